Context: an optimization exercise on an open-source flow, tuned for small area. The choices shown serve that exercise and are no tape-out recipe.
Function was checked by simulation only, so behaviour that the tests miss may differ from the original.
Order is by start time. A run may have started before the one above it ended, and the first run may already hold edits.
Some runs may be left out. An edit can pass the tests and still lose a function that they never use.
No activity file was given, so power comes from the tool's default toggle rates.

--- flow/run.sh ---
#!/bin/bash
# synth_recipe.tcl (not shown) runs the flow's synth.tcl, then flattens the netlist and writes it again
# the make line also repeats each setting of config.mk as NAME=value (left out here)
make -C /OpenROAD-flow-scripts/flow DESIGN_CONFIG=/design/flow/config.mk WORK_HOME=/design/flow/orfs CLKGATE_MAP_FILE= SYNTH_SCRIPT=/design/flow/synth_recipe.tcl finish
--- flow/config.mk ---
export PLATFORM = sky130hd
export DESIGN_NAME = apb_slave
export DESIGN_NICKNAME = apb_slave
export VERILOG_FILES = /design/flow/design.v
export SDC_FILE = /design/flow/constraint.sdc
export NUM_CORES = 4
export LEC_CHECK = 0
export CAP_MARGIN = 20
export CORE_MARGIN = 2
export CORE_UTILIZATION = 40
export SLEW_MARGIN = 20
--- flow/constraint.sdc ---
create_clock -name core_clock -period 5.0 [get_ports {Hclk}]
set_input_delay 1.0000 -clock core_clock [delete_from_list [all_inputs] [get_ports {Hclk}]]
set_output_delay 1.0000 -clock core_clock [all_outputs]
set_load 0.01 [all_outputs]
--- flow/design.v ---
package apb_slave_pkg;
  localparam int DEPTH     = 16;
  localparam int NUM_BANKS = 3;
  localparam int DATA_W    = 32;
  localparam int ADDR_W    = 32;
  localparam int CNT_W     = 16;
  localparam int IDX_LSB   = 2;
  localparam int IDX_MSB   = 5;
  typedef enum logic [1:0] {IDLE, SETUP, ACCESS} apb_state_t;
  function automatic logic addr_ok(input logic [ADDR_W-1:0] addr);
    addr_ok = (addr[IDX_LSB-1:0] == '0) && (addr[ADDR_W-1:IDX_MSB+1] == '0);
  endfunction
endpackage
module apb_reg_bank #(
  parameter int DEPTH = 16,
  parameter int AW    = $clog2(DEPTH)
) (
  input  logic          clk_sys,
  input  logic          clr,
  input  logic          wr_en,
  input  logic [AW-1:0] wr_idx,
  input  logic [31:0]   wr_data,
  input  logic          rd_en,
  input  logic [AW-1:0] rd_idx,
  output logic [31:0]   rd_data
);
  logic [31:0] mem [DEPTH];
  always_ff @(posedge clk_sys) begin
    if (clr) begin
      for (int i = 0; i < DEPTH; i++) mem[i] <= '0;
      rd_data <= '0;
    end else begin
      if (wr_en) mem[wr_idx] <= wr_data;
      if (rd_en) rd_data <= mem[rd_idx];
    end
  end
endmodule
module apb_slave #(
  parameter int DEPTH     = apb_slave_pkg::DEPTH,
  parameter int NUM_BANKS = apb_slave_pkg::NUM_BANKS
) (
  input  logic                 Hclk,
  input  logic                 Hreset,
  input  logic [NUM_BANKS-1:0] Pselx,
  input  logic                 Penable,
  input  logic                 Pwrite,
  input  logic [31:0]          Paddr,
  input  logic [31:0]          Pwdata,
  output logic [31:0]          Prdata,
  output logic                 proto_err,
  output logic [15:0]          wr_count,
  output logic [15:0]          rd_count
);
  localparam int AW = $clog2(DEPTH);
  apb_slave_pkg::apb_state_t state_q, state_d;
  logic [NUM_BANKS-1:0] cap_sel_q;
  logic [apb_slave_pkg::ADDR_W-1:0]    cap_addr_q;
  logic                 cap_write_q;
  logic                 cap_bad_q;
  logic [NUM_BANKS-1:0] rd_src_q;
  logic [apb_slave_pkg::DATA_W-1:0]    bank_rdata [NUM_BANKS];
  logic sel, bad_now, match, start, commit, err_d;
  assign sel     = |Pselx;
  assign bad_now = !$onehot(Pselx) || !apb_slave_pkg::addr_ok(Paddr);
  assign match   = Penable && (Pselx == cap_sel_q) && (Paddr == cap_addr_q)
                   && (Pwrite == cap_write_q);
  always_comb begin
    state_d = state_q;
    start   = 1'b0;
    commit  = 1'b0;
    err_d   = 1'b0;
    case (state_q)
      apb_slave_pkg::IDLE: begin
        if (sel && Penable) err_d = 1'b1;
        else if (sel) start = 1'b1;
      end
      apb_slave_pkg::SETUP: begin
        if (match) begin
          state_d = apb_slave_pkg::ACCESS;
          if (cap_bad_q) err_d = 1'b1;
          else commit = 1'b1;
        end else begin
          state_d = apb_slave_pkg::IDLE;
          err_d   = 1'b1;
        end
      end
      apb_slave_pkg::ACCESS: begin
        state_d = apb_slave_pkg::IDLE;
        if (sel && Penable) err_d = 1'b1;
        else if (sel) start = 1'b1;
      end
      default: state_d = apb_slave_pkg::IDLE;
    endcase
    if (start) state_d = apb_slave_pkg::SETUP;
  end
  always_ff @(posedge Hclk) begin
    if (Hreset) begin
      state_q     <= apb_slave_pkg::IDLE;
      cap_sel_q   <= '0;
      cap_addr_q  <= '0;
      cap_write_q <= 1'b0;
      cap_bad_q   <= 1'b0;
      rd_src_q    <= '0;
      proto_err   <= 1'b0;
      wr_count    <= '0;
      rd_count    <= '0;
    end else begin
      state_q   <= state_d;
      proto_err <= err_d;
      if (start) begin
        cap_sel_q   <= Pselx;
        cap_addr_q  <= Paddr;
        cap_write_q <= Pwrite;
        cap_bad_q   <= bad_now;
        if (!Pwrite) rd_src_q <= bad_now ? '0 : Pselx;
      end
      if (commit) begin
        if (cap_write_q) begin
          if (wr_count != '1) wr_count <= wr_count + 1'b1;
        end else begin
          if (rd_count != '1) rd_count <= rd_count + 1'b1;
        end
      end
    end
  end
  for (genvar n = 0; n < NUM_BANKS; n++) begin : g_bank
    apb_reg_bank #(.DEPTH(DEPTH)) u_bank (
      .clk_sys (Hclk),
      .clr     (Hreset),
      .wr_en   (commit && cap_write_q && cap_sel_q[n]),
      .wr_idx  (cap_addr_q[apb_slave_pkg::IDX_LSB +: AW]),
      .wr_data (Pwdata),
      .rd_en   (start && !Pwrite && !bad_now && Pselx[n]),
      .rd_idx  (Paddr[apb_slave_pkg::IDX_LSB +: AW]),
      .rd_data (bank_rdata[n])
    );
  end
  always_comb begin
    Prdata = '0;
    for (int n = 0; n < NUM_BANKS; n++) begin
      if (rd_src_q[n]) Prdata = Prdata | bank_rdata[n];
    end
  end
endmodule
==> results of run 1 <==
==> logic make-up (layout without fill, tap and decap cells) <==
family	Yosys count	after routing	synth area share, %
AOI/OAI and AO/OA	272	272	2.435
xor gates and xnor gates	28	28	0.3328
adders and majority gates	3	3	0.06111
buffers and inverters	527	654	3.056
DFF	1707	1707	67.23
muxes	490	490	14.82
and+or+nand+nor	2107	2107	12.06
==> critical path: stages, from the launching register on <==
cell and delay (ns):
dfxtp_2 1.02, a222oi_1 0.31, inv_1 0.36, clkdlybuf4s50_1 0.63
==> stage by stage <==
stage	hold WS [ns]	setup slack (ns)	utilization (%)	cell area, sq um
after floorplan	0.4312	1.465	-	73700
after global placement	0.4392	0.5219	42.66	78090
after detailed placement	0.4457	0.5912	42.66	78110
after CTS	0.4536	0.8359	45.71	83690
after global routing	0.4720	0.8560	45.71	83690
final	0.4526	0.8205	45.71	83690
==> path summary, 6_finish.rpt <==
check | from | endpoint
max | rd_src_q[1]$_SDFFE_PP0P_ | Prdata[29]
min | g_bank[1].u_bank.rd_data[30]$_SDFFE_PP0P_ | g_bank[1].u_bank.rd_data[30]$_SDFFE_PP0P_
max reg2reg | cap_write_q$_SDFFE_PP0P_ | g_bank[1].u_bank.mem[4][9]$_SDFFCE_PN0P_
min reg2reg | g_bank[1].u_bank.rd_data[30]$_SDFFE_PP0P_ | g_bank[1].u_bank.rd_data[30]$_SDFFE_PP0P_
==> cells in the final DEF, fill, tap and decap left out, drive strengths merged, types with 8 or more instances in the layout <==
cell type and n:
a21oi 156, a222oi 32, a31o 48, and3 9
buf 153, bufinv 11, clkbuf 245, clkdlybuf4s50 130
clkinv 57, dfxtp 171, edfxtp 1536, inv 55
mux2 10, mux4 480, nand2 384, nand3 22
nand4 16, nor2 1568, nor2b 16, nor3 17
nor4 13, o21ai 8, o31ai 16, or4 29
xnor2 28
==> cell type report <==
class	count	area share, %
clock buffers	244	5.751
multi-input cells	2900	26.36
inverters	45	0.2018
repair buffers	284	3.881
flip-flops and latches	1707	59.21
well taps	2464	3.684
clock inverters	81	0.9194
==> synth_stat cells (19+ instances only) <==
cell type / instances / area share (%)
a21oi_1: 156 / 1.1
a222oi_1: 32 / 0.43
a31o_2: 48 / 0.57
buf_1: 44 / 0.22
buf_2: 53 / 0.36
buf_6: 25 / 0.38
clkbuf_1: 358 / 1.8
dfxtp_1: 171 / 4.6
edfxtp_1: 1536 / 63
inv_1: 44 / 0.22
mux4_2: 480 / 15
nand2_1: 384 / 2.0
nand3_1: 22 / 0.15
nor2_1: 1378 / 7.0
nor2_2: 171 / 1.5
nor2_4: 19 / 0.29
or4_1: 29 / 0.30
xnor2_1: 28 / 0.33
==> flip-flops by register name, summed over array words and instances, names as in the netlist <==
register and count:
g_bank.u_bank.rd_data 96, cap_bad_q 1, rd_src_q 3, rd_count 16, wr_count 16, g_bank.u_bank.mem 1536
cap_write_q 1, state_q 2, cap_sel_q 3, proto_err 1, cap_addr_q 32
==> layer usage <==
layer / vias up / wire (microns) / share of wire [%] / GRT usage, %
met1: 23110 / 83590 / 38 / 30.60
met5: - / 32 / 0.015 / 0
met2: 2169 / 107700 / 49 / 38.85
li1: 18760 / - / - / -
met3: 357 / 19880 / 9.1 / 4.478
met4: 4 / 6872 / 3.2 / 7.734
==> where the power goes <==
part | switching [uW] | internal (uW) | total [uW] | leakage, uW
sequential | 133 | 15900 | 16100 | 0.0172
combinational | 1100 | 766 | 1870 | 0.00664
clock | 5580 | 7310 | 12900 | 0.00272
==> out/metrics.yaml, run 1 <==
peakVddDrop_v: 0.0003740
nNetsFinal: 5187
wl_mm: 218.1
dr_total_vias: 44390
postCtsSetupRepairBufs: 0
insertion_delay_ns: 0.83
ios: 136
grt_use_total_pct: 23.28
synthCells: 5134
overflow: 0
root_buffer: "clkbuf_16"
coreArea_sq_um: 183100
port_buffers: 135
rows: 157
yosys_warnings: 3
syn_area_sq_um: 73700
cp.required_ns: 4.00
clockBufferDepth: 3
maxCapViolCount: 0
ant_nets: 0
antenna_cells: 0
max_freq_mhz: 239.3
placedCellCount: 7400
dieArea_sq_um: 187700
synthFlopType: "edfxtp_1"
hp-class: "register to register"
leakagePower_uw: 0.02654
htreeDepth: 4
cts_made_buffers: 175
end_kind: "output port"
wl_per_cell_microns: 28.23
drtPass1Iterations: 7
dpl.hpwl_mm: 125.6
outcome: "finished clean"
p_per_area_nw_per_um2: 368.4
cts.sinks: 1707
initial_core_util_pct: 40.25
synth_edf_count: 1536
grt_pass1_wl_mm: 314.3
r2r_cells: 8
total_power_uw: 30830
drc: 0
worstSetupPathType: "register to output port"
fin_crit_sh_pct: 83.59
fin_cells: 7725
vias_per_cell: 5.747
cp.arrival_ns: 3.18
regArea_sq_um: 49550
slew_headroom_pct: 24.16
worst_pin_slew_ns: 1.138
clkTransAtPathRegs_ns: 0.06
ys_seq_elements: 1707
fillers: 16100
cts_hold_buf: 0
path_max_fanout: 33
syn_to_final_growth_pct: 13.56
cts_tree: "built"
async_reset_ff_share_pct: 0
grt_pass1_vias: 44050
multi_input_area_sq_um: 22060
cts.repair.resized: 0
grt_max_degree: 114
synth.distinct_cells: 49
fin_tns_setup_ns: 0
rrSetupSlack_ns: 1.39
slew_violations: 0
hold_viol: 0
hold_depth: 2
syn_avg_cell_area_sq_um: 14.35
fin_crit_ns: 4.179
die_w_microns: 433.2
drive_above_1_share_pct: 22.07
antenna_found_initial: 3
die-height_microns: 433.2
cp-start-kind: "register"
yosysSeqAreaShare_pct: 67.23
rsz0062_at_grt: "false"
clock_skew_ns: 0.04233
setup_viol: 0
gp_congestion: 0.8241
drtIter0Drc: 5186
==> inputs of run 2 (changes only) <==
==> flow/design.v (replaced) <==
package apb_slave_pkg;
  localparam int DEPTH     = 16;
  localparam int NUM_BANKS = 3;
  localparam int DATA_W    = 32;
  localparam int ADDR_W    = 32;
  localparam int CNT_W     = 16;
  localparam int IDX_LSB   = 2;
  localparam int IDX_MSB   = 5;
  localparam int NUM_RINGS = NUM_BANKS * DEPTH / 2;
  function automatic logic addr_ok(input logic [ADDR_W-1:0] addr);
    addr_ok = (addr[IDX_LSB-1:0] == '0) && (addr[ADDR_W-1:IDX_MSB+1] == '0);
  endfunction
endpackage
module apb_reg_bank (
  input  logic [31:0] from_slot1,
  input  logic        hold,
  input  logic [31:0] wdata,
  input  logic        ins,
  output logic [31:0] nxt
);
  assign nxt = (from_slot1 & {32{hold}}) | (wdata & {32{ins}});
endmodule
module apb_rd_bit (
  input  logic [47:0] sel,
  input  logic [47:0] bits,
  output logic        q
);
  logic [15:0] t_n;
  logic [3:0]  g;
  for (genvar i = 0; i < 16; i++) begin : g_aoi
    apb_aoi222 u_aoi (
      .a (sel[3*i+2:3*i]),
      .b (bits[3*i+2:3*i]),
      .y (t_n[i])
    );
  end
  for (genvar i = 0; i < 4; i++) begin : g_nand
    apb_nand4 u_nand (.a (t_n[4*i+3:4*i]), .y (g[i]));
  end
  assign q = |g;
endmodule
module apb_aoi222 (
  input  logic [2:0] a,
  input  logic [2:0] b,
  output logic       y
);
  assign y = !(|(a & b));
endmodule
module apb_nand4 (
  input  logic [3:0] a,
  output logic       y
);
  assign y = !(&a);
endmodule
module apb_slave #(
  parameter int DEPTH     = apb_slave_pkg::DEPTH,
  parameter int NUM_BANKS = apb_slave_pkg::NUM_BANKS
) (
  input  logic                 Hclk,
  input  logic                 Hreset,
  input  logic [NUM_BANKS-1:0] Pselx,
  input  logic                 Penable,
  input  logic                 Pwrite,
  input  logic [31:0]          Paddr,
  input  logic [31:0]          Pwdata,
  output logic [31:0]          Prdata,
  output logic                 proto_err,
  output logic [15:0]          wr_count,
  output logic [15:0]          rd_count
);
  localparam int NR = apb_slave_pkg::NUM_RINGS;
  logic                 setup_good_q, setup_bad_q;
  logic [NUM_BANKS-1:0] cap_sel_q;
  logic [3:0]           cap_idx_q;
  logic                 cap_write_q;
  logic                 ph_q;       
  logic                 rst_q;      
  logic                 pend_q;     
  logic [31:0]          pwdata_q;   
  logic [NR-1:0][31:0]  slot0, slot1, nxt0;
  logic sel, setup, addr_good, bad_now, start, match, commit, err_d;
  logic wr_commit, wr_now, wr_ins, clear, rd_slot1;
  logic [31:0] wdata;
  logic [NR-1:0] ins, hold, rd_s0, rd_s1;
  assign sel       = |Pselx;
  assign setup     = setup_good_q | setup_bad_q;
  assign addr_good = apb_slave_pkg::addr_ok(Paddr);
  assign bad_now   = !$onehot(Pselx) || !addr_good;
  assign start     = !setup && sel && !Penable;
  assign match     = Penable && (Pselx == cap_sel_q) && addr_good
                     && (Paddr[5:2] == cap_idx_q) && (Pwrite == cap_write_q);
  assign commit    = setup_good_q && match;
  assign err_d     = (!setup && sel && Penable) || setup_bad_q
                     || (setup_good_q && !match);
  assign wr_commit = commit && cap_write_q;
  assign wr_now    = wr_commit && (cap_idx_q[0] ^ ph_q);
  assign wr_ins    = wr_now || pend_q;
  assign clear     = Hreset || rst_q;
  assign wdata     = clear ? 32'h0 : (pend_q ? pwdata_q : Pwdata);
  always_comb begin
    for (int j = 0; j < NR; j++) begin
      ins[j]  = clear || (wr_ins && cap_sel_q[j / 8] && (cap_idx_q[3:1] == 3'(j % 8)));
      hold[j] = !ins[j];
    end
  end
  for (genvar j = 0; j < NR; j++) begin : g_ring
    apb_reg_bank u_ins (
      .from_slot1 (slot1[j]),
      .hold       (hold[j]),
      .wdata      (wdata),
      .ins        (ins[j]),
      .nxt        (nxt0[j])
    );
  end
  always_ff @(posedge Hclk) begin
    slot0 <= nxt0;
    slot1 <= slot0;
  end
  assign rd_slot1 = Paddr[2] ^ ph_q;
  always_comb begin
    for (int j = 0; j < NR; j++) begin
      rd_s0[j] = !bad_now && Pselx[j / 8] && (Paddr[5:3] == 3'(j % 8)) && !rd_slot1;
      rd_s1[j] = !bad_now && Pselx[j / 8] && (Paddr[5:3] == 3'(j % 8)) && rd_slot1;
    end
  end
  logic [31:0] rd_data;
  logic [2*NR-1:0] rd_sel;
  for (genvar j = 0; j < NR; j++) begin : g_sel
    assign rd_sel[2*j]   = rd_s0[j];
    assign rd_sel[2*j+1] = rd_s1[j];
  end
  for (genvar b = 0; b < 32; b++) begin : g_rd
    logic [2*NR-1:0] bits;
    for (genvar j = 0; j < NR; j++) begin : g_w
      assign bits[2*j]   = slot0[j][b];
      assign bits[2*j+1] = nxt0[j][b];
    end
    apb_rd_bit u_rd (
      .sel  (rd_sel),
      .bits (bits),
      .q    (rd_data[b])
    );
  end
  always_ff @(posedge Hclk) begin
    rst_q    <= Hreset;
    pwdata_q <= Pwdata;
    if (!setup) begin
      cap_sel_q   <= Pselx;
      cap_idx_q   <= Paddr[5:2];
      cap_write_q <= Pwrite;
    end
    if (Hreset) begin
      ph_q         <= 1'b0;
      setup_good_q <= 1'b0;
      setup_bad_q  <= 1'b0;
      pend_q       <= 1'b0;
      Prdata       <= '0;
      proto_err    <= 1'b0;
      wr_count     <= '0;
      rd_count     <= '0;
    end else begin
      ph_q         <= !ph_q;
      setup_good_q <= start && !bad_now;
      setup_bad_q  <= start && bad_now;
      pend_q       <= wr_commit && !(cap_idx_q[0] ^ ph_q);
      proto_err    <= err_d;
      if (start && !Pwrite) Prdata <= rd_data;
      if (commit) begin
        if (cap_write_q) begin
          if (wr_count != '1) wr_count <= wr_count + 1'b1;
        end else begin
          if (rd_count != '1) rd_count <= rd_count + 1'b1;
        end
      end
    end
  end
endmodule
--- a/flow/config.mk
+++ b/flow/config.mk
@@ -10,2 +10,3 @@
 export CORE_UTILIZATION = 40
 export SLEW_MARGIN = 20
+export SYNTH_HIERARCHICAL = 1
==> out/metrics.yaml, run 2 <==
grt_use_total_pct: 27.51
cts_made_buffers: 162
mostFrequentLayoutCells: "dfxtp_1 (1637), a22o_1 (720), a222oi_1 (512), buf_4 (447), clkbuf_16 (167)"
postCtsSetupRepairBufs: 0
synth.distinct_cells: 51
cp-start-kind: "input port"
synth_top_area_share_pct: 64.77
grt_use_met3_pct: 6.390
rows: 130
slew_violations: 0
async_reset_ff_share_pct: 0
synth_edf_count: 8
clock_skew_ns: 0.04629
crit_slowest_cell: "a222oi_1"
max_freq_mhz: 208.7
synth-xor-area-share_pct: 0.2249
cts.sinks: 1646
ant_nets: 0
final_area_sq_um: 63800
placed_area_sq_um: 58160
final_common_cell: "dfxtp_1"
root_buffer: "clkbuf_16"
drtIter0Drc: 6818
synth_top_area_cell: "dfxtp_1"
dr_total_vias: 39510
die_w_microns: 359.8
antenna_found_initial: 17
cts.repair.resized: 0
syn_avg_cell_area_sq_um: 13.41
clockBufferDepth: 3
total_power_uw: 28100
dpl.hpwl_mm: 119.0
path_max_fanout: 22
fin_crit_ns: 4.792
cts_tree: "built"
worstPathCellList: "clkdlybuf4s50_1 -> buf_4 -> xnor2_1 -> and4_1 -> and4_1 -> a31o_2 -> and2_1 -> buf_4 -> a21oi_4 -> a22o_1 -> a222oi_1 -> nand4_1 -> buf_4 -> or4_1 -> nand2_1 -> a21oi_1"
ios: 136
met1_usage_pct: 37.03
top_regs: "slot0 x768, slot1 x768"
synthSimpleGateAreaFrac_pct: 4.965
postLayoutSetupSlackWorst_ns: 0.2075
synthTopCellsByCount: "dfxtp_1 (1638), a22o_1 (720), a222oi_1 (512)"
hp-class: "register to register"
htreeDepth: 4
clkTransAtPathRegs_ns: 0.07
grt_pass1_vias: 38740
hold_depth: 0
worstHoldEndpoint: "slot1[410]$_DFF_P_"
grt_max_degree: 51
initial_core_util_pct: 40.32
place_ws_ns: -0.4153
grt_use_met2_pct: 41.63
insertion_delay_ns: 0.78
worst_pin_slew_ns: 1.225
dieArea_sq_um: 129400
drive_above_1_share_pct: 22.02
hp-start: "slot0[410]$_DFF_P_"
peakVddDrop_v: 0.0003237
p_per_area_nw_per_um2: 440.5
hold_viol: 0
cts_hold_buf: 0
fin_crit_sh_pct: 95.85
coreArea_sq_um: 125600
die-height_microns: 359.8
nNetsFinal: 4484
worstSetupPathType: "input port to register"
maxCapViolCount: 0
synthCells: 3775
fin_util_pct: 50.81
fillers: 10770
cp.arrival_ns: 5.41
synthFlopType: "dfxtp_1"
cp_common_cell: "buf_4"
busiest_layer: "met2"
whs_ns: 0.3235
slew_headroom_pct: 18.14
drc: 0
setup_viol: 0
cp.required_ns: 5.62
vias_per_cell: 6.374
synthAdderAreaFrac_pct: 0.08897
r2r-start: "cap_idx_q[3]$_DFFE_PN_"
leakagePower_uw: 0.02476
port_buffers: 135
r2r_cells: 14
timing.rr.end: "Prdata[25]$_SDFFE_PP0P_"
rsz0062_at_grt: "false"
wl_mm: 184.6
grt_pass1_wl_mm: 267.0
gp_congestion: 0.9022
outcome: "finished clean"
syn_area_sq_um: 50630
synth.mux.area_fraction_pct: 0.8057
syn_to_final_growth_pct: 26.02
synth.most_common_cell: "dfxtp_1"
end_kind: "register"
yosys_warnings: 7
ys_top_cells_by_area: "dfxtp_1 (65%), a22o_1 (12%), a222oi_1 (10%)"
slowest_delay_ns: 0.58
yosysSeqAreaShare_pct: 65.24
wl_per_cell_microns: 29.77
synth_compound_gate_area_share_pct: 25.00
synth_comb_area_leader: "compound AO/OA/AOI/OAI gates"
rrSetupSlack_ns: 0.31
overflow: 0
drtPass1Iterations: 9
ys_seq_elements: 1646
[run 2: cell types whose count changed after synthesis, sizes merged, moves of 47 or more]
cell    delta
mux4     -480
dfxtp   +1467
nor2    -1467
nand4    +121
nand2    -302
a222oi   +480
a31o      -47
a22o     +767
edfxtp  -1528
clkbuf   -324
a21oi     -84
[run 2: how the worst max path moves through the flow]
stage	from	slack (ns)	cells past startpoint	to
floorplan	Pselx[0]	0.89	10	Prdata[27]$_SDFFE_PP0P_
global placement	Paddr[3]	-0.40	18	Prdata[8]$_SDFFE_PP0P_
detailed placement	Paddr[3]	-0.42	17	Prdata[21]$_SDFFE_PP0P_
CTS	Paddr[3]	0.39	17	Prdata[21]$_SDFFE_PP0P_
global route	Paddr[3]	0.13	17	Prdata[21]$_SDFFE_PP0P_
finish	Paddr[3]	0.21	16	Prdata[25]$_SDFFE_PP0P_
[run 2: kinds of logic (layout without fill, tap and decap cells)]
group / Yosys count / count (layout)
flops: 1646 / 1646
compound gates: 1411 / 1411
simple gates: 458 / 458
buf+inv: 204 / 970
mux: 40 / 40
xor+xnor: 13 / 13
fa+ha+maj: 3 / 3
other cells: 0 / 8
[run 2: per-module statistics from Yosys, one instance, submodules excluded]
module	times used	flops+latches	cells inside	area [sq um]
apb_aoi222	512	0	1	10.01
apb_nand4	128	0	1	6.256
apb_rd_bit	32	0	1	7.507
apb_reg_bank	24	0	38	350.3
apb_slave	1	1646	2191	36050
[run 2: routing by layer]
layer	wire length, microns	vias to the layer above	share of wire [%]
li1	-	16960	-
met1	76780	19830	42
met2	80160	2330	43
met3	19120	383	10
met4	8397	16	4.5
met5	110	-	0.060
[run 2: power by group]
group / internal (uW) / leakage, uW / total [uW] / switching, uW
clock network: 7470 / 0.00277 / 12700 / 5200
registers: 13800 / 0.0135 / 14100 / 277
logic: 536 / 0.00847 / 1340 / 803
total: 21800 / 0.0248 / 28100 / 6280
[run 2: area by class of cell]
cell class / count / area (sq um) / area share, %
flip-flops and latches: 1646 / 33030 / 51.78
repair buffers: 660 / 6279 / 9.841
clock buffers: 241 / 4897 / 7.676
well taps: 1650 / 2064 / 3.236
multi-input cells: 1925 / 16730 / 26.22
clock inverters: 54 / 723.2 / 1.134
inverters: 15 / 56.30 / 0.08825
diodes: 8 / 20.02 / 0.03138
[run 2: per-stage QoR]
step           setup TNS [ns]  std cells
2_1_floorplan               0       3775
6_report                    0       6199
3_5_place_dp           -9.351       5896
4_1_cts                     0       6191
5_1_grt                     0       6191
3_3_place_gp           -8.030       5896
[run 2: critical path: cells and delay by family]
| family | cells | cell delay [ns] |
|---|---|---|
| AOI/OAI and AO/OA | 5 | 1.51 |
| xor gates and xnor gates | 1 | 0.45 |
| buffers and inverters | 4 | 1.00 |
| and+or+nand+nor | 6 | 1.42 |
==> inputs of run 3 (changes only) <==
--- a/flow/design.v
+++ b/flow/design.v
@@ -19,13 +19,16 @@
   output logic [31:0] nxt
 );
-  assign nxt = (from_slot1 & {32{hold}}) | (wdata & {32{ins}});
+  assign nxt = ~((from_slot1 | {32{ins}}) & (wdata | {32{hold}}));
 endmodule
 module apb_rd_bit (
   input  logic [47:0] sel,
   input  logic [47:0] bits,
-  output logic        q
+  input  logic        fwd_sel,
+  input  logic        fwd_bit,
+  output logic        y
 );
   logic [15:0] t_n;
   logic [3:0]  g;
+  logic        q;
   for (genvar i = 0; i < 16; i++) begin : g_aoi
     apb_aoi222 u_aoi (
@@ -39,4 +42,13 @@
   end
   assign q = |g;
+  apb_mux2i u_out (.s (fwd_sel), .a0 (q), .a1 (fwd_bit), .y (y));
+endmodule
+module apb_mux2i (
+  input  logic s,
+  input  logic a0,
+  input  logic a1,
+  output logic y
+);
+  assign y = !(s ? a1 : a0);
 endmodule
 module apb_aoi222 (
@@ -75,4 +87,5 @@
   logic                 cap_write_q;
   logic                 ph_q;       
+  logic                 inv_q;      
   logic                 rst_q;      
   logic                 pend_q;     
@@ -80,5 +93,5 @@
   logic [NR-1:0][31:0]  slot0, slot1, nxt0;
   logic sel, setup, addr_good, bad_now, start, match, commit, err_d;
-  logic wr_commit, wr_now, wr_ins, clear, rd_slot1;
+  logic wr_commit, wr_now, wr_ins, clear, rd_slot1, inv_d, rd_inv, rd_fwd;
   logic [31:0] wdata;
   logic [NR-1:0] ins, hold, rd_s0, rd_s1;
@@ -97,5 +110,6 @@
   assign wr_ins    = wr_now || pend_q;
   assign clear     = Hreset || rst_q;
-  assign wdata     = clear ? 32'h0 : (pend_q ? pwdata_q : Pwdata);
+  assign inv_d     = !Hreset && (inv_q ^ ph_q);
+  assign wdata     = {32{!inv_d}} ^ (clear ? 32'h0 : (pend_q ? pwdata_q : Pwdata));
   always_comb begin
     for (int j = 0; j < NR; j++) begin
@@ -118,4 +132,7 @@
   end
   assign rd_slot1 = Paddr[2] ^ ph_q;
+  assign rd_fwd   = !bad_now && rd_slot1
+                    && (rst_q || (pend_q && (Pselx == cap_sel_q) && (Paddr[5:2] == cap_idx_q)));
+  assign rd_inv   = !bad_now && (rd_slot1 ? !inv_d : inv_q);
   always_comb begin
     for (int j = 0; j < NR; j++) begin
@@ -124,5 +141,5 @@
     end
   end
-  logic [31:0] rd_data;
+  logic [31:0] rd_data_n;
   logic [2*NR-1:0] rd_sel;
   for (genvar j = 0; j < NR; j++) begin : g_sel
@@ -134,10 +151,12 @@
     for (genvar j = 0; j < NR; j++) begin : g_w
       assign bits[2*j]   = slot0[j][b];
-      assign bits[2*j+1] = nxt0[j][b];
+      assign bits[2*j+1] = slot1[j][b];
     end
     apb_rd_bit u_rd (
       .sel  (rd_sel),
       .bits (bits),
-      .q    (rd_data[b])
+      .fwd_sel (rd_fwd),
+      .fwd_bit (wdata[b]),
+      .y    (rd_data_n[b])
     );
   end
@@ -152,4 +171,5 @@
     if (Hreset) begin
       ph_q         <= 1'b0;
+      inv_q        <= 1'b0;
       setup_good_q <= 1'b0;
       setup_bad_q  <= 1'b0;
@@ -161,9 +181,10 @@
     end else begin
       ph_q         <= !ph_q;
+      inv_q        <= inv_d;
       setup_good_q <= start && !bad_now;
       setup_bad_q  <= start && bad_now;
       pend_q       <= wr_commit && !(cap_idx_q[0] ^ ph_q);
       proto_err    <= err_d;
-      if (start && !Pwrite) Prdata <= rd_data;
+      if (start && !Pwrite) Prdata <= rd_data_n ^ {32{!rd_inv}};
       if (commit) begin
         if (cap_write_q) begin
==> flow/flow/run.sh (new file) <==
#!/bin/bash
# The standard layout (standard.sh): the standard synthesis unchanged,
# then the layout steps with layout-only options passed to the ORFS make:
# synthesis buffers removed at floorplan, the largest buffers kept out of
# the resizer's repairs, and CTS with clusters of at most 18 flip-flops per
# clkbuf_8 and no dummy loads.
# make's output goes to flow_synth.log and flow_make.log in this folder;
# ORFS's per-step logs are copied to flow_logs/.
set -o pipefail
bash standard.sh synth > flow_synth.log 2>&1 || { cp -r orfs/logs flow_logs; exit 1; }
bash standard.sh \
  REMOVE_ABC_BUFFERS=1 \
  "DONT_USE_CELLS=sky130_fd_sc_hd__probe_p_8 sky130_fd_sc_hd__probec_p_8 sky130_fd_sc_hd__lpflow_bleeder_1 sky130_fd_sc_hd__lpflow_clkbufkapwr_1 sky130_fd_sc_hd__lpflow_clkbufkapwr_16 sky130_fd_sc_hd__lpflow_clkbufkapwr_2 sky130_fd_sc_hd__lpflow_clkbufkapwr_4 sky130_fd_sc_hd__lpflow_clkbufkapwr_8 sky130_fd_sc_hd__lpflow_clkinvkapwr_1 sky130_fd_sc_hd__lpflow_clkinvkapwr_16 sky130_fd_sc_hd__lpflow_clkinvkapwr_2 sky130_fd_sc_hd__lpflow_clkinvkapwr_4 sky130_fd_sc_hd__lpflow_clkinvkapwr_8 sky130_fd_sc_hd__lpflow_decapkapwr_12 sky130_fd_sc_hd__lpflow_decapkapwr_3 sky130_fd_sc_hd__lpflow_decapkapwr_4 sky130_fd_sc_hd__lpflow_decapkapwr_6 sky130_fd_sc_hd__lpflow_decapkapwr_8 sky130_fd_sc_hd__lpflow_inputiso0n_1 sky130_fd_sc_hd__lpflow_inputiso0p_1 sky130_fd_sc_hd__lpflow_inputiso1n_1 sky130_fd_sc_hd__lpflow_inputiso1p_1 sky130_fd_sc_hd__lpflow_inputisolatch_1 sky130_fd_sc_hd__lpflow_isobufsrc_1 sky130_fd_sc_hd__lpflow_isobufsrc_16 sky130_fd_sc_hd__lpflow_isobufsrc_2 sky130_fd_sc_hd__lpflow_isobufsrc_4 sky130_fd_sc_hd__lpflow_isobufsrc_8 sky130_fd_sc_hd__lpflow_isobufsrckapwr_16 sky130_fd_sc_hd__lpflow_lsbuf_lh_hl_isowell_tap_1 sky130_fd_sc_hd__lpflow_lsbuf_lh_hl_isowell_tap_2 sky130_fd_sc_hd__lpflow_lsbuf_lh_hl_isowell_tap_4 sky130_fd_sc_hd__lpflow_lsbuf_lh_isowell_4 sky130_fd_sc_hd__lpflow_lsbuf_lh_isowell_tap_1 sky130_fd_sc_hd__lpflow_lsbuf_lh_isowell_tap_2 sky130_fd_sc_hd__lpflow_lsbuf_lh_isowell_tap_4  sky130_fd_sc_hd__buf_12 sky130_fd_sc_hd__buf_16 sky130_fd_sc_hd__bufbuf_16 sky130_fd_sc_hd__bufbuf_8 sky130_fd_sc_hd__buf_8" \
  "CTS_ARGS=-sink_clustering_enable -repair_clock_nets -buf_list sky130_fd_sc_hd__clkbuf_8 -sink_clustering_size 18 -sink_clustering_max_diameter 50 -dont_use_dummy_load" \
  finish > flow_make.log 2>&1
rc=$?
cp -r orfs/logs flow_logs 2>/dev/null
exit $rc
==> flow/standard.sh (new file) <==
#!/bin/bash
# synth_recipe.tcl (not shown) runs the flow's synth.tcl, then flattens the netlist and writes it again
# the make line also repeats each setting of config.mk as NAME=value (left out here)
make -C /OpenROAD-flow-scripts/flow DESIGN_CONFIG=/design/flow/config.mk WORK_HOME=/design/flow/orfs CLKGATE_MAP_FILE= SYNTH_SCRIPT=/design/flow/synth_recipe.tcl "${@:-finish}"
--- a/flow/config.mk
+++ b/flow/config.mk
@@ -6,7 +6,9 @@
 export NUM_CORES = 4
 export LEC_CHECK = 0
-export CAP_MARGIN = 20
+export CAP_MARGIN = 5
 export CORE_MARGIN = 2
-export CORE_UTILIZATION = 40
-export SLEW_MARGIN = 20
+export CORE_UTILIZATION = 60
+export GPL_TIMING_DRIVEN = 0
+export PLACE_DENSITY = 0.7
+export SLEW_MARGIN = 5
 export SYNTH_HIERARCHICAL = 1
removed: flow/run.sh
==> out/metrics.yaml, run 3 <==
synthTopCellsByCount: "dfxtp_1 (1639), o22ai_1 (768), a222oi_1 (512)"
syn_area_sq_um: 49370
wl_per_cell_microns: 32.89
coreArea_sq_um: 81720
maxCapViolCount: 0
slew_violations: 0
clock_skew_ns: 0.08967
top_regs: "slot0 x768, slot1 x768"
synth.most_common_cell: "dfxtp_1"
nNetsFinal: 4238
r2r_cells: 11
ios: 136
synth_edf_count: 8
slowest_delay_ns: 0.74
ys_top_cells_by_area: "dfxtp_1 (66%), a222oi_1 (10%), o22ai_1 (9.7%)"
final_common_cell: "dfxtp_1"
dpl.hpwl_mm: 111.8
drtPass1Iterations: 13
fin_crit_sh_pct: 101.0
max_freq_mhz: 198.0
hold_depth: 0
ant_nets: 0
async_reset_ff_share_pct: 0
htreeDepth: 4
synth.distinct_cells: 47
cp-start-kind: "input port"
rows: 105
yosysSeqAreaShare_pct: 66.94
clockBufferDepth: 3
fin_tns_setup_ns: -0.04996
synthFlopType: "dfxtp_1"
synthCells: 3914
grt_pass1_wl_mm: 250.2
final_area_sq_um: 55650
grt_pass1_vias: 38480
root_buffer: "clkbuf_8"
path_max_fanout: 23
drive_above_1_share_pct: 11.75
wl_mm: 172.2
outcome: "failed layout checks"
hold_viol: 0
fin_crit_ns: 5.050
dieArea_sq_um: 84600
ys_seq_elements: 1647
timing.rr.end: "Prdata[3]$_SDFFE_PP0P_"
die-height_microns: 290.9
setup.worst_path.start: "Pselx[0]"
placed_area_sq_um: 53600
setup_viol: 1
insertion_delay_ns: 0.88
dr_total_vias: 39830
gp_congestion: 0.8861
port_buffers: 135
postLayoutSetupSlackWorst_ns: -0.04996
cts_made_buffers: 133
initial_core_util_pct: 60.42
clkTransAtPathRegs_ns: 0.11
placedCellCount: 5079
p_per_area_nw_per_um2: 445.9
cp.buffers_inverters: 3
leakagePower_uw: 0.02027
r2r-start: "ph_q$_SDFF_PP0_"
drtIter0Drc: 7760
yosys_warnings: 7
cp.depth: 14
mostFrequentLayoutCells: "dfxtp_1 (1638), o22ai_1 (768), a222oi_1 (512), buf_6 (153), nand4_1 (141)"
critPathCapture: "Prdata[3]$_SDFFE_PP0P_"
fin_util_pct: 68.10
syn_avg_cell_area_sq_um: 12.61
die_w_microns: 290.9
slew_headroom_pct: 12.67
crit_slowest_cell: "mux2i_1"
grt_max_degree: 57
cp_top_family: "simple AND/OR/NAND/NOR gates"
rrSetupSlack_ns: 0.19
vias_per_cell: 7.608
grt_use_total_pct: 39.36
synth_top_area_share_pct: 66.46
end_kind: "register"
antenna_found_initial: 17
hp-class: "register to register"
drc: 0
syn_to_final_growth_pct: 12.71
check.faults: "setup timing"
worstSetupPathType: "input port to register"
fin_cells: 5235
peakVddDrop_v: 0.0003071
cts.sinks: 1647
synth_top_area_cell: "dfxtp_1"
worstPathCellList: "clkdlybuf4s25_1 -> inv_1 -> fa_1 -> nand2b_1 -> nor4_4 -> nand2_2 -> nor2_4 -> buf_6 -> a222oi_1 -> nand4_1 -> or4_1 -> mux2i_1 -> or3_1 -> nand3_1"
cts_tree: "built"
cp.required_ns: 5.70
cp.arrival_ns: 5.75
worst_pin_slew_ns: 1.310
overflow: 0
[run 3: worst min-delay path by stage]
stage / startpoint / endpoint / slack (ns)
final: slot0[529]$_DFF_P_ / slot1[529]$_DFF_P_ / 0.30
after global routing: slot0[529]$_DFF_P_ / slot1[529]$_DFF_P_ / 0.29
after CTS: slot0[529]$_DFF_P_ / slot1[529]$_DFF_P_ / 0.29
after detailed placement: slot0[260]$_DFF_P_ / slot1[260]$_DFF_P_ / 0.33
after global placement: slot0[678]$_DFF_P_ / slot1[678]$_DFF_P_ / 0.33
after floorplan: slot0[0]$_DFF_P_ / slot1[0]$_DFF_P_ / 0.33
[run 3: layer usage]
layer  part of all wire, %  track usage [%]  vias to the layer above  routed length (microns)
met5                 0.045           0.2836                        -                       78
met4                   6.4            22.03                       12                    10960
met3                    14            13.00                      657                    24940
met2                    41            56.11                     3197                    71220
met1                    38            52.66                    19370                    64990
li1                      -                -                    16600                        -
[run 3: per-module statistics from Yosys (local to each module, per instance)]
module / cell area, sq um / flip-flops and latches / times used / cells inside
apb_slave: 36850 / 1647 / 1 / 2298
apb_nand4: 6.256 / 0 / 128 / 1
apb_mux2i: 10.01 / 0 / 32 / 1
apb_aoi222: 10.01 / 0 / 512 / 1
apb_reg_bank: 251.5 / 0 / 24 / 38
apb_rd_bit: 7.507 / 0 / 32 / 1
[run 3: metrics by stage]
stage	worst slack [ns]	hold WS (ns)	total power (uW)
2_1_floorplan	-0.04401	0.3298	17310
3_3_place_gp	-5.496	0.3301	18210
3_5_place_dp	-0.9521	0.3348	18510
4_1_cts	0.1673	0.2938	24690
5_1_grt	-0.03759	0.2933	25580
6_report	-0.04996	0.3010	24810
[run 3: final cells by class]
type | instances | area [sq um]
antenna | 3 | 7.507
sequential | 1647 | 33050
tap | 1070 | 1339
inverter | 11 | 41.29
fill | 5965 | 26070
timing repair buffer | 314 | 3257
clock buffer | 133 | 1831
multi-input combinational | 2057 | 16120
[run 3: what timing repair did]
action,CTS,global route
setup buffers,16,3
pin swaps,3,2
hold buffers,0,0
setup endpoints to repair,12,17
hold endpoints to repair,0,0
gates resized for setup,7,7
[run 3: cell families after synthesis]
family	Yosys count	share of synthesized area [%]
XOR/XNOR	43	0.7628
buffers and inverters	210	3.021
AND/OR/NAND/NOR	556	6.353
multiplexers	75	1.548
adder cells (fa/ha/maj)	3	0.09122
AO/OA/AOI/OAI	1380	21.28
flip-flops	1647	66.94
[run 3: power breakdown]
part	internal (uW)	switching [uW]	total (uW)
Sequential	15300	1080	16300
Clock	2390	4050	6440
Combinational	775	1260	2030
==> inputs of run 4 (changes only) <==
--- a/flow/flow/run.sh
+++ b/flow/flow/run.sh
@@ -4,5 +4,5 @@
 # synthesis buffers removed at floorplan, the largest buffers kept out of
 # the resizer's repairs, and CTS with clusters of at most 18 flip-flops per
-# clkbuf_8 and no dummy loads.
+# clkbuf_8 and no dummy loads; ports buffered with buf_1.
 # make's output goes to flow_synth.log and flow_make.log in this folder;
 # ORFS's per-step logs are copied to flow_logs/.
@@ -13,4 +13,5 @@
   "DONT_USE_CELLS=sky130_fd_sc_hd__probe_p_8 sky130_fd_sc_hd__probec_p_8 sky130_fd_sc_hd__lpflow_bleeder_1 sky130_fd_sc_hd__lpflow_clkbufkapwr_1 sky130_fd_sc_hd__lpflow_clkbufkapwr_16 sky130_fd_sc_hd__lpflow_clkbufkapwr_2 sky130_fd_sc_hd__lpflow_clkbufkapwr_4 sky130_fd_sc_hd__lpflow_clkbufkapwr_8 sky130_fd_sc_hd__lpflow_clkinvkapwr_1 sky130_fd_sc_hd__lpflow_clkinvkapwr_16 sky130_fd_sc_hd__lpflow_clkinvkapwr_2 sky130_fd_sc_hd__lpflow_clkinvkapwr_4 sky130_fd_sc_hd__lpflow_clkinvkapwr_8 sky130_fd_sc_hd__lpflow_decapkapwr_12 sky130_fd_sc_hd__lpflow_decapkapwr_3 sky130_fd_sc_hd__lpflow_decapkapwr_4 sky130_fd_sc_hd__lpflow_decapkapwr_6 sky130_fd_sc_hd__lpflow_decapkapwr_8 sky130_fd_sc_hd__lpflow_inputiso0n_1 sky130_fd_sc_hd__lpflow_inputiso0p_1 sky130_fd_sc_hd__lpflow_inputiso1n_1 sky130_fd_sc_hd__lpflow_inputiso1p_1 sky130_fd_sc_hd__lpflow_inputisolatch_1 sky130_fd_sc_hd__lpflow_isobufsrc_1 sky130_fd_sc_hd__lpflow_isobufsrc_16 sky130_fd_sc_hd__lpflow_isobufsrc_2 sky130_fd_sc_hd__lpflow_isobufsrc_4 sky130_fd_sc_hd__lpflow_isobufsrc_8 sky130_fd_sc_hd__lpflow_isobufsrckapwr_16 sky130_fd_sc_hd__lpflow_lsbuf_lh_hl_isowell_tap_1 sky130_fd_sc_hd__lpflow_lsbuf_lh_hl_isowell_tap_2 sky130_fd_sc_hd__lpflow_lsbuf_lh_hl_isowell_tap_4 sky130_fd_sc_hd__lpflow_lsbuf_lh_isowell_4 sky130_fd_sc_hd__lpflow_lsbuf_lh_isowell_tap_1 sky130_fd_sc_hd__lpflow_lsbuf_lh_isowell_tap_2 sky130_fd_sc_hd__lpflow_lsbuf_lh_isowell_tap_4  sky130_fd_sc_hd__buf_12 sky130_fd_sc_hd__buf_16 sky130_fd_sc_hd__bufbuf_16 sky130_fd_sc_hd__bufbuf_8 sky130_fd_sc_hd__buf_8" \
   "CTS_ARGS=-sink_clustering_enable -repair_clock_nets -buf_list sky130_fd_sc_hd__clkbuf_8 -sink_clustering_size 18 -sink_clustering_max_diameter 50 -dont_use_dummy_load" \
+  "BUFFER_PORTS_ARGS=-buffer_cell sky130_fd_sc_hd__buf_1" \
   finish > flow_make.log 2>&1
 rc=$?
==> out/metrics.yaml, run 4 <==
outcome: "failed layout checks"
peakVddDrop_v: 0.0003215
worst_pin_slew_ns: 1.269
drc: 0
synth.distinct_cells: 47
check.faults: "setup timing"
clock_skew_ns: 0.08358
grt_use_total_pct: 37.89
synth.mux.area_fraction_pct: 1.548
synthTopCellsByCount: "dfxtp_1 (1639), o22ai_1 (768), a222oi_1 (512)"
synth_top_area_share_pct: 66.46
p_comb_share_pct: 8.1
clockPowerShare_pct: 25.7
slew_violations: 0
htreeDepth: 4
met3_wirelength_mm: 22.99
maxCapViolCount: 0
drtIter0Drc: 7740
met1_length_mm: 62.88
synthSimpleGateAreaFrac_pct: 6.353
vias_per_cell: 7.537
mostFrequentLayoutCells: "dfxtp_1 (1638), o22ai_1 (768), a222oi_1 (512), buf_6 (151), nand4_1 (141)"
end_kind: "register"
placedCellCount: 5078
synth_top_area_cell: "dfxtp_1"
fin_cells: 5226
synthAdderAreaFrac_pct: 0.09123
r2r-start: "ph_q$_SDFF_PP0_"
synthCells: 3914
power.share.switching_pct: 25.67
synth_comb_area_leader: "compound AO/OA/AOI/OAI gates"
overflow: 0
cts_tree: "built"
rows: 105
dpl.hpwl_mm: 107.4
coreArea_sq_um: 81720
cp.arrival_ns: 5.68
hp-class: "register to register"
drive_above_1_share_pct: 11.47
clkTransAtPathRegs_ns: 0.10
wl_met2_mm: 69.78
port_buffers: 135
rsz0062_at_grt: "true"
wl_per_cell_microns: 31.63
cts.sinks: 1647
antenna_found_initial: 14
p_per_area_nw_per_um2: 451.1
final_common_cell: "dfxtp_1"
gp_congestion: 0.8935
dr_total_vias: 39390
fin_util_pct: 66.93
clockBufferDepth: 3
syn_avg_cell_area_sq_um: 12.61
cp.required_ns: 5.67
slew_headroom_pct: 15.43
cp-start-kind: "input port"
hold_depth: 0
grt_pass1_wl_mm: 243.1
cts_hold_buf: 0
fin_crit_ns: 5.011
die-height_microns: 290.9
fillers: 6060
cts_made_buffers: 130
internal-power_uw: 18340
synth.most_common_cell: "dfxtp_1"
hp-start: "slot0[233]$_DFF_P_"
setup_viol: 1
root_buffer: "clkbuf_8"
syn_area_sq_um: 49370
insertion_delay_ns: 0.83
drtPass1Iterations: 13
ant_nets: 0
hold_viol: 0
postLayoutSetupSlackWorst_ns: -0.01080
top_layer: "met5"
grt_max_degree: 57
max_freq_mhz: 199.6
synth_edf_count: 8
ys_seq_elements: 1647
syn_to_final_growth_pct: 10.77
whs_ns: 0.2778
yosys_warnings: 7
r2r_cells: 10
worstSetupPathType: "input port to register"
leakagePower_uw: 0.01991
top_regs: "slot0 x768, slot1 x768"
grt_pass1_vias: 37690
setup.worst_path.start: "Pselx[1]"
synthFlopType: "dfxtp_1"
path_max_fanout: 13
yosysSeqAreaShare_pct: 66.94
nNetsFinal: 4226
wl_mm: 165.3
async_reset_ff_share_pct: 0
synth_compound_gate_area_share_pct: 21.28
pwr-share-seq_pct: 66.2
die_w_microns: 290.9
initial_core_util_pct: 60.42
ios: 136
p_sw_uw: 6332
synth-xor-area-share_pct: 0.7628
dieArea_sq_um: 84600
ys_top_cells_by_area: "dfxtp_1 (66%), a222oi_1 (10%), o22ai_1 (9.7%)"
fin_crit_sh_pct: 100.2
[run 4: cell families after synthesis]
kind of cell | count (synthesis)
adders and majority gates | 3
and+or+nand+nor | 556
xor gates and xnor gates | 43
AOI/OAI and AO/OA | 1380
DFF | 1647
buffers and inverters | 210
muxes | 75
[run 4: worst max-delay path: stages]
cell and delay (ns):
buf_1 0.45, inv_1 0.13, fa_1 0.55, nand2b_1 0.20
nor4_2 0.13, nand2_2 0.49, nor2_4 0.20, a222oi_1 0.46
nand4_1 0.37, or4_1 0.61, mux2i_1 0.74, or3_1 0.22
nand3_1 0.08
[run 4: power groups by stage]
stage / sequential (uW) / clock (uW) / combinational (uW)
finish: 16300 / 6350 / 1990
detailed placement: 16600 / 0 / 1900
global route: 16500 / 6830 / 2060
global placement: 16500 / 0 / 1670
floorplan: 16300 / 0 / 1050
CTS: 16300 / 6340 / 1910
[run 4: repair_timing]
item	CTS	global route
resized for setup	6	6
endpoints found under the setup margin	10	18
pin swaps	2	5
setup buffers	0	11
[run 4: modules after synthesis, one instance, submodules excluded]
module	cells inside	flops+latches	cell area, sq um
apb_mux2i	1	0	10.01
apb_nand4	1	0	6.256
apb_rd_bit	1	0	7.507
apb_reg_bank	38	0	251.5
apb_aoi222	1	0	10.01
apb_slave	2298	1647	36850
[run 4: area by class of cell]
type                    count  area (sq um)  share of cell area, %
well taps                1070          1339                  2.448
clock buffers             130          1789                  3.272
inverters                  11         41.29                0.07550
repair buffers            305          2346                  4.290
multi-input cells        2057         16110                  29.45
diodes                      6         15.01                0.02745
flip-flops and latches   1647         33050                  60.44
[run 4: per-layer routing]
metal	vias to the layer above	global-route usage, %
li1	16560	-
met1	19360	51.29
met2	2912	54.99
met3	549	11.08
met4	14	20.03
met5	-	0
[run 4: final timing paths]
path | endpoint | slack (ns)
setup reg to reg | Prdata[3]$_SDFFE_PP0P_ | 0.18
setup / recovery | Prdata[3]$_SDFFE_PP0P_ | -0.01
hold / removal | slot1[233]$_DFF_P_ | 0.28
hold reg to reg | slot1[233]$_DFF_P_ | 0.28
[run 4: metrics by stage]
step | total power (uW) | instance area, sq um | setup WS (ns) | TNS, ns
global placement | 18170 | 49770 | -5.004 | -2979.58
global route | 25440 | 54680 | -0.04919 | -0.1357
finish | 24670 | 54690 | -0.01080 | -0.01080
floorplan | 17310 | 47920 | -0.04401 | -26.73
CTS | 24530 | 54560 | 0.03946 | 0
detailed placement | 18460 | 52740 | -0.9641 | -23.33
==> inputs of run 5 (changes only) <==
--- a/flow/design.v
+++ b/flow/design.v
@@ -13,11 +13,22 @@
 endpackage
 module apb_reg_bank (
-  input  logic [31:0] from_slot1,
+  input  logic [15:0] from_slot1,
   input  logic        hold,
-  input  logic [31:0] wdata,
+  input  logic [15:0] wdata,
   input  logic        ins,
-  output logic [31:0] nxt
-);
-  assign nxt = ~((from_slot1 | {32{ins}}) & (wdata | {32{hold}}));
+  output logic [15:0] nxt
+);
+  for (genvar b = 0; b < 16; b++) begin : g_bit
+    apb_oai22 u_bit (.a0 (from_slot1[b]), .a1 (ins), .b0 (wdata[b]), .b1 (hold), .y (nxt[b]));
+  end
+endmodule
+module apb_oai22 (
+  input  logic a0,
+  input  logic a1,
+  input  logic b0,
+  input  logic b1,
+  output logic y
+);
+  assign y = !((a0 || a1) && (b0 || b1));
 endmodule
 module apb_rd_bit (
@@ -64,4 +75,40 @@
 );
   assign y = !(&a);
+endmodule
+module apb_xmux (
+  input  logic s,
+  input  logic a0,
+  input  logic a1,
+  input  logic x,
+  output logic y
+);
+  logic m_n;
+  apb_mux2i u_m (.s (s), .a0 (a0), .a1 (a1), .y (m_n));
+  assign y = x ^ m_n;
+endmodule
+module apb_ring_ctl (
+  input  logic a,
+  input  logic b,
+  input  logic clear,
+  output logic ins,
+  output logic hold
+);
+  assign ins  = clear || (a && b);
+  assign hold = !(a && b && !clear);
+endmodule
+module apb_nor2 (
+  input  logic a,
+  input  logic b,
+  output logic y
+);
+  assign y = !(a || b);
+endmodule
+module apb_prd_next (
+  input  logic y,
+  input  logic pol,
+  input  logic clr,
+  output logic d
+);
+  assign d = !clr && (y ^ pol);
 endmodule
 module apb_slave #(
@@ -95,5 +142,5 @@
   logic wr_commit, wr_now, wr_ins, clear, rd_slot1, inv_d, rd_inv, rd_fwd;
   logic [31:0] wdata;
-  logic [NR-1:0] ins, hold, rd_s0, rd_s1;
+  logic [1:0][NR-1:0] rd_s0, rd_s1;
   assign sel       = |Pselx;
   assign setup     = setup_good_q | setup_bad_q;
@@ -111,19 +158,38 @@
   assign clear     = Hreset || rst_q;
   assign inv_d     = !Hreset && (inv_q ^ ph_q);
-  assign wdata     = {32{!inv_d}} ^ (clear ? 32'h0 : (pend_q ? pwdata_q : Pwdata));
-  always_comb begin
-    for (int j = 0; j < NR; j++) begin
-      ins[j]  = clear || (wr_ins && cap_sel_q[j / 8] && (cap_idx_q[3:1] == 3'(j % 8)));
-      hold[j] = !ins[j];
+  logic [1:0][31:0] wdata_c;
+  for (genvar c = 0; c < 2; c++) begin : g_wcopy
+    for (genvar b = 0; b < 32; b++) begin : g_wdata
+      apb_xmux u_w (.s (pend_q), .a0 (Pwdata[b]), .a1 (pwdata_q[b]), .x (inv_d), .y (wdata_c[c][b]));
+    end
+  end
+  assign wdata = wdata_c[1];
+  logic [NUM_BANKS-1:0] wr_bank;
+  logic [7:0]           wr_idx;
+  assign wr_bank = {NUM_BANKS{wr_ins}} & cap_sel_q;
+  always_comb
+    for (int k = 0; k < 8; k++) wr_idx[k] = (cap_idx_q[3:1] == 3'(k));
+  logic [1:0][NR-1:0] ins_c, hold_c;
+  for (genvar c = 0; c < 2; c++) begin : g_ccopy
+    for (genvar j = 0; j < NR; j++) begin : g_ctl
+      apb_ring_ctl u_ctl (
+        .a     (wr_bank[j / 8]),
+        .b     (wr_idx[j % 8]),
+        .clear (clear),
+        .ins   (ins_c[c][j]),
+        .hold  (hold_c[c][j])
+      );
     end
   end
   for (genvar j = 0; j < NR; j++) begin : g_ring
-    apb_reg_bank u_ins (
-      .from_slot1 (slot1[j]),
-      .hold       (hold[j]),
-      .wdata      (wdata),
-      .ins        (ins[j]),
-      .nxt        (nxt0[j])
-    );
+for (genvar h = 0; h < 2; h++) begin : g_half
+      apb_reg_bank u_ins (
+        .from_slot1 (slot1[j][16*h +: 16]),
+        .hold       (hold_c[h][j]),
+        .wdata      (wdata_c[j / (NR / 2)][16*h +: 16]),
+        .ins        (ins_c[h][j]),
+        .nxt        (nxt0[j][16*h +: 16])
+      );
+    end
   end
   always_ff @(posedge Hclk) begin
@@ -132,18 +198,28 @@
   end
   assign rd_slot1 = Paddr[2] ^ ph_q;
-  assign rd_fwd   = !bad_now && rd_slot1
-                    && (rst_q || (pend_q && (Pselx == cap_sel_q) && (Paddr[5:2] == cap_idx_q)));
-  assign rd_inv   = !bad_now && (rd_slot1 ? !inv_d : inv_q);
-  always_comb begin
-    for (int j = 0; j < NR; j++) begin
-      rd_s0[j] = !bad_now && Pselx[j / 8] && (Paddr[5:3] == 3'(j % 8)) && !rd_slot1;
-      rd_s1[j] = !bad_now && Pselx[j / 8] && (Paddr[5:3] == 3'(j % 8)) && rd_slot1;
+  assign rd_fwd   = rd_slot1 && pend_q && (Pselx == cap_sel_q) && (Paddr[5:2] == cap_idx_q);
+  assign rd_inv   = rd_slot1 ? !inv_d : inv_q;
+  logic [NUM_BANKS-1:0][1:0] rd_bank_n;
+  logic [7:0]                rd_idx_n;
+  for (genvar n = 0; n < NUM_BANKS; n++) begin : g_rbank
+    assign rd_bank_n[n][0] = !(Pselx[n] && !rd_slot1);
+    assign rd_bank_n[n][1] = !(Pselx[n] && rd_slot1);
+  end
+  for (genvar k = 0; k < 8; k++) begin : g_ridx
+    assign rd_idx_n[k] = !(Paddr[5:3] == 3'(k));
+  end
+  for (genvar c = 0; c < 2; c++) begin : g_scopy
+    for (genvar j = 0; j < NR; j++) begin : g_rsel
+      apb_nor2 u_s0 (.a (rd_bank_n[j / 8][0]), .b (rd_idx_n[j % 8]), .y (rd_s0[c][j]));
+      apb_nor2 u_s1 (.a (rd_bank_n[j / 8][1]), .b (rd_idx_n[j % 8]), .y (rd_s1[c][j]));
     end
   end
   logic [31:0] rd_data_n;
-  logic [2*NR-1:0] rd_sel;
-  for (genvar j = 0; j < NR; j++) begin : g_sel
-    assign rd_sel[2*j]   = rd_s0[j];
-    assign rd_sel[2*j+1] = rd_s1[j];
+  logic [1:0][2*NR-1:0] rd_sel;
+  for (genvar c = 0; c < 2; c++) begin : g_selc
+    for (genvar j = 0; j < NR; j++) begin : g_sel
+      assign rd_sel[c][2*j]   = rd_s0[c][j];
+      assign rd_sel[c][2*j+1] = rd_s1[c][j];
+    end
   end
   for (genvar b = 0; b < 32; b++) begin : g_rd
@@ -154,5 +230,5 @@
     end
     apb_rd_bit u_rd (
-      .sel  (rd_sel),
+      .sel  (rd_sel[b / 16]),
       .bits (bits),
       .fwd_sel (rd_fwd),
@@ -161,12 +237,21 @@
     );
   end
+  logic        prd_clr, prd_en, rd_pol;
+  logic [31:0] prd_d;
+  assign prd_clr = Hreset || rst_q || bad_now;
+  assign prd_en  = Hreset || rst_q || (start && !Pwrite);
+  assign rd_pol  = !rd_inv;
+  for (genvar b = 0; b < 32; b++) begin : g_prd
+    apb_prd_next u_n (.y (rd_data_n[b]), .pol (rd_pol), .clr (prd_clr), .d (prd_d[b]));
+  end
+  always_ff @(posedge Hclk) begin
+    if (prd_en) Prdata <= prd_d;
+  end
   always_ff @(posedge Hclk) begin
     rst_q    <= Hreset;
     pwdata_q <= Pwdata;
-    if (!setup) begin
-      cap_sel_q   <= Pselx;
-      cap_idx_q   <= Paddr[5:2];
-      cap_write_q <= Pwrite;
-    end
+    cap_sel_q   <= Pselx;
+    cap_idx_q   <= Paddr[5:2];
+    cap_write_q <= Pwrite;
     if (Hreset) begin
       ph_q         <= 1'b0;
@@ -175,5 +260,4 @@
       setup_bad_q  <= 1'b0;
       pend_q       <= 1'b0;
-      Prdata       <= '0;
       proto_err    <= 1'b0;
       wr_count     <= '0;
@@ -186,5 +270,4 @@
       pend_q       <= wr_commit && !(cap_idx_q[0] ^ ph_q);
       proto_err    <= err_d;
-      if (start && !Pwrite) Prdata <= rd_data_n ^ {32{!rd_inv}};
       if (commit) begin
         if (cap_write_q) begin
--- a/flow/config.mk
+++ b/flow/config.mk
@@ -6,9 +6,10 @@
 export NUM_CORES = 4
 export LEC_CHECK = 0
-export CAP_MARGIN = 5
+export CAP_MARGIN = 15
 export CORE_MARGIN = 2
-export CORE_UTILIZATION = 60
+export CORE_UTILIZATION = 55
 export GPL_TIMING_DRIVEN = 0
-export PLACE_DENSITY = 0.7
-export SLEW_MARGIN = 5
+export PLACE_DENSITY = 0.65
+export SETUP_SLACK_MARGIN = 0.2
+export SLEW_MARGIN = 15
 export SYNTH_HIERARCHICAL = 1
==> out/metrics.yaml, run 5 <==
outcome: "finished clean"
slew_violations: 0
maxCapViolCount: 0
grt_max_degree: 96
port_buffers: 135
cp.depth: 9
worstPathCellList: "xor2_1 -> nand2_1 -> nor2_2 -> a222oi_1 -> nand4_1 -> or4_1 -> mux2i_1 -> xnor2_1 -> nor2_1"
dr_total_vias: 37480
crit_slowest_cell: "nor2_2"
synth.distinct_cells: 56
total_power_uw: 22470
cts.repair.resized: 0
path_max_fanout: 16
setup_viol: 0
overflow: 0
cts.sinks: 1647
drc: 0
fin_crit_sh_pct: 93.29
rows: 109
rsz0062_at_grt: "false"
peakVddDrop_v: 0.0002743
r2r_cells: 9
initial_core_util_pct: 55.42
synthTopCellsByCount: "dfxtp_1 (1615), o22ai_1 (768), a222oi_1 (512)"
slowest_delay_ns: 1.03
cts_hold_buf: 0
worstSetupPathType: "register to register"
cp.required_ns: 5.53
final_common_cell: "dfxtp_1"
grt_pass1_vias: 35790
dpl.hpwl_mm: 96.05
clock_skew_ns: 0.05414
grt_use_total_pct: 32.45
cp_top_family: "simple AND/OR/NAND/NOR gates"
cp.arrival_ns: 5.19
synth_top_area_cell: "dfxtp_1"
fin_tns_setup_ns: 0
yosys_warnings: 7
drive_above_1_share_pct: 8.735
wl_per_cell_microns: 28.96
htreeDepth: 4
synth.most_common_cell: "dfxtp_1"
synthCells: 3774
hp-start: "Pwdata[1]"
hold_viol: 0
max_freq_mhz: 214.4
coreArea_sq_um: 88370
wl_mm: 152.2
slew_headroom_pct: 15.26
cts_made_buffers: 137
ys_top_cells_by_area: "dfxtp_1 (66%), a222oi_1 (10%), o22ai_1 (9.8%)"
setup.worst_path.start: "ph_q$_SDFF_PP0_"
cp.buffers_inverters: 0
final_area_sq_um: 53940
yosysSeqAreaShare_pct: 67.98
worst_pin_slew_ns: 1.267
rrSetupSlack_ns: 0.34
antenna_found_initial: 9
async_reset_ff_share_pct: 0
dieArea_sq_um: 91450
postCtsSetupRepairBufs: 0
fin_crit_ns: 4.665
syn_to_final_growth_pct: 10.14
timing.rr.end: "Prdata[13]$_DFFE_PP_"
insertion_delay_ns: 0.85
top_regs: "slot0 x768, slot1 x768"
clockBufferDepth: 3
synth_top_area_share_pct: 66.01
mostFrequentLayoutCells: "dfxtp_1 (1614), o22ai_1 (768), a222oi_1 (512), nand4_1 (140), clkbuf_8 (137)"
nNetsFinal: 4163
die_w_microns: 302.4
synth_edf_count: 32
clkTransAtPathRegs_ns: 0.10
hp-class: "input port to register"
ant_nets: 0
die-height_microns: 302.4
critPathCapture: "Prdata[13]$_DFFE_PP_"
r2r-start: "ph_q$_SDFF_PP0_"
ys_seq_elements: 1647
p_per_area_nw_per_um2: 416.5
fillers: 7198
gp_congestion: 0.8460
grt_pass1_wl_mm: 225.1
syn_avg_cell_area_sq_um: 12.98
drtPass1Iterations: 9
ios: 136
cts_tree: "built"
vias_per_cell: 7.130
cp-start-kind: "register"
whs_ns: 0.2968
placed_area_sq_um: 51960
leakagePower_uw: 0.01940
drtIter0Drc: 6253
root_buffer: "clkbuf_8"
syn_area_sq_um: 48980
synthFlopType: "dfxtp_1"
end_kind: "register"
## run 5: cell count changes after synthesis, sizes merged, moves of 36 or more
cell / before / now
a21o: 0 / 49
buf: 157 / 7
nand2: 59 / 23
nand3: 84 / 17
nand3b: 5 / 52
nor2: 105 / 147
or3: 46 / 3
xor2: 1 / 73
## run 5: where the power goes
group	switching, uW	internal (uW)
combinational	1180	560
clock	4000	2460
sequential	373	13900
## run 5: Yosys stat by module, one instance, submodules excluded, a selection
module,area [sq um],times used,flip-flops and latches,cells
apb_mux2i,10.01,96,0,1
apb_prd_next,12.51,32,0,2
apb_slave,35000,1,1647,1918
apb_xmux,8.758,64,0,1
apb_rd_bit,7.507,32,0,1
apb_nand4,6.256,128,0,1
## run 5: stage by stage
step / util, % / setup slack, ns / instances
floorplan: - / -1.497 / 3754
global placement: 57.54 / -6.605 / 5054
detailed placement: 58.79 / -0.1367 / 5112
CTS: 60.93 / 0.5998 / 5249
global route: 61.03 / 0.3680 / 5254
finish: 61.04 / 0.3353 / 5257
## run 5: routing by layer
metal / wire (microns) / GRT usage, %
met3: 16020 / 6.342
met1: 62920 / 45.67
met4: 6377 / 14.24
met5: 79 / 0
met2: 66830 / 48.79
## run 5: worst min path at each step
| stage | endpoint | depth (start not counted) | slack (ns) |
|---|---|---|---|
| after floorplan | slot1[0]$_DFF_P_ | 0 | 0.33 |
| after CTS | pwdata_q[7]$_DFF_P_ | 1 | 0.24 |
| after detailed placement | slot1[95]$_DFF_P_ | 0 | 0.33 |
| after global placement | slot1[20]$_DFF_P_ | 0 | 0.33 |
| after global routing | pwdata_q[15]$_DFF_P_ | 1 | 0.28 |
| final | pwdata_q[1]$_DFF_P_ | 1 | 0.30 |
## run 5: cells by family after synthesis
group	count (synthesis)	synth area share, %
mux	101	2.077
xor+xnor	107	1.929
fa+ha+maj	3	0.09196
simple gates	495	5.848
buf+inv	29	0.2580
compound gates	1392	21.82
flops	1647	67.98
## run 5: cell type report
type                            count  area, sq um  area share [%]
Antenna cell                        5        12.51         0.02319
Clock buffer                      137         1886           3.495
Inverter                            9        36.28         0.06726
Multi-Input combinational cell   2098        16100           29.85
Sequential cell                  1647        33300           61.72
Tap cell                         1165         1458           2.702
Timing Repair Buffer              196         1155           2.141
==> inputs of run 6 (changes only) <==
--- a/flow/flow/run.sh
+++ b/flow/flow/run.sh
@@ -4,5 +4,5 @@
 # synthesis buffers removed at floorplan, the largest buffers kept out of
 # the resizer's repairs, and CTS with clusters of at most 18 flip-flops per
-# clkbuf_8 and no dummy loads; ports buffered with buf_1.
+# clkbuf_8 and no dummy loads.
 # make's output goes to flow_synth.log and flow_make.log in this folder;
 # ORFS's per-step logs are copied to flow_logs/.
@@ -13,5 +13,4 @@
   "DONT_USE_CELLS=sky130_fd_sc_hd__probe_p_8 sky130_fd_sc_hd__probec_p_8 sky130_fd_sc_hd__lpflow_bleeder_1 sky130_fd_sc_hd__lpflow_clkbufkapwr_1 sky130_fd_sc_hd__lpflow_clkbufkapwr_16 sky130_fd_sc_hd__lpflow_clkbufkapwr_2 sky130_fd_sc_hd__lpflow_clkbufkapwr_4 sky130_fd_sc_hd__lpflow_clkbufkapwr_8 sky130_fd_sc_hd__lpflow_clkinvkapwr_1 sky130_fd_sc_hd__lpflow_clkinvkapwr_16 sky130_fd_sc_hd__lpflow_clkinvkapwr_2 sky130_fd_sc_hd__lpflow_clkinvkapwr_4 sky130_fd_sc_hd__lpflow_clkinvkapwr_8 sky130_fd_sc_hd__lpflow_decapkapwr_12 sky130_fd_sc_hd__lpflow_decapkapwr_3 sky130_fd_sc_hd__lpflow_decapkapwr_4 sky130_fd_sc_hd__lpflow_decapkapwr_6 sky130_fd_sc_hd__lpflow_decapkapwr_8 sky130_fd_sc_hd__lpflow_inputiso0n_1 sky130_fd_sc_hd__lpflow_inputiso0p_1 sky130_fd_sc_hd__lpflow_inputiso1n_1 sky130_fd_sc_hd__lpflow_inputiso1p_1 sky130_fd_sc_hd__lpflow_inputisolatch_1 sky130_fd_sc_hd__lpflow_isobufsrc_1 sky130_fd_sc_hd__lpflow_isobufsrc_16 sky130_fd_sc_hd__lpflow_isobufsrc_2 sky130_fd_sc_hd__lpflow_isobufsrc_4 sky130_fd_sc_hd__lpflow_isobufsrc_8 sky130_fd_sc_hd__lpflow_isobufsrckapwr_16 sky130_fd_sc_hd__lpflow_lsbuf_lh_hl_isowell_tap_1 sky130_fd_sc_hd__lpflow_lsbuf_lh_hl_isowell_tap_2 sky130_fd_sc_hd__lpflow_lsbuf_lh_hl_isowell_tap_4 sky130_fd_sc_hd__lpflow_lsbuf_lh_isowell_4 sky130_fd_sc_hd__lpflow_lsbuf_lh_isowell_tap_1 sky130_fd_sc_hd__lpflow_lsbuf_lh_isowell_tap_2 sky130_fd_sc_hd__lpflow_lsbuf_lh_isowell_tap_4  sky130_fd_sc_hd__buf_12 sky130_fd_sc_hd__buf_16 sky130_fd_sc_hd__bufbuf_16 sky130_fd_sc_hd__bufbuf_8 sky130_fd_sc_hd__buf_8" \
   "CTS_ARGS=-sink_clustering_enable -repair_clock_nets -buf_list sky130_fd_sc_hd__clkbuf_8 -sink_clustering_size 18 -sink_clustering_max_diameter 50 -dont_use_dummy_load" \
-  "BUFFER_PORTS_ARGS=-buffer_cell sky130_fd_sc_hd__buf_1" \
   finish > flow_make.log 2>&1
 rc=$?
==> out/metrics.yaml, run 6 <==
outcome: "finished clean"
fin_crit_sh_pct: 91.44
r2r-start: "ph_q$_SDFF_PP0_"
synth_edf_count: 32
fin_util_pct: 62.09
p_per_area_nw_per_um2: 410.6
cts_hold_buf: 0
cts_tree: "built"
fin_crit_ns: 4.572
synth_top_area_share_pct: 66.01
place_ws_ns: -0.3033
dpl.hpwl_mm: 97.69
syn_avg_cell_area_sq_um: 12.98
initial_core_util_pct: 55.42
clockBufferDepth: 3
port_buffers: 135
cp-start-kind: "input port"
hp-class: "register to register"
postLayoutSetupSlackWorst_ns: 0.4279
overflow: 0
grt_use_total_pct: 32.83
fin_cells: 5264
drtPass1Iterations: 10
cp.required_ns: 5.57
setup_viol: 0
rows: 109
hp-start: "slot0[26]$_DFF_P_"
hold_depth: 0
ios: 136
cp.arrival_ns: 5.15
synthCells: 3774
dr_total_vias: 37400
slew_headroom_pct: 12.97
cts.repair.resized: 0
grt_use_met3_pct: 6.665
synth_top_area_cell: "dfxtp_1"
ys_seq_elements: 1647
ys_top_cells_by_area: "dfxtp_1 (66%), a222oi_1 (10%), o22ai_1 (9.8%)"
peakVddDrop_v: 0.0002705
yosys_warnings: 7
drive_above_1_share_pct: 8.885
synthFlopType: "dfxtp_1"
htreeDepth: 4
cts.sinks: 1647
busiest_layer: "met2"
synth.most_common_cell: "dfxtp_1"
syn_area_sq_um: 48980
r2r_cells: 9
clock_skew_ns: 0.07984
yosysSeqAreaShare_pct: 67.98
end_kind: "register"
maxCapViolCount: 0
hold_viol: 0
async_reset_ff_share_pct: 0
postCtsSetupRepairBufs: 0
timing.rr.end: "Prdata[13]$_DFFE_PP_"
final_common_cell: "dfxtp_1"
regArea_sq_um: 33300
clkTransAtPathRegs_ns: 0.11
slew_violations: 0
placedCellCount: 5121
leakagePower_uw: 0.01975
synth.distinct_cells: 56
path_max_fanout: 16
syn_to_final_growth_pct: 12.04
multi_input_area_sq_um: 16080
nNetsFinal: 4173
die-height_microns: 302.4
insertion_delay_ns: 0.85
grt_pass1_wl_mm: 227.7
grt_pass1_vias: 36220
ant_nets: 0
whs_ns: 0.2631
rsz0062_at_grt: "false"
fillers: 7151
cts_made_buffers: 136
worst_pin_slew_ns: 1.293
mostFrequentLayoutCells: "dfxtp_1 (1614), o22ai_1 (768), a222oi_1 (512), nand4_1 (140), clkbuf_8 (136)"
vias_per_cell: 7.105
worstHoldEndpoint: "slot1[26]$_DFF_P_"
drtIter0Drc: 5749
synthTopCellsByCount: "dfxtp_1 (1615), o22ai_1 (768), a222oi_1 (512)"
dieArea_sq_um: 91450
wl_mm: 153.3
die_w_microns: 302.4
coreArea_sq_um: 88370
wl_per_cell_microns: 29.12
met1_usage_pct: 45.88
grt_max_degree: 96
gp_congestion: 0.8687
rrSetupSlack_ns: 0.58
drc: 0
root_buffer: "clkbuf_8"
top_regs: "slot0 x768, slot1 x768"
antenna_found_initial: 6
worstSetupPathType: "input port to register"
max_freq_mhz: 218.7
grt_use_met2_pct: 48.88
[run 6: cells by family after synthesis]
kind of cell	after synthesis	share of synthesized area, %
flip-flops	1647	67.98
XOR/XNOR	107	1.929
adder cells (fa/ha/maj)	3	0.09196
buffers and inverters	29	0.2580
multiplexers	101	2.077
AO/OA/AOI/OAI	1392	21.82
AND/OR/NAND/NOR	495	5.848
[run 6: modules after synthesis (local to each module, per instance), a selection]
module	flip-flops and latches	cells inside	cell area, sq um
apb_nand4	0	1	6.256
apb_slave	1647	1918	35000
apb_ring_ctl	0	2	15.01
apb_aoi222	0	1	10.01
apb_nor2	0	1	3.754
apb_prd_next	0	2	12.51
apb_mux2i	0	1	10.01
apb_rd_bit	0	1	7.507
apb_xmux	0	1	8.758
[run 6: worst max path at each step]
| stage | start | end | slack (ns) | depth (start not counted) |
|---|---|---|---|---|
| 5_1_grt | Paddr[4] | slot0[600]$_DFF_P_ | 0.33 | 9 |
| 2_1_floorplan | Hreset | Prdata[0]$_DFFE_PP_ | -1.50 | 5 |
| 4_1_cts | Paddr[2] | Prdata[27]$_DFFE_PP_ | 0.58 | 10 |
| 6_report | Paddr[2] | Prdata[18]$_DFFE_PP_ | 0.43 | 10 |
| 3_5_place_dp | Paddr[2] | Prdata[18]$_DFFE_PP_ | -0.30 | 10 |
| 3_3_place_gp | Hreset | Prdata[25]$_DFFE_PP_ | -7.07 | 6 |
[run 6: layer usage]
metal,vias to the layer above,wire [microns]
li1,16500,-
met1,18580,64270
met2,1981,66780
met3,332,14870
met4,8,7298
met5,-,55
[run 6: through the flow]
stage	power [uW]	area (sq um)	setup TNS, ns
2_1_floorplan	15460	48880	-773.35
4_1_cts	22560	54760	0
6_report	22530	54870	0
3_5_place_dp	16280	52890	-11.81
3_3_place_gp	16180	51690	-4949.35
5_1_grt	23260	54870	0
[run 6: layout make-up]
cell class / instances / share of cell area (%)
Antenna cell: 2 / 0.009121
Sequential cell: 1647 / 60.68
Multi-Input combinational cell: 2098 / 29.30
Inverter: 9 / 0.06613
Clock buffer: 136 / 3.411
Timing Repair Buffer: 207 / 3.872
Tap cell: 1165 / 2.657
[run 6: critical path, stage by stage]
cell and delay [ns]:
clkdlybuf4s25_1 0.35, xnor2_1 0.45, nand2_1 0.78, nor2_2 1.09, a222oi_1 0.30, nand4_1 0.34, or4_1 0.17, mux2i_1 0.08
xnor2_1 0.46, nor2_1 0.08
[run 6: power by group]
| part | internal (uW) | switching (uW) |
|---|---|---|
| registers | 13900 | 375 |
| clock network | 2440 | 4050 |
| logic | 596 | 1180 |
| total | 16900 | 5600 |
==> inputs of run 7 (changes only) <==
==> flow/run.sh (new file) <==
#!/bin/bash
# synth_recipe.tcl (not shown) runs the flow's synth.tcl, then flattens the netlist and writes it again
# the make line also repeats each setting of config.mk as NAME=value (left out here)
make -C /OpenROAD-flow-scripts/flow DESIGN_CONFIG=/design/flow/config.mk WORK_HOME=/design/flow/orfs CLKGATE_MAP_FILE= SYNTH_SCRIPT=/design/flow/synth_recipe.tcl finish
--- a/flow/config.mk
+++ b/flow/config.mk
@@ -9,4 +9,7 @@
 export CORE_MARGIN = 2
 export CORE_UTILIZATION = 55
+export CTS_BUF_LIST = sky130_fd_sc_hd__clkbuf_8
+export CTS_CLUSTER_DIAMETER = 50
+export CTS_CLUSTER_SIZE = 18
 export GPL_TIMING_DRIVEN = 0
 export PLACE_DENSITY = 0.65
removed: flow/flow/run.sh
removed: flow/standard.sh
==> out/metrics.yaml, run 7 <==
ant_nets: 0
syn_area_sq_um: 48980
internal-power_uw: 18270
leakagePower_uw: 0.02056
synth_top_area_cell: "dfxtp_1"
top_regs: "slot0 x768, slot1 x768"
cp_common_cell: "buf_6"
cts.sinks: 1647
cp.buffers_inverters: 3
setup_viol: 0
final_area_sq_um: 56550
yosys_warnings: 7
synthTopCellsByCount: "dfxtp_1 (1615), o22ai_1 (768), a222oi_1 (512)"
synth.distinct_cells: 56
async_reset_ff_share_pct: 0
overflow: 0
peakVddDrop_v: 0.0003480
syn_to_final_growth_pct: 15.47
postCtsSetupRepairBufs: 0
p_sw_uw: 6190
die-height_microns: 302.4
p_per_area_nw_per_um2: 432.6
synth_top_area_share_pct: 66.01
crit_slowest_cell: "nand3b_1"
postLayoutSetupSlackWorst_ns: 0.2227
nNetsFinal: 4192
cts_tree: "built"
rows: 109
rsz0062_at_grt: "false"
fin_cells: 5383
final_common_cell: "dfxtp_1"
ys_seq_elements: 1647
yosysSeqAreaShare_pct: 67.98
fin_crit_sh_pct: 95.55
slew_headroom_pct: 12.01
coreArea_sq_um: 88370
cp.required_ns: 5.57
ys_top_cells_by_area: "dfxtp_1 (66%), a222oi_1 (10%), o22ai_1 (9.8%)"
clockPowerShare_pct: 34.1
syn_avg_cell_area_sq_um: 12.98
worstSetupPathType: "input port to register"
drc: 0
cts_made_buffers: 136
max_freq_mhz: 209.3
p_comb_share_pct: 7.6
fin_util_pct: 63.99
insertion_delay_ns: 0.85
pwr-share-seq_pct: 58.3
maxCapViolCount: 0
clock_skew_ns: 0.02988
grt_pass1_vias: 36040
wl_mm: 153.7
end_kind: "register"
fin_crit_ns: 4.777
slew_violations: 0
placedCellCount: 5143
die_w_microns: 302.4
drtIter0Drc: 6646
ios: 136
worstPathCellList: "clkdlybuf4s50_1 -> buf_6 -> nand3b_1 -> nor2_2 -> buf_6 -> a222oi_1 -> nand4_1 -> or4_1 -> mux2i_1 -> xnor2_1 -> nor2_1"
clkTransAtPathRegs_ns: 0.10
htreeDepth: 4
drtPass1Iterations: 11
whs_ns: 0.3294
grt_use_total_pct: 32.76
wl_per_cell_microns: 28.56
place_ws_ns: -0.7194
initial_core_util_pct: 55.42
grt_max_degree: 88
dr_total_vias: 37690
gp_congestion: 0.8506
synthFlopType: "dfxtp_1"
hold_viol: 0
worst_pin_slew_ns: 1.316
cp_top_family: "simple AND/OR/NAND/NOR gates"
outcome: "finished clean"
power.share.switching_pct: 25.30
drive_above_1_share_pct: 11.03
mostFrequentLayoutCells: "dfxtp_1 (1614), o22ai_1 (768), a222oi_1 (512), clkbuf_8 (150), nand4_1 (140)"
path_max_fanout: 12
grt_pass1_wl_mm: 227.6
synth.most_common_cell: "dfxtp_1"
dieArea_sq_um: 91450
cts_hold_buf: 0
clockBufferDepth: 3
synth_edf_count: 32
antenna_found_initial: 10
cp.arrival_ns: 5.35
root_buffer: "clkbuf_8"
port_buffers: 135
synthCells: 3774
dpl.hpwl_mm: 99.32
placed_area_sq_um: 53370
cp-start-kind: "input port"
hp-class: "register to register"
vias_per_cell: 7.001
slowest_delay_ns: 0.90
==> run 7: cell counts after synthesis <==
No cell type changed its count.
==> run 7: power by group through the flow <==
stage	sequential (uW)	combinational, uW	clock, uW
CTS	14200	1810	8430
detailed placement	14500	1800	0
global route	14300	1960	8950
global placement	14500	1680	0
floorplan	14500	1010	0
finish	14300	1870	8340
==> run 7: worst paths after layout <==
kind | from | end | slack [ns] | depth (start not counted)
worst max register to register | ph_q$_SDFF_PP0_ | Prdata[5]$_DFFE_PP_ | 0.70 | 11
worst max-delay path | Paddr[4] | Prdata[5]$_DFFE_PP_ | 0.22 | 11
worst min-delay path | slot0[230]$_DFF_P_ | slot1[230]$_DFF_P_ | 0.33 | 0
worst min register to register | slot0[230]$_DFF_P_ | slot1[230]$_DFF_P_ | 0.33 | 0
==> run 7: per-module statistics from Yosys, one instance, submodules excluded, a selection <==
module / cells inside / flip-flops and latches / area (sq um) / times used
apb_xmux: 1 / 0 / 8.758 / 64
apb_slave: 1918 / 1647 / 35000 / 1
apb_nand4: 1 / 0 / 6.256 / 128
apb_oai22: 1 / 0 / 6.256 / 768
apb_nor2: 1 / 0 / 3.754 / 96
apb_aoi222: 1 / 0 / 10.01 / 512
apb_prd_next: 2 / 0 / 12.51 / 32
apb_ring_ctl: 2 / 0 / 15.01 / 48
apb_rd_bit: 1 / 0 / 7.507 / 32
apb_mux2i: 1 / 0 / 10.01 / 96
==> run 7: metrics by stage <==
stage          setup TNS, ns  power (uW)
3_5_place_dp          -19.82       16340
5_1_grt                    0       25240
6_report                   0       24470
3_3_place_gp        -2229.82       16200
4_1_cts                    0       24490
2_1_floorplan              0       15460
==> run 7: metal layers <==
metal	vias up	global-route usage (%)	share of wire, %
met5	-	0	0.0085
met4	2	10.88	2.9
met3	333	7.477	11
met2	2112	49.01	44
met1	18630	47.00	42
li1	16620	-	-
==> run 7: logic make-up after synthesis <==
family / after synthesis / synth area share, %
AO/OA/AOI/OAI: 1392 / 21.82
flip-flops: 1647 / 67.98
XOR/XNOR: 107 / 1.929
buffers and inverters: 29 / 0.2580
adder cells (fa/ha/maj): 3 / 0.09196
AND/OR/NAND/NOR: 495 / 5.848
multiplexers: 101 / 2.077
==> run 7: area by class of cell <==
| class | count | area, sq um |
|---|---|---|
| diodes | 3 | 7.507 |
| plain buffers | 20 | 92.59 |
| clock buffers | 150 | 2064 |
| clock inverters | 85 | 1005 |
| fillers | 7010 | 31820 |
| inverters | 9 | 36.28 |
| multi-input cells | 2098 | 16230 |
| flip-flops and latches | 1647 | 33300 |
| well taps | 1165 | 1458 |
| repair buffers | 206 | 2367 |
==> run 7: what timing repair did <==
item,4_1_cts,5_1_grt
hold endpoints to repair,0,0
endpoints found under the setup margin,1,22
resized for setup,1,6
pin swaps,0,1
==> inputs of run 8 (changes only) <==
==> flow/flow/run.sh (new file) <==
#!/bin/bash
# The standard layout (standard.sh): the standard synthesis unchanged,
# then the layout steps with layout-only options passed to the ORFS make:
# synthesis buffers removed at floorplan, the largest buffers kept out of
# the resizer's repairs, and CTS with clusters of at most 20 flip-flops per
# clkbuf_8 and no dummy loads; ports buffered with buf_1.
# make's output goes to flow_synth.log and flow_make.log in this folder;
# ORFS's per-step logs are copied to flow_logs/.
set -o pipefail
bash standard.sh synth > flow_synth.log 2>&1 || { cp -r orfs/logs flow_logs; exit 1; }
bash standard.sh \
  REMOVE_ABC_BUFFERS=1 \
  "DONT_USE_CELLS=sky130_fd_sc_hd__probe_p_8 sky130_fd_sc_hd__probec_p_8 sky130_fd_sc_hd__lpflow_bleeder_1 sky130_fd_sc_hd__lpflow_clkbufkapwr_1 sky130_fd_sc_hd__lpflow_clkbufkapwr_16 sky130_fd_sc_hd__lpflow_clkbufkapwr_2 sky130_fd_sc_hd__lpflow_clkbufkapwr_4 sky130_fd_sc_hd__lpflow_clkbufkapwr_8 sky130_fd_sc_hd__lpflow_clkinvkapwr_1 sky130_fd_sc_hd__lpflow_clkinvkapwr_16 sky130_fd_sc_hd__lpflow_clkinvkapwr_2 sky130_fd_sc_hd__lpflow_clkinvkapwr_4 sky130_fd_sc_hd__lpflow_clkinvkapwr_8 sky130_fd_sc_hd__lpflow_decapkapwr_12 sky130_fd_sc_hd__lpflow_decapkapwr_3 sky130_fd_sc_hd__lpflow_decapkapwr_4 sky130_fd_sc_hd__lpflow_decapkapwr_6 sky130_fd_sc_hd__lpflow_decapkapwr_8 sky130_fd_sc_hd__lpflow_inputiso0n_1 sky130_fd_sc_hd__lpflow_inputiso0p_1 sky130_fd_sc_hd__lpflow_inputiso1n_1 sky130_fd_sc_hd__lpflow_inputiso1p_1 sky130_fd_sc_hd__lpflow_inputisolatch_1 sky130_fd_sc_hd__lpflow_isobufsrc_1 sky130_fd_sc_hd__lpflow_isobufsrc_16 sky130_fd_sc_hd__lpflow_isobufsrc_2 sky130_fd_sc_hd__lpflow_isobufsrc_4 sky130_fd_sc_hd__lpflow_isobufsrc_8 sky130_fd_sc_hd__lpflow_isobufsrckapwr_16 sky130_fd_sc_hd__lpflow_lsbuf_lh_hl_isowell_tap_1 sky130_fd_sc_hd__lpflow_lsbuf_lh_hl_isowell_tap_2 sky130_fd_sc_hd__lpflow_lsbuf_lh_hl_isowell_tap_4 sky130_fd_sc_hd__lpflow_lsbuf_lh_isowell_4 sky130_fd_sc_hd__lpflow_lsbuf_lh_isowell_tap_1 sky130_fd_sc_hd__lpflow_lsbuf_lh_isowell_tap_2 sky130_fd_sc_hd__lpflow_lsbuf_lh_isowell_tap_4  sky130_fd_sc_hd__buf_12 sky130_fd_sc_hd__buf_16 sky130_fd_sc_hd__bufbuf_16 sky130_fd_sc_hd__bufbuf_8 sky130_fd_sc_hd__buf_8" \
  "CTS_ARGS=-sink_clustering_enable -repair_clock_nets -buf_list sky130_fd_sc_hd__clkbuf_8 -sink_clustering_size 20 -sink_clustering_max_diameter 50 -dont_use_dummy_load" \
  "BUFFER_PORTS_ARGS=-buffer_cell sky130_fd_sc_hd__buf_1" \
  finish > flow_make.log 2>&1
rc=$?
cp -r orfs/logs flow_logs 2>/dev/null
exit $rc
==> flow/standard.sh (new file) <==
#!/bin/bash
# synth_recipe.tcl (not shown) runs the flow's synth.tcl, then flattens the netlist and writes it again
# the make line also repeats each setting of config.mk as NAME=value (left out here)
make -C /OpenROAD-flow-scripts/flow DESIGN_CONFIG=/design/flow/config.mk WORK_HOME=/design/flow/orfs CLKGATE_MAP_FILE= SYNTH_SCRIPT=/design/flow/synth_recipe.tcl "${@:-finish}"
==> flow/config.mk (replaced) <==
export PLATFORM = sky130hd
export DESIGN_NAME = apb_slave
export DESIGN_NICKNAME = apb_slave
export VERILOG_FILES = /design/flow/design.v
export SDC_FILE = /design/flow/constraint.sdc
export NUM_CORES = 4
export LEC_CHECK = 0
export CAP_MARGIN = 15
export CORE_MARGIN = 2
export CORE_UTILIZATION = 60
export GPL_TIMING_DRIVEN = 0
export PLACE_DENSITY = 0.7
export SETUP_SLACK_MARGIN = 0.1
export SLEW_MARGIN = 15
export SYNTH_HIERARCHICAL = 1
removed: flow/run.sh
==> out/metrics.yaml, run 8 <==
syn_area_sq_um: 48980
cp.arrival_ns: 5.17
worstSetupPathType: "register to register"
rrSetupSlack_ns: 0.36
yosys_warnings: 7
setup_viol: 0
total_power_uw: 22440
grt_pass1_vias: 35430
dieArea_sq_um: 83930
postCtsSetupRepairBufs: 0
fillers: 6247
rows: 104
synth.distinct_cells: 56
hold_viol: 0
placed_area_sq_um: 51630
whs_ns: 0.2908
die_w_microns: 289.7
ys_top_cells_by_area: "dfxtp_1 (66%), a222oi_1 (10%), o22ai_1 (9.8%)"
async_reset_ff_share_pct: 0
grt_use_total_pct: 34.19
cts_tree: "built"
synth.mux.area_fraction_pct: 2.077
maxCapViolCount: 0
dr_total_vias: 37480
gp_congestion: 0.8548
synth_top_area_cell: "dfxtp_1"
postLayoutSetupSlackWorst_ns: 0.3589
insertion_delay_ns: 0.83
mostFrequentLayoutCells: "dfxtp_1 (1614), o22ai_1 (768), a222oi_1 (512), nand4_1 (140)"
syn_to_final_growth_pct: 9.534
die-height_microns: 289.7
ys_seq_elements: 1647
coreArea_sq_um: 80680
final_area_sq_um: 53650
cp-start-kind: "register"
cts.repair.resized: 0
root_buffer: "clkbuf_8"
initial_core_util_pct: 60.71
synth_compound_gate_area_share_pct: 21.82
dpl.hpwl_mm: 95.42
ant_nets: 0
antenna_found_initial: 7
top_regs: "slot0 x768, slot1 x768"
drive_above_1_share_pct: 8.147
hold_depth: 0
leakagePower_uw: 0.01933
cp.required_ns: 5.53
drtIter0Drc: 6575
cts.sinks: 1647
grt_pass1_wl_mm: 219.4
final_common_cell: "dfxtp_1"
synthTopCellsByCount: "dfxtp_1 (1615), o22ai_1 (768), a222oi_1 (512)"
synth_top_area_share_pct: 66.01
fin_crit_ns: 4.641
synth_edf_count: 32
hp-class: "register to register"
wl_per_cell_microns: 28.72
slew_headroom_pct: 15.28
cts_made_buffers: 134
yosysSeqAreaShare_pct: 67.98
synthAdderAreaFrac_pct: 0.09197
fin_crit_sh_pct: 92.82
placedCellCount: 4997
max_freq_mhz: 215.5
place_ws_ns: -0.01531
overflow: 0
worst_pin_slew_ns: 1.267
clockBufferDepth: 3
clock_skew_ns: 0.08732
synth-xor-area-share_pct: 1.929
cts_hold_buf: 0
drtPass1Iterations: 9
wl_mm: 147.5
syn_avg_cell_area_sq_um: 12.98
hp-start: "slot0[673]$_DFF_P_"
path_max_fanout: 16
r2r_cells: 9
synthFlopType: "dfxtp_1"
nNetsFinal: 4151
end_kind: "register"
rsz0062_at_grt: "false"
port_buffers: 135
synth_comb_area_leader: "compound AO/OA/AOI/OAI gates"
p_per_area_nw_per_um2: 418.2
peakVddDrop_v: 0.0002627
synthSimpleGateAreaFrac_pct: 5.848
synth.most_common_cell: "dfxtp_1"
outcome: "finished clean"
synthCells: 3774
htreeDepth: 4
ios: 136
vias_per_cell: 7.297
timing.rr.end: "Prdata[26]$_DFFE_PP_"
slew_violations: 0
drc: 0
fin_cells: 5136
r2r-start: "ph_q$_SDFF_PP0_"
clkTransAtPathRegs_ns: 0.12
worstHoldEndpoint: "slot1[673]$_DFF_P_"
grt_max_degree: 77
==> run 8: cell counts after synthesis <==
Identical to the previous run, type by type.
==> run 8: logic make-up (layout without fill, tap and decap cells) <==
family	count (synthesis)	in the layout
muxes	101	101
other	0	1
buffers and inverters	29	330
adders and majority gates	3	3
AOI/OAI and AO/OA	1392	1392
xor gates and xnor gates	107	107
and+or+nand+nor	495	495
DFF	1647	1647
==> run 8: per-stage QoR <==
step | util [%] | setup TNS (ns)
3_5_place_dp | 64.00 | -0.02007
2_1_floorplan | - | -773.35
6_report | 66.49 | 0
3_3_place_gp | 62.86 | -4480.25
5_1_grt | 66.49 | 0
4_1_cts | 66.29 | 0
==> run 8: layout make-up <==
type                            instances  area [sq um]  share of cell area, %
Inverter                                9         36.28                0.06764
Timing Repair Buffer                  187          1041                  1.941
Clock buffer                          134          1844                  3.438
Multi-Input combinational cell       2098         16100                  30.01
Tap cell                             1060          1326                  2.472
Sequential cell                      1647         33300                  62.07
Antenna cell                            1         2.502               0.004665
==> run 8: modules after synthesis, one instance, submodules excluded, excerpt <==
| module | flip-flops and latches | cells inside |
|---|---|---|
| apb_rd_bit | 0 | 1 |
| apb_aoi222 | 0 | 1 |
| apb_ring_ctl | 0 | 2 |
| apb_slave | 1647 | 1918 |
| apb_oai22 | 0 | 1 |
| apb_prd_next | 0 | 2 |
| apb_nand4 | 0 | 1 |
==> run 8: worst max-delay path, stage by stage (launching register included) <==
cell	delay, ns
dfxtp_1	0.51
xor2_1	0.21
nand2_1	0.86
nor2_1	0.56
a222oi_1	0.83
nand4_1	0.41
or4_1	0.54
mux2i_1	0.19
xnor2_1	0.15
nor2_1	0.07
==> run 8: layer usage <==
metal / share of wire (%) / GRT usage, %
met4: 2.4 / 10.22
met1: 43 / 50.33
met2: 43 / 50.30
met5: 0.075 / 0.7386
met3: 12 / 7.732
==> run 8: worst max-delay path by stage <==
stage / from / endpoint / slack, ns
2_1_floorplan: Hreset / Prdata[0]$_DFFE_PP_ / -1.50
3_3_place_gp: Hreset / Prdata[22]$_DFFE_PP_ / -7.04
3_5_place_dp: Paddr[2] / Prdata[22]$_DFFE_PP_ / -0.02
4_1_cts: ph_q$_SDFF_PP0_ / Prdata[22]$_DFFE_PP_ / 0.70
5_1_grt: ph_q$_SDFF_PP0_ / Prdata[26]$_DFFE_PP_ / 0.30
6_report: ph_q$_SDFF_PP0_ / Prdata[26]$_DFFE_PP_ / 0.36
==> run 8: report_power, final <==
part / leakage [uW] / switching (uW) / internal (uW)
combinational: 0.00461 / 1200 / 579
clock: 0.000963 / 3980 / 2410
sequential: 0.0138 / 377 / 13900
==> inputs of run 9 (changes only) <==
==> flow/flow/run.sh: back to that of run 4 <==
--- a/flow/config.mk
+++ b/flow/config.mk
@@ -6,10 +6,10 @@
 export NUM_CORES = 4
 export LEC_CHECK = 0
-export CAP_MARGIN = 15
+export CAP_MARGIN = 10
 export CORE_MARGIN = 2
-export CORE_UTILIZATION = 60
+export CORE_UTILIZATION = 55
 export GPL_TIMING_DRIVEN = 0
-export PLACE_DENSITY = 0.7
+export PLACE_DENSITY = 0.65
 export SETUP_SLACK_MARGIN = 0.1
-export SLEW_MARGIN = 15
+export SLEW_MARGIN = 10
 export SYNTH_HIERARCHICAL = 1
==> out/metrics.yaml, run 9 <==
cts.sinks: 1647
clockBufferDepth: 3
leakagePower_uw: 0.01935
initial_core_util_pct: 55.42
dieArea_sq_um: 91450
peakVddDrop_v: 0.0002842
cp_top_family: "simple AND/OR/NAND/NOR gates"
gp_congestion: 0.8460
cts_hold_buf: 0
hold_viol: 0
cts.repair.resized: 0
syn_avg_cell_area_sq_um: 12.98
fin_crit_ns: 4.586
place_ws_ns: -0.2289
root_buffer: "clkbuf_8"
htreeDepth: 4
overflow: 0
cts_made_buffers: 135
maxCapViolCount: 0
clkTransAtPathRegs_ns: 0.10
yosys_warnings: 7
insertion_delay_ns: 0.84
grt_use_total_pct: 32.48
drive_above_1_share_pct: 8.331
hp-class: "register to register"
synth_top_area_cell: "dfxtp_1"
drtPass1Iterations: 10
coreArea_sq_um: 88370
nNetsFinal: 4157
grt_pass1_wl_mm: 225.4
worstPathCellList: "xor2_1 -> nand2_1 -> nor2_2 -> a222oi_1 -> nand4_1 -> or4_1 -> mux2i_1 -> xnor2_1 -> nor2_1"
async_reset_ff_share_pct: 0
p_per_area_nw_per_um2: 417.3
hold_depth: 0
end_kind: "register"
slew_headroom_pct: 9.531
synth_edf_count: 32
grt_pass1_vias: 36220
ios: 136
antenna_found_initial: 8
final_area_sq_um: 53810
crit_slowest_cell: "nor2_2"
ant_nets: 0
die-height_microns: 302.4
mostFrequentLayoutCells: "dfxtp_1 (1614), o22ai_1 (768), a222oi_1 (512), nand4_1 (140), clkbuf_8 (135)"
grt_use_met3_pct: 6.019
yosysSeqAreaShare_pct: 67.98
cp.buffers_inverters: 0
met1_usage_pct: 45.59
busiest_layer: "met2"
rows: 109
drc: 0
postCtsSetupRepairBufs: 0
slowest_delay_ns: 0.99
synthFlopType: "dfxtp_1"
grt_use_met2_pct: 48.49
drtIter0Drc: 6140
syn_area_sq_um: 48980
synthTopCellsByCount: "dfxtp_1 (1615), o22ai_1 (768), a222oi_1 (512)"
worst_pin_slew_ns: 1.352
r2r-start: "ph_q$_SDFF_PP0_"
total_power_uw: 22460
setup_viol: 0
port_buffers: 135
synth.most_common_cell: "dfxtp_1"
cp.required_ns: 5.53
cp-start-kind: "register"
postLayoutSetupSlackWorst_ns: 0.4136
top_regs: "slot0 x768, slot1 x768"
synthCells: 3774
wl_mm: 152.6
grt_max_degree: 97
rsz0062_at_grt: "false"
worstHoldEndpoint: "slot1[53]$_DFF_P_"
placed_area_sq_um: 51870
clock_skew_ns: 0.07466
synth.distinct_cells: 56
die_w_microns: 302.4
fin_crit_sh_pct: 91.73
syn_to_final_growth_pct: 9.866
path_max_fanout: 16
whs_ns: 0.3023
hp-start: "slot0[53]$_DFF_P_"
ys_seq_elements: 1647
final_common_cell: "dfxtp_1"
synth_top_area_share_pct: 66.01
worstSetupPathType: "register to register"
timing.rr.end: "Prdata[18]$_DFFE_PP_"
dpl.hpwl_mm: 95.90
dr_total_vias: 37430
r2r_cells: 9
slew_violations: 0
rrSetupSlack_ns: 0.41
max_freq_mhz: 218.0
cts_tree: "built"
wl_per_cell_microns: 29.06
cp.arrival_ns: 5.12
vias_per_cell: 7.127
outcome: "finished clean"
ys_top_cells_by_area: "dfxtp_1 (66%), a222oi_1 (10%), o22ai_1 (9.8%)"
[run 9: worst max-delay path by stage]
stage / start / to / slack [ns] / cells after the start
after global placement: Hreset / Prdata[17]$_DFFE_PP_ / -6.61 / 6
final: ph_q$_SDFF_PP0_ / Prdata[18]$_DFFE_PP_ / 0.41 / 9
after CTS: ph_q$_SDFF_PP0_ / Prdata[13]$_DFFE_PP_ / 0.49 / 9
after detailed placement: Paddr[2] / Prdata[13]$_DFFE_PP_ / -0.23 / 10
after floorplan: Hreset / Prdata[0]$_DFFE_PP_ / -1.50 / 5
after global routing: cap_idx_q[2]$_DFF_P_ / slot0[290]$_DFF_P_ / 0.28 / 7
[run 9: cell type report]
type | count | area (sq um)
diodes | 5 | 12.51
clock buffers | 135 | 1858
fillers | 7198 | 34570
inverters | 9 | 36.28
multi-input cells | 2098 | 16020
flip-flops and latches | 1647 | 33300
well taps | 1165 | 1458
repair buffers | 192 | 1124
[run 9: power by group]
group | switching (uW) | internal [uW]
clock | 4030 | 2420
combinational | 1180 | 555
sequential | 374 | 13900
total | 5590 | 16900
[run 9: worst reg2reg max path: cells and delay by family, from the launching register on]
family           cells  cell delay, ns
AO/OA/AOI/OAI        1            0.27
XOR/XNOR             2            1.05
flip-flops           1            0.51
multiplexers         1            0.07
AND/OR/NAND/NOR      5            2.38
[run 9: per-module statistics from Yosys (local to each module, per instance), excerpt]
module        area [sq um]  flip-flops and latches  cells inside  times used
apb_aoi222           10.01                       0             1         512
apb_slave            35000                    1647          1918           1
apb_ring_ctl         15.01                       0             2          48
apb_rd_bit           7.507                       0             1          32
apb_prd_next         12.51                       0             2          32
apb_nor2             3.754                       0             1          96
apb_mux2i            10.01                       0             1          96
apb_nand4            6.256                       0             1         128
apb_xmux             8.758                       0             1          64
apb_oai22            6.256                       0             1         768
[run 9: cells by family after synthesis]
group                      after synthesis  share of synthesized area (%)
AOI/OAI and AO/OA                     1392                          21.82
muxes                                  101                          2.077
DFF                                   1647                          67.98
adders and majority gates                3                        0.09196
xor gates and xnor gates               107                          1.929
and+or+nand+nor                        495                          5.848
buffers and inverters                   29                         0.2580
[run 9: routing by layer]
layer  vias to the layer above  wire [microns]
met2                      2153           66160
met5                         -              80
met1                     18450           63570
met4                        12            7001
met3                       324           15770
li1                      16480               -
[run 9: per-stage QoR]
stage,setup TNS [ns],utilization [%],cells
2_1_floorplan,-773.35,-,3754
3_3_place_gp,-4441.16,57.54,5054
3_5_place_dp,-5.543,58.70,5110
4_1_cts,0,60.80,5245
5_1_grt,0,60.88,5249
6_report,0,60.89,5251
==> inputs of run 10 (changes only) <==
==> flow/flow/run.sh: back to that of run 8 <==
--- a/flow/config.mk
+++ b/flow/config.mk
@@ -8,7 +8,7 @@
 export CAP_MARGIN = 10
 export CORE_MARGIN = 2
-export CORE_UTILIZATION = 55
+export CORE_UTILIZATION = 60
 export GPL_TIMING_DRIVEN = 0
-export PLACE_DENSITY = 0.65
+export PLACE_DENSITY = 0.7
 export SETUP_SLACK_MARGIN = 0.1
 export SLEW_MARGIN = 10
==> out/metrics.yaml, run 10 <==
slew_violations: 0
cts.sinks: 1647
path_max_fanout: 16
coreArea_sq_um: 80680
outcome: "failed layout checks"
rows: 104
dieArea_sq_um: 83930
fin_crit_ns: 4.593
cts.repair.resized: 0
postLayoutSetupSlackWorst_ns: 0.4072
async_reset_ff_share_pct: 0
gp_congestion: 0.8548
dr_total_vias: 37430
postCtsSetupRepairBufs: 0
synth.distinct_cells: 56
port_buffers: 135
yosys_warnings: 7
clkTransAtPathRegs_ns: 0.10
worst_pin_slew_ns: 1.375
nNetsFinal: 4149
cts_made_buffers: 134
syn_avg_cell_area_sq_um: 12.98
grt_max_degree: 77
rsz0062_at_grt: "false"
synth.most_common_cell: "dfxtp_1"
initial_core_util_pct: 60.71
fin_tns_setup_ns: 0
synth_top_area_cell: "dfxtp_1"
worstSetupPathType: "input port to register"
wl_mm: 147.9
hp-class: "register to register"
yosysSeqAreaShare_pct: 67.98
cts_hold_buf: 0
cp.arrival_ns: 5.12
grt_use_total_pct: 34.22
clockBufferDepth: 3
ant_nets: 1
grt_pass1_vias: 35560
end_kind: "register"
drive_above_1_share_pct: 7.611
slew_headroom_pct: 8.007
p_per_area_nw_per_um2: 418.6
synthFlopType: "dfxtp_1"
hold_viol: 0
wl_per_cell_microns: 28.74
max_freq_mhz: 217.7
synthCells: 3774
grt_pass1_wl_mm: 220.1
mostFrequentLayoutCells: "dfxtp_1 (1614), o22ai_1 (768), a222oi_1 (512), nand4_1 (140)"
top_regs: "slot0 x768, slot1 x768"
peakVddDrop_v: 0.0002831
leakagePower_uw: 0.01931
check.faults: "antenna rules"
fin_crit_sh_pct: 91.86
ys_top_cells_by_area: "dfxtp_1 (66%), a222oi_1 (10%), o22ai_1 (9.8%)"
die-height_microns: 289.7
syn_to_final_growth_pct: 9.391
place_ws_ns: -0.1215
drc: 0
drtIter0Drc: 6113
insertion_delay_ns: 0.83
total_power_uw: 22430
synth_edf_count: 32
maxCapViolCount: 0
clock_skew_ns: 0.09094
drtPass1Iterations: 9
cts_tree: "built"
cp.required_ns: 5.53
setup_viol: 0
vias_per_cell: 7.274
overflow: 0
cp-start-kind: "input port"
die_w_microns: 289.7
synth_top_area_share_pct: 66.01
synthTopCellsByCount: "dfxtp_1 (1615), o22ai_1 (768), a222oi_1 (512)"
syn_area_sq_um: 48980
ys_seq_elements: 1647
ios: 136
htreeDepth: 4
root_buffer: "clkbuf_8"
antenna_found_initial: 9
final_common_cell: "dfxtp_1"
dpl.hpwl_mm: 95.10
run 10: power by group:
group	switching [uW]	leakage [uW]	internal (uW)
Sequential	377	0.0138	13900
Combinational	1200	0.00460	573
Clock	3980	0.000964	2400
Total	5560	0.0193	16900
run 10: per-stage QoR:
step	utilization (%)	hold WS [ns]	instances	area, sq um
3_3_place_gp	62.86	0.3305	4949	50720
3_5_place_dp	63.87	0.3349	4995	51530
2_1_floorplan	-	0.3298	3754	48880
6_report	66.41	0.2946	5146	53580
4_1_cts	66.16	0.2817	5129	53370
5_1_grt	66.37	0.3079	5134	53550
run 10: cells by family (layout without fill, tap and decap cells):
kind of cell	count (synthesis)	after routing	share of synthesized area (%)
XOR/XNOR	107	107	1.929
AND/OR/NAND/NOR	495	495	5.848
multiplexers	101	101	2.077
other	0	13	0
adder cells (fa/ha/maj)	3	3	0.09196
flip-flops	1647	1647	67.98
AO/OA/AOI/OAI	1392	1392	21.82
buffers and inverters	29	328	0.2580
run 10: critical path, cell delays in order:
cell      delay (ns)
buf_1           0.37
nand3b_1        1.03
nor2_1          1.45
a222oi_1        0.34
nand4_1         0.21
or4_1           0.13
mux2i_1         0.07
xnor2_1         0.41
nor2_1          0.09
run 10: Yosys stat by module, one instance, submodules excluded, excerpt:
module / copies in the design / cell area, sq um
apb_aoi222: 512 / 10.01
apb_mux2i: 96 / 10.01
apb_nand4: 128 / 6.256
apb_nor2: 96 / 3.754
apb_oai22: 768 / 6.256
apb_prd_next: 32 / 12.51
apb_ring_ctl: 48 / 15.01
apb_slave: 1 / 35000
run 10: final cells by class:
type,instances,area (sq um)
Sequential cell,1647,33300
Inverter,9,36.28
Clock buffer,134,1844
Timing Repair Buffer,185,1052
Multi-Input combinational cell,2098,15990
Fill cell,6248,27100
Tap cell,1060,1326
Antenna cell,13,32.53
run 10: worst paths after layout:
check | end | slack (ns) | from | cells past startpoint
min | slot1[183]$_DFF_P_ | 0.29 | slot0[183]$_DFF_P_ | 0
min reg2reg | slot1[183]$_DFF_P_ | 0.29 | slot0[183]$_DFF_P_ | 0
max | Prdata[14]$_DFFE_PP_ | 0.41 | Paddr[4] | 9
max reg2reg | Prdata[22]$_DFFE_PP_ | 0.44 | ph_q$_SDFF_PP0_ | 9
run 10: per-layer routing:
metal | routed length (microns) | share of wire (%) | track usage [%] | up-vias
li1 | - | - | - | 16460
met5 | 65 | 0.044 | 0 | -
met1 | 63220 | 43 | 49.56 | 18490
met4 | 3448 | 2.3 | 9.321 | 12
met2 | 63070 | 43 | 50.06 | 2190
met3 | 18110 | 12 | 9.992 | 276

==> what the ideal ports hide <==
How much do the figures lean on ideal ports? The routed layouts below were timed once more, with nothing changed but the port constraints. Step 1: set_driving_cell puts a clkbuf_16 on Hclk and a buf_2 on each other input, an assumption about the parent block. Step 2 adds t to the input delays and takes it off the output delays; t is the mean of the earliest and latest rising clock arrival at the registers after step 1. Input paths then give back, and output paths get back, about the clock's delay inside the block. a / b / c = no drivers / after step 1 / after step 2; a / b = the first two.
run	t (ns)	setup slack, ns	worst register clock-pin slew, ns	worst slew at a driven data input, ns
run 1	0.907	0.821 / 0.729 / 0.478	0.07 / 0.07	0.10
run 2	0.835	0.208 / 0.263 / -0.572	0.07 / 0.07	0.07
run 3	0.893	-0.050 / -0.022 / -0.915	0.11 / 0.11	0.06
run 4	0.848	-0.011 / 0.027 / -0.821	0.11 / 0.11	0.08
run 5	0.883	0.335 / 0.335 / -0.429	0.11 / 0.11	0.14
run 6	0.874	0.428 / 0.475 / -0.399	0.11 / 0.11	0.13
run 7	0.903	0.223 / 0.268 / -0.635	0.11 / 0.11	0.08
run 8	0.845	0.359 / 0.359 / -0.473	0.12 / 0.12	0.14
run 9	0.873	0.414 / 0.414 / -0.335	0.11 / 0.11	0.14
run 10	0.859	0.407 / 0.371 / -0.488	0.11 / 0.11	0.14
The setup slack of run 10, which loses most, moves by -0.036 ns with the drivers and by -0.895 ns with both steps.
